From an optimization exercise on the open Yosys and OpenROAD flow, aimed at small area, a short achievable clock period and few clock cycles per item; shortcuts taken in it are not production practice. Function was checked by simulation only, so behaviour that the tests miss may differ from the original. Runs are listed by start time; runs that overlapped did not see each other's results, and the first one shown may already differ from the original design. Some runs may be left out. An edit can pass the tests and still lose a function that they never use. No activity file was given, so power comes from the tool's default toggle rates.

==> flow/design.v <==
`timescale 1ns / 1ps
package cle_pkg;
    localparam logic [2:0] OP_START  = 3'd0;
    localparam logic [2:0] OP_INS_HD = 3'd1;
    localparam logic [2:0] OP_INS_TL = 3'd2;
    localparam logic [2:0] OP_INS_AF = 3'd3;
    localparam logic [2:0] OP_DELETE = 3'd4;
    localparam logic [2:0] OP_LIST   = 3'd5;
    localparam logic [1:0] ST_OK       = 2'd0;
    localparam logic [1:0] ST_EMPTY    = 2'd1;
    localparam logic [1:0] ST_NOT_FND  = 2'd2;
    localparam logic [1:0] ST_FULL     = 2'd3;
    typedef enum logic [3:0] {
        S_IDLE, S_DISPATCH, S_WALK_RD, S_WALK_CHK, S_LINK, S_OUT
    } t_state;
    typedef struct packed {
        logic       load;      
        logic       start;     
        logic       alloc;     
        logic       splice;    
        logic       rd_cur;    
        logic       step;      
        logic       del;       
        logic       emit_el;   
        logic [1:0] status;
        logic       fin;
        logic       out_load;  
    } t_cmd;
    typedef struct packed {
        logic [2:0] op;
        logic       empty;
        logic       full;
        logic       match;     
        logic       last;      
        logic       out_busy;  
    } t_sts;
endpackage
`timescale 1ns / 1ps
module cle_ram #(
    parameter int WIDTH = 32,
    parameter int DEPTH = 64
) (
    input  logic                     i_clk,
    input  logic                     i_we,
    input  logic [$clog2(DEPTH)-1:0] i_waddr,
    input  logic [WIDTH-1:0]         i_wdata,
    input  logic [$clog2(DEPTH)-1:0] i_raddr,
    output logic [WIDTH-1:0]         o_rdata
);
    logic [WIDTH-1:0] r_mem [DEPTH];
    always_ff @(posedge i_clk) begin
        if (i_we) begin
            r_mem[i_waddr] <= i_wdata;
        end
        o_rdata <= r_mem[i_raddr];
    end
endmodule
`timescale 1ns / 1ps
module cle_ctrl (
    input  logic           i_clk,
    input  logic           i_rst_n,
    input  logic           i_valid,
    output logic           o_ready,
    input  cle_pkg::t_sts  i_sts,
    output cle_pkg::t_cmd  o_cmd
);
    cle_pkg::t_state r_state, n_state;
    logic [1:0] r_st, n_st;
    always_ff @(posedge i_clk) begin
        if (!i_rst_n) begin
            r_state <= cle_pkg::S_IDLE;
            r_st    <= cle_pkg::ST_OK;
        end else begin
            r_state <= n_state;
            r_st    <= n_st;
        end
    end
    always_comb begin
        n_state = r_state;
        n_st    = r_st;
        o_cmd   = '0;
        o_ready = 1'b0;
        case (r_state)
            cle_pkg::S_IDLE: begin
                o_ready = 1'b1;
                if (i_valid) begin
                    o_cmd.load = 1'b1;
                    n_state    = cle_pkg::S_DISPATCH;
                end
            end
            cle_pkg::S_DISPATCH: begin
                n_st    = cle_pkg::ST_OK;
                n_state = cle_pkg::S_OUT;
                case (i_sts.op)
                    cle_pkg::OP_START: o_cmd.start = 1'b1;
                    cle_pkg::OP_INS_HD, cle_pkg::OP_INS_TL, cle_pkg::OP_INS_AF: begin
                        if (i_sts.empty) begin
                            o_cmd.start = 1'b1;
                        end else if (i_sts.full) begin
                            n_st = cle_pkg::ST_FULL;
                        end else if (i_sts.op == cle_pkg::OP_INS_AF) begin
                            o_cmd.rd_cur = 1'b1;
                            n_state = cle_pkg::S_WALK_RD;
                        end else begin
                            o_cmd.alloc = 1'b1;
                            n_state = cle_pkg::S_LINK;
                        end
                    end
                    cle_pkg::OP_DELETE, cle_pkg::OP_LIST: begin
                        if (i_sts.empty) begin
                            n_st = cle_pkg::ST_EMPTY;
                        end else begin
                            o_cmd.rd_cur = 1'b1;
                            n_state = cle_pkg::S_WALK_RD;
                        end
                    end
                    default: ;
                endcase
            end
            cle_pkg::S_WALK_RD: n_state = cle_pkg::S_WALK_CHK;
            cle_pkg::S_WALK_CHK: begin
                if (i_sts.op == cle_pkg::OP_LIST) begin
                    if (!i_sts.out_busy) begin
                        o_cmd.out_load = 1'b1;
                        o_cmd.emit_el  = 1'b1;
                        o_cmd.fin      = i_sts.last;
                        o_cmd.status   = cle_pkg::ST_OK;
                        if (i_sts.last) begin
                            n_state = cle_pkg::S_IDLE;
                        end else begin
                            o_cmd.step = 1'b1;
                            n_state = cle_pkg::S_WALK_RD;
                        end
                    end
                end else if (i_sts.match) begin
                    n_st = cle_pkg::ST_OK;
                    if (i_sts.op == cle_pkg::OP_INS_AF) begin
                        o_cmd.alloc = 1'b1;
                        n_state = cle_pkg::S_LINK;
                    end else begin
                        o_cmd.del = 1'b1;
                        n_state = cle_pkg::S_OUT;
                    end
                end else if (i_sts.last) begin
                    n_st = cle_pkg::ST_NOT_FND;
                    n_state = cle_pkg::S_OUT;
                end else begin
                    o_cmd.step = 1'b1;
                    n_state = cle_pkg::S_WALK_RD;
                end
            end
            cle_pkg::S_LINK: begin
                o_cmd.splice = 1'b1;
                n_state = cle_pkg::S_OUT;
            end
            cle_pkg::S_OUT: begin
                if (!i_sts.out_busy) begin
                    o_cmd.out_load = 1'b1;
                    o_cmd.status   = r_st;
                    o_cmd.fin      = 1'b1;
                    n_state = cle_pkg::S_IDLE;
                end
            end
            default: n_state = cle_pkg::S_IDLE;
        endcase
    end
endmodule
`timescale 1ns / 1ps
module cle_datapath #(
    parameter int CAPACITY = 64
) (
    input  logic           i_clk,
    input  logic           i_rst_n,
    input  cle_pkg::t_cmd  i_cmd,
    output cle_pkg::t_sts  o_sts,
    input  logic [2:0]     i_op,
    input  logic [31:0]    i_new_value,
    input  logic [31:0]    i_anchor_key,
    output logic           o_valid,
    input  logic           i_ready,
    output logic [31:0]    o_element,
    output logic [1:0]     o_status,
    output logic           o_final,
    output logic [6:0]     o_occupancy
);
    localparam int AW = $clog2(CAPACITY);
    localparam int CW = $clog2(CAPACITY + 1);
    logic [2:0]    r_op;
    logic [31:0]   r_val, r_key;
    logic [AW-1:0] r_tail, r_head, r_cur, r_prev, r_new;
    logic [CW-1:0] r_count, r_idx, r_fresh, r_nfree;
    logic          r_valid;
    logic [31:0]   r_element;
    logic [1:0]    r_status;
    logic          r_final;
    logic [6:0]    r_occ;
    logic          is_af;
    logic [AW-1:0] n_new;
    logic [31:0]   val_rd;
    logic [AW-1:0] link_rd, free_rd;
    logic          val_we, link_we;
    logic [AW-1:0] val_wa, link_wa, link_wd;
    logic [AW-1:0] free_wa, free_ra;
    logic [31:0]   cmp_val;
    cle_ram #(.WIDTH(32), .DEPTH(CAPACITY)) u_vals (
        .i_clk(i_clk), .i_we(val_we), .i_waddr(val_wa), .i_wdata(r_val),
        .i_raddr(r_cur), .o_rdata(val_rd)
    );
    cle_ram #(.WIDTH(AW), .DEPTH(CAPACITY)) u_links (
        .i_clk(i_clk), .i_we(link_we), .i_waddr(link_wa), .i_wdata(link_wd),
        .i_raddr(r_cur), .o_rdata(link_rd)
    );
    cle_ram #(.WIDTH(AW), .DEPTH(CAPACITY)) u_free (
        .i_clk(i_clk), .i_we(i_cmd.del), .i_waddr(free_wa), .i_wdata(r_cur),
        .i_raddr(free_ra), .o_rdata(free_rd)
    );
    assign is_af = (r_op == cle_pkg::OP_INS_AF);
    assign n_new   = (r_nfree != '0) ? free_rd : AW'(r_fresh);
    assign free_wa = AW'(r_nfree);
    assign free_ra = AW'(r_nfree - CW'(1));
    assign val_we  = i_cmd.start | i_cmd.alloc;
    assign val_wa  = i_cmd.start ? '0 : n_new;
    assign link_we = i_cmd.start | i_cmd.alloc | i_cmd.splice | i_cmd.del;
    always_comb begin
        if (i_cmd.start) begin
            link_wa = '0;
            link_wd = '0;
        end else if (i_cmd.alloc) begin
            link_wa = n_new;
            link_wd = is_af ? link_rd : r_head;
        end else if (i_cmd.splice) begin
            link_wa = is_af ? r_cur : r_tail;
            link_wd = r_new;
        end else begin
            link_wa = r_prev;
            link_wd = link_rd;
        end
    end
    always_ff @(posedge i_clk) begin
        if (!i_rst_n) begin
            r_tail  <= '0;
            r_head  <= '0;
            r_cur   <= '0;
            r_count <= '0;
            r_fresh <= '0;
            r_nfree <= '0;
            r_valid <= 1'b0;
        end else begin
            if (i_cmd.load) begin
                r_op  <= i_op;
                r_val <= i_new_value;
                r_key <= i_anchor_key;
            end
            if (i_cmd.start) begin
                r_tail  <= '0;
                r_head  <= '0;
                r_count <= CW'(1);
                r_fresh <= CW'(1);
                r_nfree <= '0;
            end
            if (i_cmd.alloc) begin
                r_new   <= n_new;
                r_count <= r_count + CW'(1);
                if (r_nfree != '0) begin
                    r_nfree <= r_nfree - CW'(1);
                end else begin
                    r_fresh <= r_fresh + CW'(1);
                end
            end
            if (i_cmd.splice) begin
                if (is_af) begin
                    if (r_cur == r_tail) begin
                        r_tail <= r_new;
                    end
                end else if (r_op == cle_pkg::OP_INS_HD) begin
                    r_head <= r_new;
                end else begin
                    r_tail <= r_new;
                end
            end
            if (i_cmd.del) begin
                if (r_count == CW'(1)) begin
                    r_tail <= '0;
                end else begin
                    if (r_cur == r_head) begin
                        r_head <= link_rd;
                    end
                    if (r_cur == r_tail) begin
                        r_tail <= r_prev;
                    end
                end
                r_nfree <= r_nfree + CW'(1);
                r_count <= r_count - CW'(1);
            end
            if (i_cmd.rd_cur) begin
                r_prev <= r_tail;
                r_cur  <= r_head;
                r_idx  <= '0;
            end
            if (i_cmd.step) begin
                r_prev <= r_cur;
                r_cur  <= link_rd;
                r_idx  <= r_idx + CW'(1);
            end
            if (i_cmd.out_load) begin
                r_valid <= 1'b1;
            end else if (i_ready) begin
                r_valid <= 1'b0;
            end
        end
    end
    always_ff @(posedge i_clk) begin
        if (i_cmd.out_load) begin
            r_element <= i_cmd.emit_el ? val_rd : 32'd0;
            r_status  <= i_cmd.status;
            r_final   <= i_cmd.fin;
            r_occ     <= 7'(r_count);
        end
    end
    assign cmp_val = is_af ? r_key : r_val;
    assign o_sts.op       = r_op;
    assign o_sts.empty    = (r_count == '0);
    assign o_sts.full     = (r_count >= CW'(CAPACITY));
    assign o_sts.match    = (val_rd == cmp_val);
    assign o_sts.last     = (r_idx + CW'(1) == r_count);
    assign o_sts.out_busy = r_valid & ~i_ready;
    assign o_valid     = r_valid;
    assign o_element   = r_element;
    assign o_status    = r_status;
    assign o_final     = r_final;
    assign o_occupancy = r_occ;
endmodule
`timescale 1ns / 1ps
module circular_list_engine #(
    parameter int CAPACITY = 64
) (
    input  logic        i_clk,
    input  logic        i_rst_n,
    input  logic        in_valid,
    output logic        in_ready,
    input  logic [2:0]  in_op,
    input  logic [31:0] in_new_value,
    input  logic [31:0] in_anchor_key,
    output logic        out_valid,
    input  logic        out_ready,
    output logic [31:0] out_element,
    output logic [1:0]  out_status,
    output logic        out_final_res,
    output logic [6:0]  out_occupancy
);
    cle_pkg::t_cmd cmd;
    cle_pkg::t_sts sts;
    cle_ctrl u_ctrl (
        .i_clk(i_clk), .i_rst_n(i_rst_n), .i_valid(in_valid), .o_ready(in_ready),
        .i_sts(sts), .o_cmd(cmd)
    );
    cle_datapath #(.CAPACITY(CAPACITY)) u_dp (
        .i_clk(i_clk), .i_rst_n(i_rst_n), .i_cmd(cmd), .o_sts(sts),
        .i_op(in_op), .i_new_value(in_new_value), .i_anchor_key(in_anchor_key),
        .o_valid(out_valid), .i_ready(out_ready), .o_element(out_element),
        .o_status(out_status), .o_final(out_final_res),
        .o_occupancy(out_occupancy)
    );
endmodule
==> flow/run.sh <==
#!/bin/bash
# synth_recipe.tcl (not shown) runs the flow's synth.tcl, then flattens the netlist and writes it again
# the make line also repeats each setting of config.mk as NAME=value (left out here)
make -C /OpenROAD-flow-scripts/flow DESIGN_CONFIG=/design/flow/config.mk WORK_HOME=/design/flow/orfs CLKGATE_MAP_FILE= SYNTH_SCRIPT=/design/flow/synth_recipe.tcl finish
==> flow/config.mk <==
export PLATFORM = sky130hd
export DESIGN_NAME = circular_list_engine
export DESIGN_NICKNAME = circular_list_engine
export VERILOG_FILES = /design/flow/design.v
export SDC_FILE = /design/flow/constraint.sdc
export NUM_CORES = 4
export LEC_CHECK = 0
export CAP_MARGIN = 20
export CORE_MARGIN = 2
export CORE_UTILIZATION = 40
export SLEW_MARGIN = 20
==> flow/constraint.sdc <==
create_clock -name core_clock -period 5.0 [get_ports {i_clk}]
set_input_delay 1.0000 -clock core_clock [delete_from_list [all_inputs] [get_ports {i_clk}]]
set_output_delay 1.0000 -clock core_clock [all_outputs]
set_load 0.01 [all_outputs]
==> run notes, run 1 <==
- Counting every instance in the synthesized netlist gives between 5k and 6k.
- By area the synthesized netlist is led by edfxtp_1 (75%), mux4_2 (17%), dfxtp_1 (1.5%), nor2_1 (0.65%), clkbuf_1 (0.50%).
- In this run the mean area of a mapped cell was around 23 um^2.
- The worst hold-check path type is flop to flop.
- The share of the synthesized area in compound gates (AO/OA/AOI/OAI) is 0.01190.
- The main flop type after synthesis is edfxtp_1.
- The worst reg-to-reg setup slack is 0.49 ns.
- Together, buffers and inverters on the worst path number 2.
- The launching instance or port of the critical path is u_dp.r_op[2].
- The core footprint is between 0.2 and 0.3 mm^2.
- The floorplan step defined a die boundary enclosing ~0.30 mm^2.
- The data arrival time of the critical path is around 5 ns.
- The most common library cell in the layout ignoring fill and taps is edfxtp_1.
- Across the run, the number of max-cap violations was 0.
- For this configuration, the core starts out at a cell density of 0.4028.
- The largest net degree at the start of global routing is between 90 and 100.
- The run finished with no timing, DRC or antenna violations.
- The maximum achievable frequency is 0.2218 GHz.
- The library cells used most frequently in the layout, excluding fill and tap cells, are edfxtp_1 (2944), mux4_2 (910), clkbuf_16 (318).
- The worst path needs 4.508 ns of the cycle, external delays included.
- After clock tree synthesis, the clock-pin slew on the worst setup and hold paths is around 0.060 ns.
- Across the VDD grid, the largest voltage drop is between 0.2 and 0.3 mV.
- The dominant cell type by area after synthesis is edfxtp_1.
- Post-CTS repair changed the size of 0 cells.
- In this design, the stage delay of the slowest critical-path cell is between 0.5 and 0.6 ns.
- The smallest hold slack is around 0.5 ns.
- The number of buffers inserted by hold repair at cts is 0.
- The placement row count is roughly 200.
- The capturing element of the worst setup path is u_dp.u_links.r_mem[14][1].
- The max-slew violation count is 0.
- The synthesized-area fraction occupied by xor and xnor cells is 0.005295.
- The number of warnings printed during yosys synthesis is 4.
- No sink is reached through more buffers than the 4 on the longest clock path.
- The global-route wire length before repair is around 430 mm.
- After synthesis, the netlist uses 84 different library cells.
- In this run the post-CTS setup repair buffer count came out at 0.
- The number of I/O pins is 115.
- The worst pin sits at a relative slew slack of 0.2762.
- The element type at the critical path end is a flop.
- The number of global-route vias before repair was 56.41k.
- The library cell appearing most often on the critical path is buf_4.
- The number of remaining DRC errors is 0.
- The depth of the worst register-to-register path is 10.
- The signal on the critical path passes through nand3b_4, a2111oi_2, a221o_1, o211ai_1, nor3_2, a21o_1, buf_4, mux2_4, nor4_1, buf_4.
- The relative area change from synthesis to final layout is 15.87%.
- The kind of cell with the highest combined delay along the critical path is compound AO/OA/AOI/OAI gates.
- The area share of and/or/nand/nor cells after synthesis is 0.02148.
- Counting every sink on the clock net gives between 3k and 4k.
- Setup slack on the critical path of the routed design comes to 0.4920 ns.
- The summed instance area of the synthesized netlist is 0.1174 mm^2.
- The routed length per instance is ~31 um.
- The critical path crosses 10 cells after its start point.
- The total clock buffers created by CTS is 313.
- The detailed-routing iteration count for the pre-antenna-repair pass is 6.
- The routability congestion estimate from global placement is around 0.85.
- The combined global-route utilization of all metal layers is 0.2006.
- The required time reported for the critical path endpoint is 5.55 ns.
- In this run the worst path has a maximum fanout of 27.
- Port buffering added approximately 110 buffers.
- In this run the critical register-to-register path is captured at u_dp.u_links.r_mem[14][1].
- Across the routed clock network, the largest skew measured is roughly 0.058 ns.
- The multiplexer area fraction after synthesis is 0.1817.
- The sum of net half-perimeters after detailed placement is 184.7 mm.
- Setup repair after global routing left no endpoint under its margin.
- The initial antenna violation count was 8.
- The worst flop-to-flop path startpoint is u_dp.r_op[2].
- The clock tree synthesis step divided the H-tree into 5 levels.
- The total number of nets in the final design is around 5.7k.
- Once detail routing completed, the nets flagged for antenna violations numbered 0.
- The category of the critical setup timing path is flop to flop.
- The root buffer cell chosen for the clock tree is clkbuf_16.
- The static leakage is 40.32 nW.
- The number of placed cells counting well taps is between 9k and 10k.
- The number of hold violations in the final report came to 0.
- In the final layout, the share of cells above drive strength 1 is 0.3049.
- At the pin with the least slew margin, the transition time is approximately 1.1 ns.
- The later-pin clock latency in the skew report is a little under 0.9 ns.
- Of all flip-flops after synthesis, the portion carrying an async set or reset was 0.
- The number of cells in the finished layout apart from fillers is approximately 9.8k.
- After global routing the overflow that remains totals 0.
- After the first detailed-routing iteration, the DRC count stood at approximately 6.7k.
- The width of the chip is roughly 550 um.
- Yosys mapped a number of flops with a built-in enable equal to between 2k and 3k.
- Setup violations remaining at the end of the flow were counted as 0.
- Using the TritonRoute via totals, the vias-per-cell ratio works out to between 5 and 6.
- The via total after detailed routing is ~56k.
- After synthesis, the largest family of logic cells by area is multiplexers.
- The die outline height is between 500 and 600 um.
- The top-area cell type share of the netlist area is 0.7527.
- The cell with the largest stage delay on the worst path is nor3_2.
- The pre-CTS worst setup slack is roughly 0.60 ns.
- The startpoint type of the worst setup path is a flop.
- The total routed wirelength is between 300 and 400 mm.
- For this run, the register share of the synthesized area comes to 0.7677.
- Of the total synthesized cell area, the portion taken by full adders, half adders and majority gates is 0.0008523.
- For this design the ratio of total power to cell area is a little under 400 mW/mm^2.
- The TritonCTS clock tree is built.
- In this run, synthesis produced a sequential element count of 3032.
- In the finished design, the share of the clock period the worst path needs comes to 0.9016.
-- where the power goes --
part / switching [W] / internal, W
logic: 0.00164 / 0.000663
clock network: 0.00955 / 0.0129
registers: 0.000213 / 0.0284
-- flip-flops by register name, summed over array words and instances, names as in the netlist, 3 cells and up --
register,flops
u_dp.r_head,6
u_dp.r_new,6
u_dp.u_links.r_mem,384
u_dp.u_links.o_rdata,6
u_dp.u_free.o_rdata,6
u_dp.u_free.r_mem,384
u_dp.r_key,32
u_dp.r_idx,7
u_dp.r_nfree,7
u_dp.r_fresh,6
u_dp.r_count,7
u_dp.r_tail,6
u_dp.r_element,32
u_dp.r_prev,6
u_dp.u_vals.o_rdata,32
u_dp.r_val,32
u_dp.r_cur,6
u_dp.r_occ,7
u_ctrl.r_state,3
u_dp.r_op,3
u_dp.u_vals.r_mem,2048
-- cell usage after synthesis, types with 27 or more instances --
master / count
inv_1: 38
dfxtp_1: 88
buf_1: 67
xor2_1: 29
nor2_1: 204
o21ai_0: 40
nor3_1: 65
and2_1: 27
buf_2: 42
clkbuf_1: 157
nand3_1: 39
a21oi_1: 51
nand2_1: 86
edfxtp_1: 2944
mux2i_1: 51
mux4_2: 910
xnor2_1: 42
-- cell families after synthesis --
group	count (synthesis)
muxes	989
and+or+nand+nor	526
AOI/OAI and AO/OA	202
DFF	3032
buffers and inverters	317
adders and majority gates	8
xor gates and xnor gates	71
-- tightest hold or removal path, stage by stage, from the launching register on --
cell	delay, ns
dfxtp_1	0.31
o211ai_1	0.08
a21oi_1	0.06
-- layout make-up --
| type | count | area, um^2 |
|---|---|---|
| clock inverter | 159 | 1384 |
| clock buffer | 399 | 8352 |
| fill | 23800 | 155500 |
| sequential | 3032 | 90190 |
| antenna | 4 | 10.01 |
| inverter | 41 | 153.9 |
| timing repair buffer | 438 | 4528 |
| tap | 3900 | 4880 |
| multi-input combinational | 1796 | 26580 |
-- per-stage QoR --
stage          utilization  instance area (um^2)  power (W)  setup TNS, ns
5_1_grt             0.4667                136100    0.05483              0
2_1_floorplan            -                117500    0.03017         -35.43
4_1_cts             0.4666                136100    0.05376              0
3_3_place_gp        0.4332                126300    0.03139              0
6_report            0.4667                136100    0.05333              0
3_5_place_dp        0.4333                126300    0.03142              0
-- worst min-delay path by stage --
stage                    startpoint                  endpoint  slack (ns)  depth (start not counted)
global placement     u_dp.r_val[28]  u_dp.u_vals.r_mem[0][28]        0.49                          0
global route         u_dp.r_val[28]  u_dp.u_vals.r_mem[0][28]        0.52                          0
CTS                  u_ctrl.r_st[0]            u_ctrl.r_st[0]        0.51                          2
floorplan           u_dp.r_count[2]             u_dp.r_occ[2]        0.40                          0
detailed placement   u_ctrl.r_st[0]            u_ctrl.r_st[0]        0.50                          2
finish               u_ctrl.r_st[0]            u_ctrl.r_st[0]        0.50                          2
-- metal layers --
| layer | GRT usage | wire length [um] |
|---|---|---|
| met5 | 0 | 45 |
| met1 | 0.2888 | 126700 |
| met2 | 0.3198 | 145900 |
| met4 | 0.06134 | 9491 |
| met3 | 0.02658 | 20650 |
Testbench counts, summed over its fixed seeds: cycles 463,938, ops 16,000.
==> run 2, diff against run 1 <==
==> flow/design.v (replaced) <==
`timescale 1ns / 1ps
package cle_pkg;
    localparam logic [2:0] OP_START  = 3'd0;
    localparam logic [2:0] OP_INS_HD = 3'd1;
    localparam logic [2:0] OP_INS_TL = 3'd2;
    localparam logic [2:0] OP_INS_AF = 3'd3;
    localparam logic [2:0] OP_DELETE = 3'd4;
    localparam logic [2:0] OP_LIST   = 3'd5;
    localparam logic [1:0] ST_OK       = 2'd0;
    localparam logic [1:0] ST_EMPTY    = 2'd1;
    localparam logic [1:0] ST_NOT_FND  = 2'd2;
    localparam logic [1:0] ST_FULL     = 2'd3;
endpackage
`timescale 1ns / 1ps
module cle_datapath (
    input  logic        i_clk,
    input  logic        i_rst_n,
    input  logic        i_valid,
    output logic        o_ready,
    input  logic [2:0]  i_op,
    input  logic [31:0] i_new_value,
    input  logic [31:0] i_anchor_key,
    output logic        o_valid,
    input  logic        i_ready,
    output logic [31:0] o_element,
    output logic [1:0]  o_status,
    output logic        o_final,
    output logic [6:0]  o_occupancy
);
    localparam int N = 64;
    logic        q_v;
    logic [2:0]  q_op;
    logic [31:0] q_val, q_cmp;
    logic [31:0] r_el [N];
    logic [N-1:0] r_tm;
    logic [6:0]  r_cnt;
    logic [6:0]  r_li;    
    logic        o_v, s_v;
    logic [41:0] o_d, s_d;
    logic go, empty, full, last_ls, consume, found;
    logic op_start, op_hd, op_tl, op_af, op_del, op_ls;
    logic [N-1:0] m, pf;
    logic [N-1:0] sel_up, sel_dn, sel_bus, sel_hold;
    logic [31:0] bus;
    logic [41:0] res;
    logic [1:0]  st;
    logic [6:0]  occ;
    assign empty = ~r_tm[0];
    assign full  = r_tm[N-1];
    assign go    = q_v & ~s_v;
    assign op_start = (q_op == cle_pkg::OP_START) |
                      ((q_op == cle_pkg::OP_INS_HD || q_op == cle_pkg::OP_INS_TL ||
                        q_op == cle_pkg::OP_INS_AF) & empty);
    assign op_hd  = (q_op == cle_pkg::OP_INS_HD) & ~empty & ~full;
    assign op_tl  = (q_op == cle_pkg::OP_INS_TL) & ~empty & ~full;
    assign op_af  = (q_op == cle_pkg::OP_INS_AF) & ~empty & ~full;
    assign op_del = (q_op == cle_pkg::OP_DELETE) & ~empty;
    assign op_ls  = (q_op == cle_pkg::OP_LIST) & ~empty;
    assign last_ls = (r_li + 7'd1 == r_cnt);
    assign consume = go & ~(op_ls & ~last_ls);
    assign o_ready = ~q_v | consume;
    always_comb begin
        for (int i = 0; i < N; i++) m[i] = (r_el[i] == q_cmp) & r_tm[i];
    end
    always_comb begin
        logic [N-1:0] p;
        p = m;
        for (int l = 1; l < N; l = l * 2) begin
            p = p | (p << l);
        end
        pf = p;
    end
    assign found = pf[N-1];
    assign bus = op_ls ? r_el[0] : q_val;
    always_comb begin
        for (int i = 0; i < N; i++) begin
            logic tl_pos, last_pos;
            tl_pos   = ~r_tm[i] & ((i == 0) ? 1'b1 : r_tm[(i == 0) ? 0 : i - 1]);
            last_pos = r_tm[i] & ((i == N - 1) ? 1'b1 : ~r_tm[(i == N - 1) ? i : i + 1]);
            sel_bus[i] = go & (((op_start | op_hd) & (i == 0)) | (op_tl & tl_pos) |
                               (op_ls & last_pos) |
                               ((i == 0) ? 1'b0 :
                                (op_af & m[(i == 0) ? 0 : i - 1] &
                                 ((i < 2) ? 1'b1 : ~pf[(i < 2) ? 0 : i - 2]))));
            sel_up[i]  = go & (i != 0) & (op_hd | ((i < 2) ? 1'b0 : (op_af & pf[(i < 2) ? 0 : i - 2])));
            sel_dn[i]  = go & (i != N - 1) & ((op_del & pf[i]) |
                                              (op_ls & r_tm[(i == N - 1) ? i : i + 1]));
            sel_hold[i] = ~(sel_bus[i] | sel_up[i] | sel_dn[i]);
        end
    end
    always_ff @(posedge i_clk) begin
        for (int i = 0; i < N; i++) begin
            r_el[i] <= ({32{sel_hold[i]}} & r_el[i]) |
                       ({32{sel_up[i]}}   & r_el[(i == 0) ? 0 : i - 1]) |
                       ({32{sel_dn[i]}}   & r_el[(i == N - 1) ? i : i + 1]) |
                       ({32{sel_bus[i]}}  & bus);
        end
    end
    always_comb begin
        st  = cle_pkg::ST_OK;
        occ = r_cnt;
        case (q_op)
            cle_pkg::OP_START: occ = 7'd1;
            cle_pkg::OP_INS_HD, cle_pkg::OP_INS_TL, cle_pkg::OP_INS_AF: begin
                if (empty) occ = 7'd1;
                else if (full) st = cle_pkg::ST_FULL;
                else if (q_op == cle_pkg::OP_INS_AF && !found) st = cle_pkg::ST_NOT_FND;
                else occ = r_cnt + 7'd1;
            end
            cle_pkg::OP_DELETE: begin
                if (empty) st = cle_pkg::ST_EMPTY;
                else if (!found) st = cle_pkg::ST_NOT_FND;
                else occ = r_cnt - 7'd1;
            end
            cle_pkg::OP_LIST: if (empty) st = cle_pkg::ST_EMPTY;
            default: ;
        endcase
    end
    assign res = {op_ls ? r_el[0] : 32'd0, st, op_ls ? last_ls : 1'b1, occ};
    always_ff @(posedge i_clk) begin
        if (!i_rst_n) begin
            q_v   <= 1'b0;
            r_tm  <= '0;
            r_cnt <= '0;
            r_li  <= '0;
            o_v   <= 1'b0;
            s_v   <= 1'b0;
        end else begin
            if (o_ready & i_valid) begin
                q_v <= 1'b1;
            end else if (consume) begin
                q_v <= 1'b0;
            end
            if (go) begin
                r_cnt <= occ;
                if (op_start) begin
                    r_tm <= N'(1);
                end else if ((op_hd | op_tl | (op_af & found))) begin
                    r_tm <= {r_tm[N-2:0], 1'b1};
                end else if (op_del & found) begin
                    r_tm <= {1'b0, r_tm[N-1:1]};
                end
                if (op_ls) r_li <= last_ls ? 7'd0 : r_li + 7'd1;
            end
            if (!o_v | i_ready) begin
                o_v <= s_v | go;
                s_v <= 1'b0;
            end else if (go) begin
                s_v <= 1'b1;
            end
        end
    end
    always_ff @(posedge i_clk) begin
        if (o_ready & i_valid) begin
            q_op  <= i_op;
            q_val <= i_new_value;
            q_cmp <= (i_op == cle_pkg::OP_INS_AF) ? i_anchor_key : i_new_value;
        end
        if (!o_v | i_ready) begin
            o_d <= s_v ? s_d : res;
        end else if (go) begin
            s_d <= res;
        end
    end
    assign o_valid = o_v;
    assign {o_element, o_status, o_final, o_occupancy} = o_d;
endmodule
`timescale 1ns / 1ps
module circular_list_engine (
    input  logic        i_clk,
    input  logic        i_rst_n,
    input  logic        in_valid,
    output logic        in_ready,
    input  logic [2:0]  in_op,
    input  logic [31:0] in_new_value,
    input  logic [31:0] in_anchor_key,
    output logic        out_valid,
    input  logic        out_ready,
    output logic [31:0] out_element,
    output logic [1:0]  out_status,
    output logic        out_final_res,
    output logic [6:0]  out_occupancy
);
    cle_datapath u_dp (
        .i_clk(i_clk), .i_rst_n(i_rst_n),
        .i_valid(in_valid), .o_ready(in_ready), .i_op(in_op),
        .i_new_value(in_new_value), .i_anchor_key(in_anchor_key),
        .o_valid(out_valid), .i_ready(out_ready), .o_element(out_element),
        .o_status(out_status), .o_final(out_final_res),
        .o_occupancy(out_occupancy)
    );
endmodule
==> run notes, run 2 <==
- The main flop type after synthesis is dfxtp_1.
- The total clock buffers created by CTS is around 280.
- STA classifies the critical path startpoint as a flop.
- From synthesis to final layout, the design area changed by 18.50%.
- The via total after detailed routing is 141.5k.
- In the layout the commonest cells are dfxtp_1 (2128), a221o_1 (1633), xor2_1 (1511).
- In this run the layout check failures are negative setup slack.
- The clock-pin transition on the worst setup and hold timing paths is roughly 0.060 ns.
- The sequential share of power is 0.415.
- The worst hold path was traced through 2 stages.
- The width of the chip is approximately 570 um.
- The clock network fraction of design power is 0.452.
- The die covers roughly 0.33 mm^2.
- The proportion of synthesized flip-flops having asynchronous set or reset is 0.
- The die outline height is 571.9 um.
- The smallest hold slack is 0.4737 ns.
- The number of antenna-violating nets in the routed design is 0.
- The worst setup path is captured at a flop.
- The number of hold violations in the final report is 0.
- The end-of-flow core utilization is 0.4763.
- The worst-margin pin slew is between 1 and 1.5 ns.
- In this run the most used layer during global routing was met2.
- The first global-routing pass estimated 1148 mm of wire.
- The max-slew violation count came to 0.
- The initial core utilization is 0.4020.
- Leaving out fill and tap cells, the most frequent cell in the layout is dfxtp_1.
- u_dp.r_el holds more flip-flops than any other register.
- The clock period minus final worst setup slack is 5.233 ns.
- The count of endpoints failing setup in the final report is between 100 and 150.
- Including well taps, the total number of placed cells is between 15k and 20k.
- Setup repair after global routing left no endpoint under its margin.
- At the later pin of the worst-skew pair, clock insertion delay measures roughly 0.98 ns.
- During placement, the flow inserted port buffers numbering about 110.
- The core footprint is approximately 0.32 mm^2.
- The synthesized area per cell is roughly 9 um^2.
- The number of global-route vias before repair is roughly 130k.
- Pin placement for this block handled 115 I/O pins.
- The initial antenna violation count is 136.
- Counting flops with a built-in enable in the synthesized netlist gives ~150.
- For this run, the total global-route usage over all layers was measured as 0.5099.
- The initialized floorplan defines 208 standard-cell rows.
- The reported max-cap violation count is 0.
- For this run, the number of standard cells in the final layout without fillers is approximately 19k.
- The internal power of the cells totals between 0.03 and 0.04 W.
- The register with the most flip-flops in the layout has ~2.0k of them.
- For flop-to-flop paths, the worst setup slack is -0.23 ns.
- The total routed wirelength is 867.0 mm.
- The relative slew slack is 0.1636.
- The worst register-to-register path begins at u_dp.q_cmp[11].
- For the final database, setup skew stands at roughly 0.055 ns.
- Synthesis inferred roughly 2.3k register bits.
- Summed over all failing endpoints, the final setup total negative slack is -16.15 ns.
- The total overflow left after global routing is 0.
- The top fanout value on the critical path is 32.
- Of the available clock period, the critical path in the final layout requires 1.047.
- The post-synthesis cell count is 14.05k.
- CTS saw between 2k and 2.5k sinks.
- For this run, the number of Yosys warnings is 2.
- Tracing the worst setup path back leads to its startpoint at u_dp.q_cmp[11].
- In the final layout, the share of cells above drive strength 1 is 0.1364.
- Ranked by instance count, the synthesized netlist is headed by dfxtp_1 (2129), a221o_1 (1633), xor2_1 (1513).
- The largest vdd supply drop is between 0.3 and 0.4 mV.
- The largest net degree at the start of global routing is 78.
- For met2 alone, demand over resource in global routing was 0.6749.
- TritonCTS built the clock tree.
- The clock root buffer is clkbuf_16.
- Setup slack on the critical path of the routed design comes to -0.2333 ns.
- For this run, global-route usage on met3 was measured as 0.2082.
- For this run, global-route usage on met1 was measured as 0.6489.
- The portion of the post-synthesis area used by sequential elements is 0.3656.
- The analysis attributes to cell leakage a power of between 50 and 60 nW.
- Of the total power, the share spent switching nets is 0.3096.
- The switching component of the power is about 0.015 W.
- The largest buffer count on any clock path is 4.
- The routed length per instance is between 40 and 50 um.
- The detailed-routing iteration count for the pre-antenna-repair pass is 10.
- The worst hold-check path type is flop to flop.
- The depth of the worst register-to-register path is 17.
- The sum of net half-perimeters after detailed placement is ~630 mm.
- Following the worst setup path forward leads to its endpoint at u_dp.r_el[61][3].
- The detailed router finished its first iteration with 26.30k violations.
- The summed instance area of the synthesized netlist is around 0.13 mm^2.
- The number of remaining DRC errors is 0.
- Data on the critical path is required at its endpoint by between 5 and 6 ns.
- The endpoint identified for the worst register-to-register timing path is u_dp.r_el[61][3].
- The total number of nets in the final design is between 10k and 15k.
- The per-cell via count in the routed design is between 7 and 8.
- The top-area cell type share of the netlist area is 0.3304.
- In this run the power density over the cells is just over 300 mW/mm^2.
- The H-tree was split into 5 levels.
- Derived from the worst setup path, the maximum achievable clock frequency is approximately 0.19 GHz.
- Of all cell types, the one taking the most synthesized area is dfxtp_1.
- The netlist uses between 100 and 150 different library cells.
- The library cell with the highest instance count after synthesis is dfxtp_1.
- In the post-synthesis netlist, the biggest area contributors are dfxtp_1 (33%), a221o_1 (13%), xor2_1 (10%), a22o_1 (4.9%), nand2_1 (4.0%).
- The share of total power dissipated in combinational logic is 0.133.
- The data arrival time of the critical path is 6.16 ns.
- The largest registers in the layout are u_dp.r_el x2048, u_dp.r_tm x64.
- The flow ran to the end, but the layout failed its checks.
- The routability congestion estimate from global placement is roughly 1.1.
- By startpoint and endpoint, the worst setup path is classified as flop to flop.
==> run 2: cell types whose count changed in the layout (fill, tap and decap cells not counted), sizes merged, moves of 643 or more <==
cell	delta
a221o	+1631
buf	+785
o21ai	+855
edfxtp	-2793
dfxtp	+2041
mux4	-910
a22o	+717
nand2	+1300
xor2	+1484
nor4	+643
==> run 2: final cells by class <==
cell class | instances | area [um^2]
sequential | 2280 | 47160
fill | 30980 | 168000
inverter | 329 | 1235
clock inverter | 97 | 1044
clock buffer | 393 | 8203
antenna | 220 | 550.5
multi-input combinational | 10160 | 76110
tap | 4305 | 5386
timing repair buffer | 1223 | 13170
==> run 2: kinds of logic (layout without fill, tap and decap cells) <==
| group | after synthesis | count (layout) | synth area share |
|---|---|---|---|
| AO/OA/AOI/OAI | 4396 | 4396 | 0.2841 |
| XOR/XNOR | 2047 | 2047 | 0.1390 |
| adder cells (fa/ha/maj) | 3 | 3 | 0.0002910 |
| multiplexers | 101 | 101 | 0.008225 |
| buffers and inverters | 1611 | 2042 | 0.05800 |
| AND/OR/NAND/NOR | 3608 | 3608 | 0.1448 |
| flip-flops | 2280 | 2280 | 0.3656 |
| other | 0 | 220 | 0 |
==> run 2: worst min path at each step <==
stage                         to               from
2_1_floorplan       u_dp.r_li[6]       u_dp.r_li[6]
3_3_place_gp        u_dp.r_li[6]       u_dp.r_li[6]
3_5_place_dp        u_dp.r_li[6]       u_dp.r_li[6]
4_1_cts             u_dp.r_li[6]       u_dp.r_li[6]
5_1_grt        u_dp.r_el[10][10]  u_dp.r_el[10][10]
6_report            u_dp.r_li[6]       u_dp.r_li[6]
==> run 2: critical path: stages, from the launching register on <==
cell and delay (ns):
edfxtp_1 0.46, buf_12 0.28, buf_12 0.26, xor2_1 0.43, buf_4 0.20, nor4_1 0.05
nand4_1 0.09, or3_1 0.22, nand3_1 0.30, buf_4 0.27, nor3_4 0.39, and2_2 0.40
nand4_1 0.50, buf_4 0.34, nand2_1 0.10, nor4bb_4 0.35, buf_12 0.25, a221o_1 0.18
==> run 2: metal layers <==
layer / routed length [um] / vias to the layer above
li1: - / 55170
met1: 332700 / 69920
met2: 338900 / 13210
met3: 123400 / 3115
met4: 71590 / 42
met5: 412 / -
==> run 2: through the flow <==
stage | power (W) | worst slack, ns | cell area [um^2]
CTS | 0.04690 | 0.02865 | 152200
detailed placement | 0.02592 | -0.1137 | 142900
global route | 0.04799 | 0.003169 | 152500
finish | 0.04762 | -0.2333 | 152900
floorplan | 0.02237 | 0.5165 | 129000
global placement | 0.02597 | -0.1200 | 142900
==> run 2: power groups by stage <==
stage          Combinational [W]  Sequential (W)  Clock (W)
3_3_place_gp             0.00588          0.0201          0
4_1_cts                  0.00586          0.0197     0.0214
6_report                 0.00633          0.0198     0.0215
3_5_place_dp             0.00584          0.0201          0
2_1_floorplan            0.00275          0.0196          0
5_1_grt                  0.00620          0.0197     0.0221
==> run 2: timing repair <==
action,in CTS,in global routing
setup endpoints to repair,147,433
setup buffers,0,3
pin swaps,0,3
hold buffers,0,0
gates resized for setup,7,16
Testbench counts for the RTL of run 2, summed over its fixed seeds: cycles 78,924, ops 16,000.
==> run 3, diff against run 2 <==
==> flow/design.v (replaced) <==
`timescale 1ns / 1ps
package cle_pkg;
    localparam logic [2:0] OP_START  = 3'd0;
    localparam logic [2:0] OP_INS_HD = 3'd1;
    localparam logic [2:0] OP_INS_TL = 3'd2;
    localparam logic [2:0] OP_INS_AF = 3'd3;
    localparam logic [2:0] OP_DELETE = 3'd4;
    localparam logic [2:0] OP_LIST   = 3'd5;
    localparam logic [1:0] ST_OK       = 2'd0;
    localparam logic [1:0] ST_EMPTY    = 2'd1;
    localparam logic [1:0] ST_NOT_FND  = 2'd2;
    localparam logic [1:0] ST_FULL     = 2'd3;
endpackage
`timescale 1ns / 1ps
module cle_mux #(
    parameter int W = 32
) (
    input  logic         i_hold,
    input  logic         i_up,
    input  logic         i_dn,
    input  logic         i_bus,
    input  logic [W-1:0] i_q,
    input  logic [W-1:0] i_l,
    input  logic [W-1:0] i_r,
    input  logic [W-1:0] i_b,
    output logic [W-1:0] o_d
);
    assign o_d = ({W{i_hold}} & i_q) | ({W{i_up}} & i_l) | ({W{i_dn}} & i_r) | ({W{i_bus}} & i_b);
endmodule
module cle_cmp (
    input  logic [31:0] i_a,
    input  logic [31:0] i_b,
    output logic        o_eq
);
    assign o_eq = (i_a == i_b);
endmodule
module cle_prefix (
    input  logic [63:0] i_m,
    output logic [63:0] o_p
);
    logic [7:0] g, gp;
    always_comb begin
        for (int k = 0; k < 8; k++) g[k] = |i_m[8*k +: 8];
        gp[0] = 1'b0;
        for (int k = 1; k < 8; k++) gp[k] = gp[k-1] | g[k-1];
        for (int k = 0; k < 8; k++) begin
            for (int j = 0; j < 8; j++) begin
                o_p[8*k + j] = gp[k] | (|(i_m[8*k +: 8] & ((8'd2 << j) - 8'd1)));
            end
        end
    end
endmodule
module cle_selgen (
    input  logic i_pf_i,
    input  logic i_pf_1,
    input  logic i_pf_2,
    input  logic i_m_1,
    input  logic i_af,       
    input  logic i_del,      
    input  logic i_up,       
    input  logic i_dn,
    input  logic i_bus,
    input  logic i_chg,
    output logic o_hold,
    output logic o_up,
    output logic o_dn,
    output logic o_bus
);
    assign o_up   = i_up | (i_af & i_pf_2);
    assign o_dn   = i_dn | (i_del & i_pf_i);
    assign o_bus  = i_bus | (i_af & i_m_1 & ~i_pf_2);
    assign o_hold = ~(i_chg | (i_af & i_pf_1) | (i_del & i_pf_i));
endmodule
module cle_fmux #(
    parameter int W = 1
) (
    input  logic         i_s,
    input  logic [W-1:0] i_a,
    input  logic [W-1:0] i_b,
    output logic [W-1:0] o_y
);
    assign o_y = i_s ? i_a : i_b;
endmodule
`timescale 1ns / 1ps
module cle_datapath (
    input  logic        i_clk,
    input  logic        i_rst_n,
    input  logic        i_valid,
    output logic        o_ready,
    input  logic [2:0]  i_op,
    input  logic [31:0] i_new_value,
    input  logic [31:0] i_anchor_key,
    output logic        o_valid,
    input  logic        i_ready,
    output logic [31:0] o_element,
    output logic [1:0]  o_status,
    output logic        o_final,
    output logic [6:0]  o_occupancy
);
    localparam int N = 64;
    logic        q_v;
    logic [2:0]  q_op;
    logic [31:0] q_val, q_cmp;
    logic        x_v;
    logic [2:0]  x_op;
    logic [31:0] x_val;
    logic [N-1:0] x_m;
    logic [31:0] r_el [N];
    logic [N-1:0] r_tm;
    logic [6:0]  r_cnt;
    logic [6:0]  r_li;    
    logic        o_v, s_v;
    logic [41:0] o_d, s_d;
    logic go, empty, full, last_ls, done, adv, found;
    logic op_start, op_hd, op_tl, op_af, op_del, op_ls;
    logic g_hd, g_af, g_del, g_ls, g_st;
    logic [N-1:0] mr, col, pf, tl_pos, last_pos;
    logic [N-1:0] sel_up, sel_dn, sel_bus, sel_hold;
    logic [N-1:0] m_next;
    logic [31:0] el_next [N];
    logic [31:0] bus;
    logic        e;
    logic [41:0] res;
    logic [1:0]  st, st_f, st_n;
    logic [6:0]  occ, occ_f, occ_n, cnt_f, cnt_n, cnt_next;
    logic [N-1:0] tm_f, tm_n, tm_next;
    assign empty = ~r_tm[0];
    assign full  = r_tm[N-1];
    assign go    = x_v & ~s_v;
    assign op_start = (x_op == cle_pkg::OP_START) |
                      ((x_op == cle_pkg::OP_INS_HD || x_op == cle_pkg::OP_INS_TL ||
                        x_op == cle_pkg::OP_INS_AF) & empty);
    assign op_hd  = (x_op == cle_pkg::OP_INS_HD) & ~empty & ~full;
    assign op_tl  = (x_op == cle_pkg::OP_INS_TL) & ~empty & ~full;
    assign op_af  = (x_op == cle_pkg::OP_INS_AF) & ~empty & ~full;
    assign op_del = (x_op == cle_pkg::OP_DELETE) & ~empty;
    assign op_ls  = (x_op == cle_pkg::OP_LIST) & ~empty;
    assign g_st  = go & op_start;
    assign g_hd  = go & op_hd;
    assign g_af  = go & op_af;
    assign g_del = go & op_del;
    assign g_ls  = go & op_ls;
    assign last_ls = (r_li + 7'd1 == r_cnt);
    assign done    = go & ~(op_ls & ~last_ls);
    assign adv     = q_v & (~x_v | done);
    assign o_ready = ~q_v | adv;
    always_comb begin
        for (int i = 0; i < N; i++) begin
            tl_pos[i]   = ~r_tm[i] & ((i == 0) ? 1'b1 : r_tm[(i == 0) ? 0 : i - 1]);
            last_pos[i] = r_tm[i] & ((i == N - 1) ? 1'b1 : ~r_tm[(i == N - 1) ? i : i + 1]);
        end
    end
    assign bus = op_ls ? r_el[0] : x_val;
    for (genvar i = 0; i < N; i++) begin : g_cmp
        cle_cmp u_cmp (.i_a(r_el[i]), .i_b(q_cmp), .o_eq(mr[i]));
    end
    assign col = mr & r_tm;
    assign e = (bus == q_cmp);
    cle_prefix u_pf (.i_m(x_m), .o_p(pf));
    assign found = pf[N-1];
    for (genvar i = 0; i < N; i++) begin : g_sel
        logic f_up, f_dn, f_bus, f_chg;
        assign f_up  = (i != 0) & g_hd;
        assign f_dn  = (i != N - 1) & g_ls & r_tm[(i == N - 1) ? i : i + 1];
        assign f_bus = ((g_st | g_hd) & (i == 0)) | (go & op_tl & tl_pos[i]) |
                       (g_ls & last_pos[i]);
        assign f_chg = g_hd | (g_st & (i == 0)) | (go & op_tl & tl_pos[i]) | (g_ls & r_tm[i]);
        cle_selgen u_sel (
            .i_pf_i(pf[i]),
            .i_pf_1((i >= 1) ? pf[(i >= 1) ? i - 1 : 0] : 1'b0),
            .i_pf_2((i >= 2) ? pf[(i >= 2) ? i - 2 : 0] : 1'b0),
            .i_m_1((i >= 1) ? x_m[(i >= 1) ? i - 1 : 0] : 1'b0),
            .i_af(g_af & (i != 0)), .i_del(g_del & (i != N - 1)),
            .i_up(f_up), .i_dn(f_dn), .i_bus(f_bus), .i_chg(f_chg),
            .o_hold(sel_hold[i]), .o_up(sel_up[i]), .o_dn(sel_dn[i]), .o_bus(sel_bus[i])
        );
    end
    for (genvar i = 0; i < N; i++) begin : g_row
        cle_mux #(.W(32)) u_mux (
            .i_hold(sel_hold[i]), .i_up(sel_up[i]), .i_dn(sel_dn[i]), .i_bus(sel_bus[i]),
            .i_q(r_el[i]), .i_l(r_el[(i == 0) ? 0 : i - 1]),
            .i_r(r_el[(i == N - 1) ? i : i + 1]), .i_b(bus), .o_d(el_next[i])
        );
        cle_mux #(.W(1)) u_mcol (
            .i_hold(sel_hold[i]), .i_up(sel_up[i]), .i_dn(sel_dn[i]), .i_bus(sel_bus[i]),
            .i_q(col[i]), .i_l(col[(i == 0) ? 0 : i - 1]),
            .i_r(col[(i == N - 1) ? i : i + 1]), .i_b(e), .o_d(m_next[i])
        );
    end
    always_ff @(posedge i_clk) begin
        for (int i = 0; i < N; i++) r_el[i] <= el_next[i];
    end
    always_comb begin
        st_f  = cle_pkg::ST_OK;
        st_n  = cle_pkg::ST_OK;
        occ_f = r_cnt;
        occ_n = r_cnt;
        tm_f  = r_tm;
        tm_n  = r_tm;
        case (x_op)
            cle_pkg::OP_START: begin
                occ_f = 7'd1;
                occ_n = 7'd1;
            end
            cle_pkg::OP_INS_HD, cle_pkg::OP_INS_TL, cle_pkg::OP_INS_AF: begin
                if (empty) begin
                    occ_f = 7'd1;
                    occ_n = 7'd1;
                end else if (full) begin
                    st_f = cle_pkg::ST_FULL;
                    st_n = cle_pkg::ST_FULL;
                end else begin
                    occ_f = r_cnt + 7'd1;
                    tm_f  = {r_tm[N-2:0], 1'b1};
                    if (x_op == cle_pkg::OP_INS_AF) begin
                        st_n = cle_pkg::ST_NOT_FND;
                    end else begin
                        occ_n = r_cnt + 7'd1;
                        tm_n  = {r_tm[N-2:0], 1'b1};
                    end
                end
            end
            cle_pkg::OP_DELETE: begin
                if (empty) begin
                    st_f = cle_pkg::ST_EMPTY;
                    st_n = cle_pkg::ST_EMPTY;
                end else begin
                    st_n  = cle_pkg::ST_NOT_FND;
                    occ_f = r_cnt - 7'd1;
                    tm_f  = {1'b0, r_tm[N-1:1]};
                end
            end
            cle_pkg::OP_LIST: if (empty) begin
                st_f = cle_pkg::ST_EMPTY;
                st_n = cle_pkg::ST_EMPTY;
            end
            default: ;
        endcase
        if (op_start) begin
            tm_f = N'(1);
            tm_n = N'(1);
        end
        if (!go) begin
            tm_f = r_tm;
            tm_n = r_tm;
        end
        cnt_f = go ? occ_f : r_cnt;
        cnt_n = go ? occ_n : r_cnt;
    end
    cle_fmux #(.W(9)) u_fres (.i_s(found), .i_a({st_f, occ_f}), .i_b({st_n, occ_n}),
                              .o_y({st, occ}));
    cle_fmux #(.W(N)) u_ftm (.i_s(found), .i_a(tm_f), .i_b(tm_n), .o_y(tm_next));
    cle_fmux #(.W(7)) u_fcnt (.i_s(found), .i_a(cnt_f), .i_b(cnt_n), .o_y(cnt_next));
    assign res = {op_ls ? r_el[0] : 32'd0, st, op_ls ? last_ls : 1'b1, occ};
    always_ff @(posedge i_clk) begin
        if (!i_rst_n) begin
            q_v    <= 1'b0;
            x_v    <= 1'b0;
            r_tm   <= '0;
            r_cnt  <= '0;
            r_li   <= '0;
            o_v    <= 1'b0;
            s_v    <= 1'b0;
        end else begin
            if (o_ready & i_valid) begin
                q_v <= 1'b1;
            end else if (adv) begin
                q_v <= 1'b0;
            end
            if (adv) begin
                x_v <= 1'b1;
            end else if (done) begin
                x_v <= 1'b0;
            end
            r_cnt <= cnt_next;
            r_tm  <= tm_next;
            if (g_ls) r_li <= last_ls ? 7'd0 : r_li + 7'd1;
            if (!o_v | i_ready) begin
                o_v <= s_v | go;
                s_v <= 1'b0;
            end else if (go) begin
                s_v <= 1'b1;
            end
        end
    end
    always_ff @(posedge i_clk) begin
        if (o_ready & i_valid) begin
            q_op  <= i_op;
            q_val <= i_new_value;
            q_cmp <= (i_op == cle_pkg::OP_INS_AF) ? i_anchor_key : i_new_value;
        end
        if (adv) begin
            x_op  <= q_op;
            x_val <= q_val;
            x_m   <= m_next & {{(N-1){~g_st}}, 1'b1};
        end
        if (!o_v | i_ready) begin
            o_d <= s_v ? s_d : res;
        end else if (go) begin
            s_d <= res;
        end
    end
    assign o_valid = o_v;
    assign {o_element, o_status, o_final, o_occupancy} = o_d;
endmodule
`timescale 1ns / 1ps
module circular_list_engine (
    input  logic        i_clk,
    input  logic        i_rst_n,
    input  logic        in_valid,
    output logic        in_ready,
    input  logic [2:0]  in_op,
    input  logic [31:0] in_new_value,
    input  logic [31:0] in_anchor_key,
    output logic        out_valid,
    input  logic        out_ready,
    output logic [31:0] out_element,
    output logic [1:0]  out_status,
    output logic        out_final_res,
    output logic [6:0]  out_occupancy
);
    cle_datapath u_dp (
        .i_clk(i_clk), .i_rst_n(i_rst_n),
        .i_valid(in_valid), .o_ready(in_ready), .i_op(in_op),
        .i_new_value(in_new_value), .i_anchor_key(in_anchor_key),
        .o_valid(out_valid), .i_ready(out_ready), .o_element(out_element),
        .o_status(out_status), .o_final(out_final_res),
        .o_occupancy(out_occupancy)
    );
endmodule
--- a/flow/config.mk
+++ b/flow/config.mk
@@ -7,5 +7,10 @@
 export LEC_CHECK = 0
 export CAP_MARGIN = 20
 export CORE_MARGIN = 2
-export CORE_UTILIZATION = 40
+export CORE_UTILIZATION = 45
+export CTS_CLUSTER_DIAMETER = 80
+export CTS_CLUSTER_SIZE = 30
+export SETUP_SLACK_MARGIN = 1.8
 export SLEW_MARGIN = 20
+export SYNTH_HIERARCHICAL = 1
+export TNS_END_PERCENT = 20
==> run notes, run 3 <==
- The highest metal layer with signal wires is met5.
- The global-route congestion overflow total is 0.
- The routed design has 551.7 mm of wire.
- The total clock buffers created by CTS is between 100 and 150.
- Among all flip-flop cells after synthesis, the most frequent one is dfxtp_1.
- Counting flops with a built-in enable in the synthesized netlist gives 250.
- From synthesis to final layout, the design area changed by 17.44%.
- The max-slew violation count is 0.
- At the pin with the least slew margin, the transition time is roughly 1.3 ns.
- The congestion estimate from routability-driven global placement came to between 0.9 and 1.
- Leaving out fill and tap cells, the most frequent cell in the layout is a22oi_1.
- The commonest cells after synthesis are a22oi_1 (4287), nand2_1 (2336), dfxtp_1 (2130).
- The largest buffer count on any clock path is 4.
- Synthesis inferred 2380 register bits.
- The largest vdd supply drop is ~0.24 mV.
- Together, buffers and inverters on the worst path number 8.
- Summed over all cells, the static leakage comes to 65.44 nW.
- Once layout is done, the placed cells without fillers occupy 0.1533 mm^2.
- Setup slack closes at 1.201 ns.
- After floorplanning, the core was divided into 197 placement rows.
- For the worst-skew pair, the clock arrives at the later sink with an insertion delay of roughly 0.95 ns.
- The die is ~540 um tall.
- The power density relative to cell area is roughly 240 mW/mm^2.
- The core footprint is roughly 0.29 mm^2.
- Of the synthesized area, sequential elements account for 0.3841.
- In the final routing, the length of wire on met1 measures approximately 220 mm.
- The largest total area in the synthesized netlist belongs to dfxtp_1.
- For flop-to-flop paths, the worst setup slack is around 1.2 ns.
- The largest registers in the layout are u_dp.r_el x2048, u_dp.r_tm x64, u_dp.x_m x64.
- Entering global routing, the biggest net connects approximately 130 pins.
- The placed instances occupy a cell area of approximately 0.13 mm^2.
- The sum of net half-perimeters after detailed placement is around 340 mm.
- The number of I/O pins is 115.
- The deepest level of the CTS H-tree is 4.
- After detailed routing, the met2 layer carries about 250 mm of wire.
- The width of the chip is around 540 um.
- The signal on the critical path passes through or4_4, or4_4, buf_12, nor3_4, buf_12, buf_6, buf_8, buf_6, nand4b_1, buf_6, buf_6, a221oi_4, buf_6, a22oi_1, nand2_1, and2_1.
- The detailed-routing iteration count for the pre-antenna-repair pass is 13.
- The register with the most flip-flops in the layout has slightly above 2k of them.
- The per-cell via count in the routed design is between 6 and 7.
- The flow ran to the end and the layout has no timing, DRC or antenna violations.
- The register with the most flip-flops is u_dp.r_el.
- The number of buffers inserted by hold repair at cts is 0.
- The count of input and output buffers is between 100 and 150.
- In this run the critical register-to-register path is launched from u_dp.x_m[13].
- Setup violations remaining at the end of the flow were counted as 0.
- The number of warnings printed during yosys synthesis is 11.
- The startpoint of the most critical hold path is u_dp.q_val[26].
- Among the stages of the critical path, the cell type that occurs most often is buf_6.
- For this design, the sink count on the clock tree is between 2k and 2.5k.
- Setup repair after global routing could not meet its margin everywhere.
- The summed instance area of the synthesized netlist is 0.1305 mm^2.
- The number of global-route vias before repair is ~120k.
- The fraction of final layout cells with drive strength greater than 1 is 0.1487.
- The share of synthesized area in the top cell type comes to 0.3266.
- The worst setup path is of the flop to flop kind.
- a22oi_1 is the most common cell in the netlist.
- The met3 layer wire length in the routed design is 49.64 mm.
- Summing over every cut layer, the via total after detailed routing is 125.8k.
- The hold-critical path depth is 0.
- By area the synthesized netlist is led by dfxtp_1 (33%), a22oi_1 (25%), xor2_1 (14%), nand2_1 (6.7%), edfxtp_1 (5.8%).
- The routed length per instance is approximately 30 um.
- The aggregate negative setup slack is 0 ns.
- For the worst setup path, the data required time is ~5.8 ns.
- The number of hold violations in the final report was 0.
- The relative slew slack is 0.1242.
- The part of the cycle the worst path needs is 0.7598.
- For the finished layout, the period the worst path requires is 3.799 ns.
- Hold timing on the final database bottoms out at a slack of between 0.3 and 0.4 ns.
- The data arrival time of the critical path is approximately 4.6 ns.
- The initial antenna violation count was 23.
- After clock tree synthesis, the clock-pin slew on the worst setup and hold paths is between 0.1 and 0.15 ns.
- The synthesized netlist contains between 70 and 80 unique library cells.
- In this run the critical register-to-register path is captured at u_dp.x_m[46].
- The end point of the most critical hold path is u_dp.x_val[26].
- The largest incremental delay on the critical path is roughly 0.6 ns.
- The library cells used most frequently in the layout, excluding fill and tap cells, are a22oi_1 (3729), nand2_1 (2294), dfxtp_1 (2121).
- The maximum achievable frequency is about 0.26 GHz.
- In this run the remaining antenna-violating nets after routing total 0.
- Counting flops with an async set or reset pin after synthesis yields a share of 0.
- Across the run, the number of max-cap violations was 0.
- The die covers about 0.29 mm^2.
- The cell with the largest stage delay on the worst path is or4_4.
- The combined global-route utilization of all metal layers is 0.3508.
- For this run, the post-layout net count is ~15k.
- The synthesized area per cell is between 9 and 10 um^2.
- The startpoint type of the worst setup path is a flop.
- The setup skew after layout is between 0.1 and 0.15 ns.
- The cell family with the largest share of critical-path delay is simple AND/OR/NAND/NOR gates.
- The top fanout value on the critical path is 5.
- After detailed routing, the number of remaining DRC violations is 0.
- The depth of the worst register-to-register path is 16.
- The worst hold-check path type is flop to flop.
- Clock tree synthesis selected as its root buffer the cell clkbuf_16.
- The TritonCTS clock tree is built.
- The initial core utilization is 0.4527.
- The first global-routing pass estimated approximately 800 mm of wire.
- At the placement stage, the worst setup path has a slack of approximately 0.7 ns.
- The element type at the critical path end is a flop.
- In this run, the number of DRC markers left after iteration 0 of detailed routing was ~16k.
- The most critical setup path has its startpoint at u_dp.x_m[13].
- Synthesis handed over a netlist of roughly 14k instances.
==> run 3: modules after synthesis (local to each module, per instance), excerpt <==
module | times used | area [um^2] | flip-flops and latches | cells inside
cle_selgen | 64 | 43.79 | 0 | 5
cle_prefix | 1 | 714.4 | 0 | 121
cle_cmp | 64 | 346.6 | 0 | 43
cle_datapath | 1 | 58830 | 2380 | 3920
==> run 3: logic make-up (layout without fill, tap and decap cells) <==
| family | count (synthesis) | in the layout | synth area share |
|---|---|---|---|
| AOI/OAI and AO/OA | 4969 | 5009 | 0.2870 |
| xor gates and xnor gates | 2065 | 2065 | 0.1385 |
| adders and majority gates | 4 | 4 | 0.0003642 |
| buffers and inverters | 1127 | 1407 | 0.05068 |
| DFF | 2380 | 2380 | 0.3841 |
| muxes | 125 | 125 | 0.01295 |
| other | 1 | 41 | 0.00002873 |
| and+or+nand+nor | 3635 | 3640 | 0.1263 |
==> run 3: how the worst max path moves through the flow <==
stage	to	slack (ns)	cells past startpoint
finish	u_dp.x_m[46]	1.20	16
global route	u_dp.x_m[46]	1.15	16
CTS	in_ready	1.39	8
detailed placement	u_dp.r_el[38][22]	0.69	9
global placement	u_dp.x_m[43]	0.55	8
floorplan	u_dp.x_m[10]	0.40	12
==> run 3: power breakdown <==
part / leakage [nW] / total (W) / switching, W / internal (W)
registers: 19.7 / 0.0196 / 0.000222 / 0.0194
logic: 43.4 / 0.00385 / 0.00276 / 0.00109
clock network: 2.39 / 0.0140 / 0.00794 / 0.00607
==> run 3: what timing repair did <==
item                       4_1_cts  5_1_grt
setup buffers                  301       90
setup endpoints to repair     2299     1739
pin swaps                      278      248
cloned                         136       39
resized for setup              959      484
==> run 3: routing by layer <==
layer	vias to the layer above	global-route usage
met1	62290	0.4381
met2	6980	0.5602
met5	-	0
met3	1877	0.07185
met4	24	0.2023
li1	54660	-
==> run 3: final cells by class <==
cell class / count / area, um^2
antenna: 28 / 70.07
clock buffer: 162 / 3784
clock inverter: 89 / 1124
fill: 26580 / 135100
inverter: 151 / 605.6
multi-input combinational: 10860 / 79220
sequential: 2380 / 50170
tap: 3781 / 4731
timing repair buffer: 1004 / 13600
timing repair inverter: 1 / 8.758
==> run 3: per-stage QoR <==
stage	utilization	power [W]	std cells
after global routing	0.5315	0.03830	18450
after CTS	0.5185	0.03734	18290
after floorplan	-	0.02195	14320
after detailed placement	0.4662	0.02356	17610
final	0.5316	0.03747	18450
after global placement	0.4661	0.02353	17600
==> run 3: worst register-to-register path, delay by kind of cell (launching register included) <==
kind                   cells  cell delay (ns)
AOI/OAI and AO/OA          2             0.37
buffers and inverters      8             1.20
DFF                        1             0.41
and+or+nand+nor            6             1.71
Testbench counts for the RTL of run 3, summed over its fixed seeds: cycles 78,932, ops 16,000.
==> run 4, diff against run 3 <==
--- a/flow/design.v
+++ b/flow/design.v
@@ -34,27 +34,38 @@
 );
     assign o_eq = (i_a == i_b);
 endmodule
+module cle_g_nor2 (input logic i_a, input logic i_b, output logic o_y);
+    assign o_y = ~(i_a | i_b);
+endmodule
+module cle_g_nand2 (input logic i_a, input logic i_b, output logic o_y);
+    assign o_y = ~(i_a & i_b);
+endmodule
+module cle_g_inv (input logic i_a, output logic o_y);
+    assign o_y = ~i_a;
+endmodule
 module cle_prefix (
     input  logic [63:0] i_m,
     output logic [63:0] o_p
 );
-    logic [7:0] g, gp;
-    always_comb begin
-        for (int k = 0; k < 8; k++) g[k] = |i_m[8*k +: 8];
-        gp[0] = 1'b0;
-        for (int k = 1; k < 8; k++) gp[k] = gp[k-1] | g[k-1];
-        for (int k = 0; k < 8; k++) begin
-            for (int j = 0; j < 8; j++) begin
-                o_p[8*k + j] = gp[k] | (|(i_m[8*k +: 8] & ((8'd2 << j) - 8'd1)));
+    logic [63:0] lv [7];
+    assign lv[0] = i_m;
+    for (genvar l = 0; l < 6; l++) begin : g_lv
+        for (genvar i = 0; i < 64; i++) begin : g_node
+            if (i < (1 << l)) begin : g_pass
+                cle_g_inv u_g (.i_a(lv[l][i]), .o_y(lv[l+1][i]));
+            end else if (l % 2 == 0) begin : g_nor
+                cle_g_nor2 u_g (.i_a(lv[l][i]), .i_b(lv[l][i - (1 << l)]), .o_y(lv[l+1][i]));
+            end else begin : g_nand
+                cle_g_nand2 u_g (.i_a(lv[l][i]), .i_b(lv[l][i - (1 << l)]), .o_y(lv[l+1][i]));
             end
         end
     end
+    assign o_p = lv[6];
 endmodule
 module cle_selgen (
     input  logic i_pf_i,
     input  logic i_pf_1,
     input  logic i_pf_2,
-    input  logic i_m_1,
     input  logic i_af,       
     input  logic i_del,      
     input  logic i_up,       
@@ -68,7 +79,7 @@
 );
     assign o_up   = i_up | (i_af & i_pf_2);
     assign o_dn   = i_dn | (i_del & i_pf_i);
-    assign o_bus  = i_bus | (i_af & i_m_1 & ~i_pf_2);
+    assign o_bus  = i_bus | (i_af & i_pf_1 & ~i_pf_2);
     assign o_hold = ~(i_chg | (i_af & i_pf_1) | (i_del & i_pf_i));
 endmodule
 module cle_fmux #(
@@ -103,15 +114,17 @@
     logic [31:0] q_val, q_cmp;
     logic        x_v;
     logic [2:0]  x_op;
+    logic        x_st, x_hd, x_tl, x_af, x_del, x_ls;
     logic [31:0] x_val;
     logic [N-1:0] x_m;
     logic [31:0] r_el [N];
     logic [N-1:0] r_tm;
     logic [6:0]  r_cnt;
-    logic [6:0]  r_li;    
+    logic        r_more;
+    logic [6:0]  r_rem;
     logic        o_v, s_v;
     logic [41:0] o_d, s_d;
-    logic go, empty, full, last_ls, done, adv, found;
+    logic go, empty, full, done, adv, found;
     logic op_start, op_hd, op_tl, op_af, op_del, op_ls;
     logic g_hd, g_af, g_del, g_ls, g_st;
     logic [N-1:0] mr, col, pf, tl_pos, last_pos;
@@ -127,23 +140,20 @@
     assign empty = ~r_tm[0];
     assign full  = r_tm[N-1];
     assign go    = x_v & ~s_v;
-    assign op_start = (x_op == cle_pkg::OP_START) |
-                      ((x_op == cle_pkg::OP_INS_HD || x_op == cle_pkg::OP_INS_TL ||
-                        x_op == cle_pkg::OP_INS_AF) & empty);
-    assign op_hd  = (x_op == cle_pkg::OP_INS_HD) & ~empty & ~full;
-    assign op_tl  = (x_op == cle_pkg::OP_INS_TL) & ~empty & ~full;
-    assign op_af  = (x_op == cle_pkg::OP_INS_AF) & ~empty & ~full;
-    assign op_del = (x_op == cle_pkg::OP_DELETE) & ~empty;
-    assign op_ls  = (x_op == cle_pkg::OP_LIST) & ~empty;
+    assign op_start = x_st;
+    assign op_hd  = x_hd;
+    assign op_tl  = x_tl;
+    assign op_af  = x_af;
+    assign op_del = x_del;
+    assign op_ls  = x_ls;
     assign g_st  = go & op_start;
     assign g_hd  = go & op_hd;
     assign g_af  = go & op_af;
     assign g_del = go & op_del;
     assign g_ls  = go & op_ls;
-    assign last_ls = (r_li + 7'd1 == r_cnt);
-    assign done    = go & ~(op_ls & ~last_ls);
+    assign done    = go & ~r_more;
     assign adv     = q_v & (~x_v | done);
-    assign o_ready = ~q_v | adv;
+    assign o_ready = ~q_v | ~x_v | (~s_v & ~r_more);
     always_comb begin
         for (int i = 0; i < N; i++) begin
             tl_pos[i]   = ~r_tm[i] & ((i == 0) ? 1'b1 : r_tm[(i == 0) ? 0 : i - 1]);
@@ -169,7 +179,6 @@
             .i_pf_i(pf[i]),
             .i_pf_1((i >= 1) ? pf[(i >= 1) ? i - 1 : 0] : 1'b0),
             .i_pf_2((i >= 2) ? pf[(i >= 2) ? i - 2 : 0] : 1'b0),
-            .i_m_1((i >= 1) ? x_m[(i >= 1) ? i - 1 : 0] : 1'b0),
             .i_af(g_af & (i != 0)), .i_del(g_del & (i != N - 1)),
             .i_up(f_up), .i_dn(f_dn), .i_bus(f_bus), .i_chg(f_chg),
             .o_hold(sel_hold[i]), .o_up(sel_up[i]), .o_dn(sel_dn[i]), .o_bus(sel_bus[i])
@@ -251,14 +260,14 @@
                               .o_y({st, occ}));
     cle_fmux #(.W(N)) u_ftm (.i_s(found), .i_a(tm_f), .i_b(tm_n), .o_y(tm_next));
     cle_fmux #(.W(7)) u_fcnt (.i_s(found), .i_a(cnt_f), .i_b(cnt_n), .o_y(cnt_next));
-    assign res = {op_ls ? r_el[0] : 32'd0, st, op_ls ? last_ls : 1'b1, occ};
+    assign res = {op_ls ? r_el[0] : 32'd0, st, op_ls ? ~r_more : 1'b1, occ};
     always_ff @(posedge i_clk) begin
         if (!i_rst_n) begin
             q_v    <= 1'b0;
             x_v    <= 1'b0;
             r_tm   <= '0;
             r_cnt  <= '0;
-            r_li   <= '0;
+            r_more <= 1'b0;
             o_v    <= 1'b0;
             s_v    <= 1'b0;
         end else begin
@@ -274,7 +283,11 @@
             end
             r_cnt <= cnt_next;
             r_tm  <= tm_next;
-            if (g_ls) r_li <= last_ls ? 7'd0 : r_li + 7'd1;
+            if (adv) begin
+                r_more <= (q_op == cle_pkg::OP_LIST) & (cnt_next > 7'd1);
+            end else if (g_ls) begin
+                r_more <= (r_rem != 7'd1);
+            end
             if (!o_v | i_ready) begin
                 o_v <= s_v | go;
                 s_v <= 1'b0;
@@ -293,6 +306,17 @@
             x_op  <= q_op;
             x_val <= q_val;
             x_m   <= m_next & {{(N-1){~g_st}}, 1'b1};
+            r_rem <= cnt_next - 7'd1;
+            x_st  <= (q_op == cle_pkg::OP_START) |
+                     ((q_op == cle_pkg::OP_INS_HD || q_op == cle_pkg::OP_INS_TL ||
+                       q_op == cle_pkg::OP_INS_AF) & ~tm_next[0]);
+            x_hd  <= (q_op == cle_pkg::OP_INS_HD) & tm_next[0] & ~tm_next[N-1];
+            x_tl  <= (q_op == cle_pkg::OP_INS_TL) & tm_next[0] & ~tm_next[N-1];
+            x_af  <= (q_op == cle_pkg::OP_INS_AF) & tm_next[0] & ~tm_next[N-1];
+            x_del <= (q_op == cle_pkg::OP_DELETE) & tm_next[0];
+            x_ls  <= (q_op == cle_pkg::OP_LIST) & tm_next[0];
+        end else if (g_ls) begin
+            r_rem <= r_rem - 7'd1;
         end
         if (!o_v | i_ready) begin
             o_d <= s_v ? s_d : res;
--- a/flow/config.mk
+++ b/flow/config.mk
@@ -10,7 +10,7 @@
 export CORE_UTILIZATION = 45
 export CTS_CLUSTER_DIAMETER = 80
 export CTS_CLUSTER_SIZE = 30
-export SETUP_SLACK_MARGIN = 1.8
+export SETUP_SLACK_MARGIN = 2.2
 export SLEW_MARGIN = 20
 export SYNTH_HIERARCHICAL = 1
 export TNS_END_PERCENT = 20
==> run notes, run 4 <==
- The number of warnings printed during yosys synthesis is 13.
- The die is around 540 um tall.
- The count of flip-flops with a built-in enable after synthesis is 263.
- The top-area cell type share of the netlist area is 0.3230.
- STA classifies the critical path startpoint as a flop.
- Ranked by flip-flop count, first place goes to u_dp.r_el.
- The detail route stage leaves a number of antenna-violating nets equal to 0.
- The max-slew violation count is 0.
- Of all flip-flops after synthesis, the portion carrying an async set or reset was 0.
- The largest net degree at the start of global routing is 77.
- Yosys attributes the largest share of cell area to dfxtp_1 (32%), a22oi_1 (24%), xor2_1 (14%), nand2_1 (7.0%), edfxtp_1 (6.0%).
- In this run the mean area of a mapped cell was slightly above 9 um^2.
- The number of distinct library cells after synthesis is approximately 70.
- Setup slack closes at slightly below 2 ns.
- On the final layout, the worst hold slack is roughly 0.43 ns.
- The width of the chip is 544.9 um.
- The per-cell via count in the routed design is 6.531.
- The summed instance area of the synthesized netlist is between 0.1 and 0.15 mm^2.
- The fraction of final layout cells with drive strength greater than 1 is 0.1123.
- In this run the worst hold path is classified as flop to flop.
- In the layout the commonest cells are a22oi_1 (4096), nand2_1 (2378), dfxtp_1 (2116).
- The number of hold violations in the final report is 0.
- Adding up every negative setup slack in the final design gives 0 ns.
- In the routed design, unresolved DRC markers number 0.
- Summing all non-filler instances in the final layout gives an area of between 0.1 and 0.15 mm^2.
- CTS saw between 2k and 2.5k sinks.
- The number of I/O pins is between 100 and 150.
- Of the available clock period, the critical path in the final layout requires 0.6040.
- The total overflow left after global routing is 0.
- The required time reported for the critical path endpoint is 5.81 ns.
- CTS built an H-tree with a depth of 4.
- In this run the standard cell core region covers between 0.2 and 0.3 mm^2.
- The clock-pin transition on the worst setup and hold timing paths is between 0.1 and 0.15 ns.
- The reported max-cap violation count is 0.
- The portion of the post-synthesis area used by sequential elements is 0.3830.
- The category of the critical setup timing path is flop to flop.
- The library cell with the highest instance count after synthesis is a22oi_1.
- The total routed wirelength is just over 500 mm.
- The largest vdd supply drop is 0.2667 mV.
- Measured against its own limit, the worst slew margin works out to 0.1966.
- The total number of nets in the final design is ~14k.
- The number of violations reported at the end of detailed-routing iteration 0 is between 15k and 20k.
- The routability congestion estimate from global placement is approximately 0.97.
- The die covers about 0.3 mm^2.
- In the global route stage, overall resource usage came out at 0.3310.
- At the worst endpoint, the arrival time is about 3.8 ns.
- Leaving out fill and tap cells, the most frequent cell in the layout is a22oi_1.
- The sum of net half-perimeters after detailed placement is 337.1 mm.
- Walking the worst path, the cells encountered are buf_12, buf_12, buf_12, mux2i_4, buf_4, inv_4, buf_4, a22oi_1, nand2_1.
- The multi-input combinational cell area is ~0.079 mm^2.
- The dominant cell type by area after synthesis is dfxtp_1.
- The design draws between 0.04 and 0.05 W.
- The later-pin clock latency in the skew report is between 0.9 and 1 ns.
- OpenSTA, run right after detailed placement, puts the worst setup slack at between 1 and 1.5 ns.
- Timing would allow up to ~0.33 GHz.
- The element type at the critical path end is a flop.
- The largest registers in the layout are u_dp.r_el x2048, u_dp.r_tm x64, u_dp.x_m x64.
- Dividing the detail-routed wire length by the instance count gives approximately 28 um.
- The largest single stage delay on the critical path is roughly 0.63 ns.
- The tree is rooted in a clkbuf_16.
- On the final layout, the worst clock skew is between 0.07 and 0.08 ns.
- For the finished layout, the period the worst path requires is roughly 3 ns.
- The register with the most flip-flops in the layout has approximately 2.0k of them.
- Buffers placed on the I/O ports in this run total between 100 and 150.
- The largest buffer count on any clock path is 4.
- The most used flip-flop cell after synthesis is dfxtp_1.
- Compared with the post-synthesis result, the final layout area differs by 11.05%.
- The post-synthesis sequential element count is roughly 2.4k.
- The first global-routing pass estimated between 700 and 800 mm of wire.
- In this run the register-to-register setup slack is about 2.0 ns.
- The cell family with the largest share of critical-path delay is buffers and inverters.
- For this design, the slowest cell found on the critical path is inv_4.
- For the pin with the worst max-slew slack, the measured transition is 1.205 ns.
- The initial antenna violation count is 9.
- Setup repair after global routing could not meet its margin everywhere.
- The number of buffers and inverters on the critical path is 6.
- The placement row count is a little under 200.
- The number of global-route vias before repair is 108.7k.
- The most numerous cell type found on the critical path is buf_12.
- In the final layout, flip-flops and latches occupy roughly 0.050 mm^2.
- The analysis attributes to cell leakage a power of 61.68 nW.
- In this run, CTS created clock tree buffers numbering 140.
- The power density relative to cell area is ~280 mW/mm^2.
- The detailed-routing iteration count for the pre-antenna-repair pass is 7.
- TritonCTS built the clock tree.
- After technology mapping, the gate count stands at approximately 14k.
- The initial core utilization is 0.4523.
- After detailed placement, the total cell area comes to around 0.14 mm^2.
- Across all layers, the routed design uses between 100k and 150k vias.
- The flow ran to the end and the layout has no timing, DRC or antenna violations.
- Setup violations remaining at the end of the flow were counted as 0.
- Counting the fill cells in the layout gives approximately 28k.
- In the synthesized netlist, the cells that appear most often are a22oi_1 (4285), nand2_1 (2442), dfxtp_1 (2124).
- The top fanout value on the critical path is 40.
run 4: path summary, 6_finish.rpt:
path / to / cells after the start / start
hold / removal: u_dp.x_val[15] / 0 / u_dp.q_val[15]
setup reg to reg: u_dp.r_el[20][26] / 9 / u_dp.x_ls
hold reg to reg: u_dp.x_val[15] / 0 / u_dp.q_val[15]
setup / recovery: u_dp.r_el[20][26] / 9 / u_dp.x_ls
run 4: layout make-up:
| cell class | instances | share of cell area |
|---|---|---|
| multi-input combinational | 10990 | 0.5374 |
| sequential | 2387 | 0.3450 |
| timing repair buffer | 575 | 0.04475 |
| tap | 3900 | 0.03338 |
| clock buffer | 158 | 0.02585 |
| clock inverter | 96 | 0.008892 |
| inverter | 142 | 0.004664 |
| antenna | 6 | 0.0001027 |
run 4: power breakdown:
part           switching (W)  internal (W)  total, W
clock                0.00798       0.00620    0.0142
sequential           0.00120        0.0202    0.0214
combinational        0.00403       0.00199   0.00602
run 4: cell families (layout without fill, tap and decap cells):
| logic type | count (synthesis) | in the layout | share of synthesized area |
|---|---|---|---|
| AO/OA/AOI/OAI | 4850 | 4856 | 0.2793 |
| XOR/XNOR | 2094 | 2094 | 0.1393 |
| adder cells (fa/ha/maj) | 7 | 7 | 0.0006557 |
| buffers and inverters | 1102 | 971 | 0.04980 |
| flip-flops | 2387 | 2387 | 0.3830 |
| multiplexers | 155 | 155 | 0.01511 |
| other | 1 | 19 | 0.00002848 |
| AND/OR/NAND/NOR | 3863 | 3867 | 0.1328 |
run 4: routing by layer:
metal,part of all wire,vias to the layer above,global-route usage
met3,0.11,937,0.07711
li1,-,53930,-
met2,0.39,6669,0.4460
met1,0.45,57680,0.4977
met5,0.00066,-,0.002110
met4,0.046,14,0.1322
run 4: stage by stage:
stage	instances	util
floorplan	14470	-
global placement	17820	0.4679
detailed placement	17820	0.4679
CTS	18200	0.4974
global route	18250	0.5022
finish	18260	0.5023
run 4: modules after synthesis (local to each module, per instance), excerpt:
module,cells,cell area (um^2),times used,flip-flops and latches
cle_datapath,3810,59290,1,2387
cle_g_nand2,1,3.754,150,0
cle_selgen,5,42.54,64,0
cle_g_inv,1,3.754,63,0
cle_g_nor2,1,3.754,171,0
cle_cmp,43,346.6,64,0
run 4: timing repair:
item / 4_1_cts / 5_1_grt
hold buffers: 0 / 0
cloned: 30 / 7
pin swaps: 70 / 62
gates resized for setup: 427 / 209
setup endpoints to repair: 2352 / 803
setup buffers: 92 / 47
Testbench counts for the RTL of run 4, summed over its fixed seeds: cycles 78,932, ops 16,000.
==> run 5, diff against run 4 <==
--- a/flow/design.v
+++ b/flow/design.v
@@ -119,6 +119,7 @@
     logic [N-1:0] x_m;
     logic [31:0] r_el [N];
     logic [N-1:0] r_tm;
+    logic        q_epre;
     logic [6:0]  r_cnt;
     logic        r_more;
     logic [6:0]  r_rem;
@@ -137,6 +138,7 @@
     logic [1:0]  st, st_f, st_n;
     logic [6:0]  occ, occ_f, occ_n, cnt_f, cnt_n, cnt_next;
     logic [N-1:0] tm_f, tm_n, tm_next;
+    logic [31:0] in_cmp;
     assign empty = ~r_tm[0];
     assign full  = r_tm[N-1];
     assign go    = x_v & ~s_v;
@@ -165,7 +167,7 @@
         cle_cmp u_cmp (.i_a(r_el[i]), .i_b(q_cmp), .o_eq(mr[i]));
     end
     assign col = mr & r_tm;
-    assign e = (bus == q_cmp);
+    assign e = op_ls ? col[0] : q_epre;
     cle_prefix u_pf (.i_m(x_m), .o_p(pf));
     assign found = pf[N-1];
     for (genvar i = 0; i < N; i++) begin : g_sel
@@ -300,7 +302,8 @@
         if (o_ready & i_valid) begin
             q_op  <= i_op;
             q_val <= i_new_value;
-            q_cmp <= (i_op == cle_pkg::OP_INS_AF) ? i_anchor_key : i_new_value;
+            q_cmp <= in_cmp;
+            q_epre <= (in_cmp == (adv ? q_val : x_val));
         end
         if (adv) begin
             x_op  <= q_op;
@@ -324,6 +327,7 @@
             s_d <= res;
         end
     end
+    assign in_cmp = (i_op == cle_pkg::OP_INS_AF) ? i_anchor_key : i_new_value;
     assign o_valid = o_v;
     assign {o_element, o_status, o_final, o_occupancy} = o_d;
 endmodule
==> run notes, run 5 <==
- The H-tree was split into 4 levels.
- The width of the chip is about 550 um.
- Setup repair after global routing could not meet its margin everywhere.
- The relative slew slack is 0.1595.
- The clock root buffer is clkbuf_16.
- The initial antenna violation count is 10.
- The completed layout was analyzed and its total power is 0.04403 W.
- The worst setup path is of the flop to flop kind.
- The core footprint is roughly 0.29 mm^2.
- The pre-antenna-repair detailed-routing pass consisted of 8 iterations.
- The number of warnings printed during yosys synthesis is 13.
- The number of global-route vias before repair came to 113.8k.
- The initial utilization of the core area, before any placement, comes to 0.4513.
- The largest vdd supply drop is approximately 0.28 mV.
- Dividing total power by cell area gives a power density of between 200 and 300 mW/mm^2.
- Before CTS, the worst setup slack after placement is between 1 and 1.5 ns.
- The global-route wire length before repair is 771.5 mm.
- For this run, the register share of the synthesized area comes to 0.3790.
- The count of endpoints failing setup in the final report is 0.
- The clock period minus final worst setup slack is a little over 3 ns.
- The max-slew violation count came to 0.
- At the worst endpoint, the arrival time is between 3 and 4 ns.
- The number of antenna-violating nets in the routed design is 0.
- The area occupied by registers is ~0.050 mm^2.
- The flow ran to the end and the layout has no timing, DRC or antenna violations.
- The total number of nets in the final design is approximately 15k.
- In the final layout, the share of cells above drive strength 1 is 0.1134.
- For this run, design rule violations remaining after detail routing come to 0.
- The total clock buffers created by CTS is 143.
- Grouping stages by cell kind, the critical path spends the most delay in compound AO/OA/AOI/OAI gates.
- The synthesized design contains between 200 and 250 enable-type register cells.
- The most common cell in the synthesized netlist is a22oi_1.
- The largest buffer count on any clock path is 4.
- The top fanout value on the critical path is 5.
- The static leakage is about 63 nW.
- The die covers around 0.3 mm^2.
- After global routing the overflow that remains totals 0.
- Summed over all layers, the routed wires come to roughly 540 mm.
- The count of input and output buffers is between 100 and 150.
- The number of I/O pins is 115.
- The number of buffers and inverters on the critical path is 0.
- The slowest stage of the critical path is the edfxtp_1 cell.
- Based on the critical path, the design can be clocked at up to around 0.33 GHz.
- TritonCTS built the clock tree.
- For this run, the total global-route usage over all layers was measured as 0.3312.
- The largest registers in the layout are u_dp.r_el x2048, u_dp.r_tm x64, u_dp.x_m x64.
- Among all flip-flop cells after synthesis, the most frequent one is dfxtp_1.
- The die is 546.2 um tall.
- The post-synthesis sequential element count is ~2.4k.
- The end-of-flow core utilization is 0.5055.
- STA classifies the critical path endpoint as a flop.
- The signal on the critical path passes through maj3_2, a21oi_4, o21ai_0, a22o_1, o21ba_2, mux2_4, nor4_4, nand2_1, xnor2_1, nor2_1, a21oi_1.
- The smallest hold slack is approximately 0.52 ns.
- Entering global routing, the biggest net connects 69 pins.
- After detailed routing, the number of vias per cell comes to 6.620.
- Dividing the final minimum period by the clock period gives 0.6070.
- The register with the most flip-flops in the layout has about 2.0k of them.
- Ranked by instance count, the synthesized netlist is headed by a22oi_1 (4287), nand2_1 (2488), dfxtp_1 (2156).
- After detailed routing, the average wire length per cell comes to 28.77 um.
- Of all flip-flops after synthesis, the portion carrying an async set or reset was 0.
- The number of distinct library cells after synthesis is 63.
- The register with the most flip-flops is u_dp.r_el.
- For the worst setup path, the data required time is approximately 5.7 ns.
- The largest total area in the synthesized netlist belongs to dfxtp_1.
- The multi-input combinational cell area is 0.07980 mm^2.
- The relative area change from synthesis to final layout is 12.01%.
- Max-cap violations in this run came to 0.
- The later-pin clock latency in the skew report is ~0.93 ns.
- The startpoint type of the worst setup path is a flop.
- Summing every instance area after synthesis gives about 0.13 mm^2.
- The worst-margin pin slew is ~1.3 ns.
- The sum of net half-perimeters after detailed placement is 345.0 mm.
- Summed over all failing endpoints, the final setup total negative slack is 0 ns.
- In the post-route analysis, the smallest setup slack over all paths is 1.965 ns.
- The detailed router finished its first iteration with 16.92k violations.
- In the post-synthesis netlist, the biggest area contributors are dfxtp_1 (33%), a22oi_1 (24%), xor2_1 (14%), nand2_1 (7.1%), edfxtp_1 (5.3%).
- The setup skew after layout is a little under 0.1 ns.
- Fill cells in the final layout number around 28k.
- The top-area cell type share of the netlist area is 0.3263.
- The top cell types in the final layout, fill and taps aside, are a22oi_1 (4249), nand2_1 (2435), dfxtp_1 (2148).
- Counting every sink on the clock net gives approximately 2.4k.
- Clock-pin slew was measured on the worst setup and hold paths at ~0.11 ns.
- The routability congestion estimate from global placement is roughly 0.95.
- The path class of the tightest hold or removal check is flop to flop.
- Leaving out fill and tap cells, the most frequent cell in the layout is a22oi_1.
- The detailed router placed between 100k and 150k vias in this run.
- The synthesized area per cell is roughly 9 um^2.
- The number of hold violations in the final report is 0.
- The placement row count is around 200.
- The largest incremental delay on the critical path is roughly 0.52 ns.
- The cell count after synthesis came out at 14.73k.
- The number of buffers inserted by hold repair at cts is 0.
-- run 5: logic make-up (layout without fill, tap and decap cells) --
family          count (synthesis)  in the layout  synth area share
xor+xnor                     2092           2092            0.1385
other cells                     1             15        0.00002835
buf+inv                      1148           1074           0.04997
compound gates               5025           5051            0.2839
fa+ha+maj                       7              7         0.0006432
simple gates                 3948           3959            0.1353
flops                        2388           2388            0.3790
mux                           124            128           0.01270
-- run 5: through the flow --
stage | cells | cell area [um^2]
after floorplan | 14750 | 132600
after global placement | 18140 | 136700
after detailed placement | 18140 | 136800
after CTS | 18510 | 144600
after global routing | 18630 | 148100
final | 18630 | 148100
-- run 5: path summary, 6_finish.rpt --
path | from | endpoint | slack (ns) | depth (start not counted)
min reg2reg | u_dp.r_el[10][13] | u_dp.r_el[11][13] | 0.52 | 2
min | u_dp.r_el[10][13] | u_dp.r_el[11][13] | 0.52 | 2
max reg2reg | u_dp.x_op[0] | u_dp.r_rem[6] | 1.96 | 11
max | u_dp.x_op[0] | u_dp.r_rem[6] | 1.96 | 11
-- run 5: final cells by class --
| type | instances | area share |
|---|---|---|
| clock inverter | 96 | 0.008581 |
| clock buffer | 161 | 0.02588 |
| inverter | 161 | 0.004324 |
| antenna | 2 | 0.00003378 |
| timing repair buffer | 656 | 0.05091 |
| tap | 3919 | 0.03310 |
| multi-input combinational | 11250 | 0.5386 |
| sequential | 2388 | 0.3385 |
-- run 5: tightest hold or removal path, stage by stage (launching register included) --
cell,delay (ns)
dfxtp_1,0.40
a22oi_1,0.09
nand2_1,0.06
-- run 5: layer usage --
layer  GRT usage  routed length, um
met2      0.4793             221600
met3     0.06770              54840
met1      0.4768             233200
met5           0                 56
met4      0.1324              26360
-- run 5: what timing repair did --
action | CTS | global route
cloned | 33 | 35
gates resized for setup | 285 | 502
pin swaps | 35 | 156
setup endpoints to repair | 2290 | 1227
setup buffers | 80 | 85
-- run 5: power by group --
group | total [W] | switching, W | internal (W) | leakage [nW]
registers | 0.0219 | 0.00147 | 0.0204 | 19.7
logic | 0.00780 | 0.00527 | 0.00253 | 40.7
clock network | 0.0143 | 0.00802 | 0.00632 | 2.46
-- run 5: per-module statistics from Yosys, one instance, submodules excluded, excerpt --
module | copies in the design | flops+latches | cells inside
cle_g_nand2 | 150 | 0 | 1
cle_g_nor2 | 171 | 0 | 1
cle_selgen | 64 | 0 | 5
cle_cmp | 64 | 0 | 43
cle_datapath | 1 | 2388 | 4084
cle_g_inv | 63 | 0 | 1
Testbench counts for the RTL of run 5, summed over its fixed seeds: cycles 78,932, ops 16,000.
==> run 6, diff against run 5 <==
--- a/flow/design.v
+++ b/flow/design.v
@@ -115,7 +115,7 @@
     logic        x_v;
     logic [2:0]  x_op;
     logic        x_st, x_hd, x_tl, x_af, x_del, x_ls;
-    logic [31:0] x_val;
+    logic [31:0] x_bus;   
     logic [N-1:0] x_m;
     logic [31:0] r_el [N];
     logic [N-1:0] r_tm;
@@ -162,7 +162,7 @@
             last_pos[i] = r_tm[i] & ((i == N - 1) ? 1'b1 : ~r_tm[(i == N - 1) ? i : i + 1]);
         end
     end
-    assign bus = op_ls ? r_el[0] : x_val;
+    assign bus = x_bus;
     for (genvar i = 0; i < N; i++) begin : g_cmp
         cle_cmp u_cmp (.i_a(r_el[i]), .i_b(q_cmp), .o_eq(mr[i]));
     end
@@ -303,11 +303,11 @@
             q_op  <= i_op;
             q_val <= i_new_value;
             q_cmp <= in_cmp;
-            q_epre <= (in_cmp == (adv ? q_val : x_val));
+            q_epre <= (in_cmp == (adv ? q_val : x_bus));
         end
         if (adv) begin
             x_op  <= q_op;
-            x_val <= q_val;
+            x_bus <= (q_op == cle_pkg::OP_LIST) ? el_next[0] : q_val;
             x_m   <= m_next & {{(N-1){~g_st}}, 1'b1};
             r_rem <= cnt_next - 7'd1;
             x_st  <= (q_op == cle_pkg::OP_START) |
@@ -320,6 +320,7 @@
             x_ls  <= (q_op == cle_pkg::OP_LIST) & tm_next[0];
         end else if (g_ls) begin
             r_rem <= r_rem - 7'd1;
+            x_bus <= el_next[0];
         end
         if (!o_v | i_ready) begin
             o_d <= s_v ? s_d : res;
--- a/flow/config.mk
+++ b/flow/config.mk
@@ -10,7 +10,7 @@
 export CORE_UTILIZATION = 45
 export CTS_CLUSTER_DIAMETER = 80
 export CTS_CLUSTER_SIZE = 30
-export SETUP_SLACK_MARGIN = 2.2
+export SETUP_SLACK_MARGIN = 2.3
 export SLEW_MARGIN = 20
 export SYNTH_HIERARCHICAL = 1
-export TNS_END_PERCENT = 20
+export TNS_END_PERCENT = 100
==> run notes, run 6 <==
- The run finished, with violations left.
- The reasons given for failing layout checks are max-slew violations.
- The multi-input combinational cell area is ~0.08 mm^2.
- In this run the tightest slew margin relative to its limit is -0.09019.
- The data arrival time of the critical path is roughly 3.8 ns.
- The core footprint is 0.2913 mm^2.
- The end-of-flow core utilization is 0.5264.
- The routability congestion estimate from global placement is between 0.9 and 1.
- Summing every instance area after synthesis gives 0.1319 mm^2.
- The largest net degree at the start of global routing is a little under 100.
- The static leakage is between 60 and 70 nW.
- The combinational share of power is 0.161.
- TritonCTS built the clock tree.
- The number of antenna-violating nets in the routed design is 0.
- Port buffering added roughly 110 buffers.
- The max-slew violation count came to 34.
- In the final layout, the share of cells above drive strength 1 is 0.1600.
- Synthesis inferred approximately 2.4k register bits.
- In this design, the largest share of critical-path delay is due to simple AND/OR/NAND/NOR gates.
- Hold timing on the final database bottoms out at a slack of roughly 0.25 ns.
- Setup repair after global routing could not meet its margin everywhere.
- The setup skew after layout is between 0.08 and 0.09 ns.
- The die outline height is 545.4 um.
- The number of warnings printed during yosys synthesis is 13.
- The most used flip-flop cell after synthesis is dfxtp_1.
- For this run, the total global-route usage over all layers was measured as 0.3686.
- The root buffer cell chosen for the clock tree is clkbuf_16.
- The total routed wirelength is a little over 600 mm.
- Across the run, the number of max-cap violations was 0.
- The global-route wire length before repair is ~840 mm.
- In the layout the commonest cells are a22oi_1 (4059), nand2_1 (2286), dfxtp_1 (2116).
- The floorplan has between 150 and 200 rows.
- The finished layout holds approximately 19k standard cells, fillers aside.
- The number of remaining DRC errors is 0.
- The dominant cell type by area after synthesis is dfxtp_1.
- For this design the total switching power over the nets is approximately 0.014 W.
- After synthesis, the mean cell area works out to 9.159 um^2.
- The per-cell via count in the routed design is about 6.9.
- The aggregate negative setup slack is 0 ns.
- The worst hold-check path type is input port to flop.
- Power spread over the standard cell area amounts to between 200 and 300 mW/mm^2.
- The area occupied by registers is 0.05048 mm^2.
- Global routing finished with a remaining overflow of 0.
- Across the VDD grid, the largest voltage drop is roughly 0.25 mV.
- The part of the cycle the worst path needs is 0.5919.
- At the placement stage, the worst setup path has a slack of 1.063 ns.
- The most common cell in the synthesized netlist is a22oi_1.
- The layout has between 20k and 30k filler cells.
- The clock-pin transition on the worst setup and hold timing paths is between 0.1 and 0.15 ns.
- The via total after detailed routing is around 130k.
- The width of the chip is 545.4 um.
- The number of hold violations in the final report is 0.
- The internal power of the cells totals between 0.02 and 0.03 W.
- TritonCTS created 141 clock buffers.
- More flip-flops sit in one register than any other, and that register is u_dp.r_el.
- The largest incremental delay on the critical path is about 0.47 ns.
- STA classifies the critical path endpoint as a flop.
- The routed length per instance is approximately 33 um.
- The portion of the post-synthesis area used by sequential elements is 0.3824.
- The count of clock tree sinks is ~2.4k.
- Sorting the synthesized cells by how often they occur yields a22oi_1 (4284), nand2_1 (2366), dfxtp_1 (2124).
- On the critical path, the stage with the largest delay is an instance of edfxtp_1.
- The share of total power dissipated in the clock network is 0.334.
- The floorplan step defined a die boundary enclosing between 0.2 and 0.3 mm^2.
- In this run the worst path has a maximum fanout of 7.
- The clock period could shrink to 2.959 ns.
- From synthesis to final layout, the design area changed by 16.26%.
- The number of distinct library cells after synthesis is 69.
- The register with the most flip-flops in the layout has between 2k and 2.5k of them.
- The critical path contains buffers and inverters numbering 3 combined.
- Timing would allow up to 0.3379 GHz.
- The largest registers in the layout are u_dp.r_el x2048, u_dp.r_tm x64, u_dp.x_m x64.
- Yosys mapped a number of flops with a built-in enable equal to 264.
- The count of endpoints failing setup in the final report is 0.
- The post-synthesis cell count is about 14k.
- The switching share of total power is 0.3270.
- The number of I/O pins is ~120.
- The largest buffer count on any clock path is 4.
- The top-area cell type share of the netlist area is 0.3223.
- The later-pin clock latency in the skew report is 0.96 ns.
- In this run the number of H-tree levels came out at 4.
- The initial core utilization is 0.4528.
- Counting flops with an async set or reset pin after synthesis yields a share of 0.
- The number of global-route vias before repair is around 120k.
- Walking the worst path, the cells encountered are buf_6, buf_4, xor2_2, nor4_2, nand4_1, nor2_1, and2_4, buf_12, mux2_4, a22oi_1, nand2_1, and2_1.
- For the pin with the worst max-slew slack, the measured transition is around 1.6 ns.
- The share of total power dissipated in sequential elements is 0.505.
- The sum of net half-perimeters after detailed placement is around 370 mm.
- Setup slack on the critical path of the routed design comes to between 2 and 2.5 ns.
- The number of placed cells counting well taps is around 18k.
- The net count of the finished layout is 14.60k.
- The worst setup path is launched from a flop.
- The initial antenna violation count came to 27.
- The required time reported for the critical path endpoint is around 5.8 ns.
- In the post-synthesis netlist, the biggest area contributors are dfxtp_1 (32%), a22oi_1 (24%), xor2_1 (14%), nand2_1 (6.7%), edfxtp_1 (6.0%).
- The category of the critical setup timing path is flop to flop.
- The detailed-routing iteration count for the pre-antenna-repair pass is 10.
- Hold repair after CTS inserted 0 buffers.
- The first routing iteration left approximately 20k violations.
- The library cell used most frequently in the layout, excluding fill and tap cells, is a22oi_1.
[run 6: worst reg2reg max path: stages (launching register included)]
cell and delay, ns:
edfxtp_1 0.47, buf_6 0.19, buf_4 0.15, xor2_2 0.16, nor4_2 0.27, nand4_1 0.21
nor2_1 0.16, and2_4 0.20, buf_12 0.17, mux2_4 0.35, a22oi_1 0.11, nand2_1 0.17
and2_1 0.16
[run 6: cells by family after synthesis]
logic type / Yosys count / share of synthesized area
buffers and inverters: 1040 / 0.04701
AO/OA/AOI/OAI: 4826 / 0.2788
flip-flops: 2388 / 0.3824
XOR/XNOR: 2094 / 0.1390
multiplexers: 199 / 0.01904
adder cells (fa/ha/maj): 7 / 0.0006450
other: 1 / 0.00002843
AND/OR/NAND/NOR: 3847 / 0.1330
[run 6: metal layers]
metal / vias to the layer above / global-route usage / part of all wire
li1: 54580 / - / -
met1: 62950 / 0.5001 / 0.40
met2: 8525 / 0.5259 / 0.41
met3: 1855 / 0.1051 / 0.13
met4: 18 / 0.1957 / 0.067
met5: - / 0 / 0.00060
[run 6: power by group through the flow]
| stage | registers [W] | clock network, W | logic, W |
|---|---|---|---|
| global placement | 0.0221 | 0 | 0.00536 |
| floorplan | 0.0221 | 0 | 0.00300 |
| global route | 0.0218 | 0.0150 | 0.00716 |
| finish | 0.0217 | 0.0144 | 0.00692 |
| detailed placement | 0.0221 | 0 | 0.00542 |
| CTS | 0.0216 | 0.0144 | 0.00599 |
[run 6: metrics by stage]
step	total power, W	instance area, um^2
global placement	0.02741	136400
CTS	0.04197	147100
detailed placement	0.02748	136400
finish	0.04300	153400
global route	0.04397	153300
floorplan	0.02511	132700
[run 6: Yosys stat by module (local to each module, per instance), excerpt]
module,cell area (um^2),flops+latches
cle_cmp,346.6,0
cle_datapath,59540,2388
cle_g_inv,3.754,0
cle_g_nand2,3.754,0
cle_g_nor2,3.754,0
cle_selgen,42.54,0
[run 6: final timing paths]
kind | depth (start not counted) | from | to | slack (ns)
max | 12 | u_dp.q_cmp[28] | u_dp.x_m[16] | 2.04
min | 1 | in_op[0] | u_dp.q_op[0] | 0.25
max reg2reg | 12 | u_dp.q_cmp[28] | u_dp.x_m[16] | 2.04
min reg2reg | 2 | u_dp.r_el[61][20] | u_dp.r_el[62][20] | 0.53
[run 6: final cells by class]
class / instances / share of cell area
multi-input cells: 11040 / 0.5305
flip-flops and latches: 2388 / 0.3291
repair buffers: 882 / 0.07248
well taps: 3900 / 0.03182
clock buffers: 158 / 0.02451
clock inverters: 94 / 0.008624
inverters: 76 / 0.002668
diodes: 17 / 0.0002774
[run 6: what timing repair did]
action | CTS | global route
setup endpoints to repair | 2404 | 1269
setup buffers | 159 | 192
resized for setup | 693 | 746
pin swaps | 60 | 286
cloned | 59 | 70
Testbench counts for the RTL of run 6, summed over its fixed seeds: cycles 78,932, ops 16,000.

==> what the ideal ports hide <==
The results above use ideal ports. As a check the final layouts listed here were re-extracted and re-timed, cells and wires unchanged. Step 1 (the two cells are an assumption about what drives the block):
set clk [get_ports {i_clk}]
set_driving_cell -lib_cell sky130_fd_sc_hd__clkbuf_16 $clk
set_driving_cell -lib_cell sky130_fd_sc_hd__buf_2 [delete_from_list [all_inputs] $clk]
Step 2 times the ports against the registers' clock, not the clock port: input delays grow and output delays shrink by t, the midpoint of the rising clock arrivals with the driver on. a / b / c = ideal ports / drivers / drivers and shift; a / b = the first two.
| run | shift t [ns] | setup slack, ns | worst setup path after step 2 | worst register clock-pin slew, ns | pins driven straight from the clock port |
|---|---|---|---|---|---|
| run 1 | 0.956 | 0.492 / 0.492 / 0.492 | register to register | 0.07 / 0.07 | 1 |
| run 2 | 1.079 | -0.233 / -0.233 / -0.233 | register to register | 0.07 / 0.07 | 1 |
| run 3 | 1.018 | 1.201 / 1.201 / 1.201 | register to register | 0.12 / 0.12 | 1 |
| run 4 | 0.990 | 1.980 / 1.980 / 1.800 | input to register | 0.12 / 0.12 | 1 |
| run 5 | 0.984 | 1.965 / 1.955 / 1.367 | input to register | 0.12 / 0.12 | 1 |
| run 6 | 1.024 | 2.041 / 2.013 / 1.637 | input to register | 0.12 / 0.12 | 1 |
For run 5, which loses most, drivers alone change the setup slack by -0.010 ns; drivers and shift together by -0.598 ns.
